Background: an optimization exercise with open tools, aiming at small area. Do not read the settings as production practice. RTL that was checked went through simulation tests only; none was proved equivalent to the original. The runs stand in the order in which they began. Some may have run side by side, so a run need not build on the results above it, and the first need not be the original design. The series may have gaps, and a smaller design here may also do less where the tests do not look. No functional check of the RTL was part of runs 1, 2 and 10. Power is estimated from default activity; no workload was simulated.

`design/flow/run.sh`:
```
#!/bin/bash
# synth_recipe.tcl (not shown) runs the flow's synth.tcl, then flattens the netlist and writes it again
# the make line also repeats each setting of config.mk as NAME=value (left out here)
make -C /OpenROAD-flow-scripts/flow DESIGN_CONFIG=/design/flow/config.mk WORK_HOME=/design/flow/orfs CLKGATE_MAP_FILE= SYNTH_SCRIPT=/design/flow/synth_recipe.tcl finish
```
`design/flow/config.mk`:
```
export PLATFORM = sky130hd
export DESIGN_NAME = radar_digitizer
export DESIGN_NICKNAME = radar_digitizer
export VERILOG_FILES = /design/flow/design.v
export SDC_FILE = /design/flow/constraint.sdc
export NUM_CORES = 4
export LEC_CHECK = 0
export CAP_MARGIN = 20
export CORE_MARGIN = 2
export CORE_UTILIZATION = 40
export SLEW_MARGIN = 20
```
`design/flow/design.v`:
```
`timescale 1ns/1ps
`timescale 1ns/1ps
`timescale 1ns/1ps
`timescale 1ns/1ps
`timescale 1ns/1ps
`timescale 1ns/1ps
module radar_digitizer
(
   input  logic        clk64,
   input  logic        rx_dsp_reset,
   input  logic        apb_psel,
   input  logic        apb_penable,
   input  logic        apb_pwrite,
   input  logic [7:0]  apb_paddr,
   input  logic [31:0] apb_pwdata,
   output logic [31:0] apb_prdata,
   output logic        apb_pready,
   output logic        apb_pslverr,
   input  logic [11:0] chan_video,
   input  logic [11:0] chan_trig,
   input  logic [11:0] chan_arp,
   input  logic [11:0] chan_acp,
   output logic [15:0] sample_data,
   output logic        sample_first,
   output logic        sample_valid,
   input  logic        sample_ready
);
   function automatic logic [31:0] rd_inc32(input logic [31:0] a, input logic cin);
      logic [31:0] r;
      logic        c;
      c = cin;
      for (int i = 0; i < 32; i++)
      begin
         r[i] = a[i] ^ c;
         c    = a[i] & c;
      end
      rd_inc32 = r;
   endfunction
   function automatic logic [15:0] rd_inc16(input logic [15:0] a);
      logic [15:0] r;
      logic        c;
      c = 1'b1;
      for (int i = 0; i < 16; i++)
      begin
         r[i] = a[i] ^ c;
         c    = a[i] & c;
      end
      rd_inc16 = r;
   endfunction
   function automatic logic [32:0] rd_dec32(input logic [31:0] a);
      logic [31:0] r;
      logic        b;
      b = 1'b1;
      for (int i = 0; i < 32; i++)
      begin
         r[i] = a[i] ^ b;
         b    = ~a[i] & b;
      end
      rd_dec32 = {b, r};
   endfunction
   function automatic logic rd_ge16(input logic [15:0] a, input logic [15:0] b);
      logic c;
      c = 1'b1;
      for (int i = 0; i < 16; i++)
         c = (a[i] & ~b[i]) | ((a[i] | ~b[i]) & c);
      rd_ge16 = c;
   endfunction
   logic rst;
   assign rst = rx_dsp_reset;
   logic        cfg_enable;
   logic [2:0]  cfg_mode;
   logic        cfg_negate;
   logic [15:0] cfg_decim;
   logic [31:0] cfg_nsamp;
   logic [11:0] trig_exc, trig_rel;
   logic [11:0] arp_exc,  arp_rel;
   logic [11:0] acp_exc,  acp_rel;
   logic        overrun_flag;
   logic        overrun;        
   logic        access, wr, lo_ok;
   logic [3:0]  idx;
   logic [31:0] wd;             
   assign access = apb_psel & apb_penable;
   assign wr     = access & apb_pwrite;
   assign lo_ok  = (apb_paddr[1:0] == 2'b00) && (apb_paddr[7:6] == 2'b00);
   assign idx    = apb_paddr[5:2];
   assign wd     = rst ? 32'd0 : apb_pwdata;
   logic we_ctrl, we_decim, we_trig, we_arp, we_acp, we_nsamp;
   assign we_ctrl  = rst | (wr & lo_ok & (idx == 4'd0));
   assign we_decim = rst | (wr & lo_ok & (idx == 4'd1));
   assign we_trig  = rst | (wr & lo_ok & (idx == 4'd2));
   assign we_arp   = rst | (wr & lo_ok & (idx == 4'd3));
   assign we_acp   = rst | (wr & lo_ok & (idx == 4'd4));
   assign we_nsamp = rst | (wr & lo_ok & (idx == 4'd5));
   always_ff @(posedge clk64)
   begin
      if (we_ctrl)
      begin
         cfg_enable <= wd[0];
         cfg_mode   <= wd[3:1];
         cfg_negate <= wd[4];
      end
      if (we_decim) cfg_decim <= wd[15:0];
      if (we_trig)  {trig_rel, trig_exc} <= {wd[27:16], wd[11:0]};
      if (we_arp)   {arp_rel,  arp_exc}  <= {wd[27:16], wd[11:0]};
      if (we_acp)   {acp_rel,  acp_exc}  <= {wd[27:16], wd[11:0]};
      if (we_nsamp) cfg_nsamp <= wd;
   end
   always_ff @(posedge clk64)
   begin
      if (rst)
         overrun_flag <= 1'b0;
      else if (overrun)
         overrun_flag <= 1'b1;
      else if (wr && lo_ok && idx == 4'd6 && apb_pwdata[0])
         overrun_flag <= 1'b0;
   end
   logic        trig_st, arp_st, acp_st;         
   logic        trig_fire, arp_fire, acp_fire;
   logic        trig_strobe, arp_strobe, acp_strobe;
   logic [31:0] n_trigs, n_arps, n_acps;
   rd_detector trig_det (.clk64 (clk64), .rst (rst), .enable (cfg_enable), .level (chan_trig),
                         .excite (trig_exc), .relax (trig_rel), .excited (trig_st), .fire (trig_fire));
   rd_detector arp_det  (.clk64 (clk64), .rst (rst), .enable (cfg_enable), .level (chan_arp),
                         .excite (arp_exc), .relax (arp_rel), .excited (arp_st), .fire (arp_fire));
   rd_detector acp_det  (.clk64 (clk64), .rst (rst), .enable (cfg_enable), .level (chan_acp),
                         .excite (acp_exc), .relax (acp_rel), .excited (acp_st), .fire (acp_fire));
   always_ff @(posedge clk64)
   begin
      trig_strobe <= trig_fire & ~rst;
      arp_strobe  <= arp_fire  & ~rst;
      acp_strobe  <= acp_fire  & ~rst;
   end
   rd_counter trig_cnt (.clk64 (clk64), .rst (rst), .inc (trig_fire), .count (n_trigs));
   rd_counter arp_cnt  (.clk64 (clk64), .rst (rst), .inc (arp_fire),  .count (n_arps));
   rd_counter acp_cnt  (.clk64 (clk64), .rst (rst), .inc (acp_fire),  .count (n_acps));
   logic [31:0] age, age_inc, trig_interval;
   assign age_inc = rd_inc32(age, 1'b1);
   always_ff @(posedge clk64)
   begin
      if (rst || trig_fire)
         age <= '0;
      else
         age <= age_inc;
   end
   always_ff @(posedge clk64)
   begin
      if (rst)
         trig_interval <= '0;
      else if (trig_fire)
         trig_interval <= age_inc;
   end
   logic [31:0] acp_run, acp_per_rev;
   always_ff @(posedge clk64)
   begin
      acp_run <= rd_inc32((rst | arp_strobe) ? 32'd0 : acp_run, acp_strobe & ~rst);
   end
   always_ff @(posedge clk64)
   begin
      if (rst)
         acp_per_rev <= '0;
      else if (arp_strobe)
         acp_per_rev <= acp_run;
   end
   logic [15:0] dc;
   logic        tick;
   assign tick = rd_ge16(dc, cfg_decim);
   always_ff @(posedge clk64)
   begin
      if (rst || tick)
         dc <= 16'd1;
      else
         dc <= rd_inc16(dc);
   end
   logic        pulsed, streaming, ilv_mode;
   logic        capturing, first_pend, take;
   logic [31:0] rem_m1;          
   logic [31:0] dec_in, dec_out;
   logic        dec_borrow;      
   logic        trigger_start;
   assign pulsed    = (cfg_mode == 3'd0);
   assign ilv_mode  = (cfg_mode == 3'd5);
   assign streaming = (cfg_mode != 3'd0) && (cfg_mode[2:1] != 2'b11);
   assign take      = tick & (streaming ? cfg_enable : capturing);
   assign dec_in = capturing ? rem_m1 : cfg_nsamp;
   assign {dec_borrow, dec_out} = rd_dec32(dec_in);
   assign trigger_start = trig_strobe & ~dec_borrow;
   always_ff @(posedge clk64)
   begin
      if (rst || !pulsed || !cfg_enable)
         capturing <= 1'b0;        
      else if (!capturing)
         capturing <= trigger_start;
      else if (tick && dec_borrow)
         capturing <= 1'b0;
   end
   always_ff @(posedge clk64)
   begin
      if (!capturing ? trigger_start : tick)
         rem_m1 <= dec_out;
   end
   always_ff @(posedge clk64)
   begin
      if (!capturing)
      begin
         if (trigger_start)
            first_pend <= 1'b1;
      end
      else if (tick)
         first_pend <= 1'b0;
   end
   logic [1:0] ilv_idx;
   always_ff @(posedge clk64)
   begin
      if (rst || !ilv_mode || !cfg_enable)
         ilv_idx <= 2'd0;
      else if (take)
         ilv_idx <= ilv_idx + 1'b1;
   end
   logic [1:0]  ch;
   logic [11:0] chv, sel;
   always_comb
   begin
      case (cfg_mode)
         3'd2:    ch = 2'd1;
         3'd3:    ch = 2'd2;
         3'd4:    ch = 2'd3;
         3'd5:    ch = ilv_idx;
         default: ch = 2'd0;
      endcase
      case (ch)
         2'd0:    chv = chan_video;
         2'd1:    chv = chan_trig;
         2'd2:    chv = chan_arp;
         default: chv = chan_acp;
      endcase
      if (cfg_mode[2:1] == 2'b11)
         sel = 12'd0;               
      else
         sel = chv ^ {12{pulsed & cfg_negate}};
   end
   logic        blocked;
   logic [11:0] s_data;
   logic        s_first;
   assign blocked = sample_valid & ~sample_ready;
   always_ff @(posedge clk64)
   begin
      if (rst)
      begin
         sample_valid <= 1'b0;
         overrun      <= 1'b0;
      end
      else
      begin
         overrun <= take & blocked;
         if (take)
            sample_valid <= 1'b1;
         else if (sample_ready)
            sample_valid <= 1'b0;
      end
   end
   always_ff @(posedge clk64)
   begin
      if (take && !blocked)
      begin
         s_data  <= sel;
         s_first <= pulsed & first_pend;
      end
   end
   assign sample_data  = {4'd0, s_data};
   assign sample_first = s_first;
   logic [31:0] rdata;
   always_comb
   begin
      case (idx)
         4'd0:    rdata = {27'd0, cfg_negate, cfg_mode, cfg_enable};
         4'd1:    rdata = {16'd0, cfg_decim};
         4'd2:    rdata = {4'd0, trig_rel, 4'd0, trig_exc};
         4'd3:    rdata = {4'd0, arp_rel, 4'd0, arp_exc};
         4'd4:    rdata = {4'd0, acp_rel, 4'd0, acp_exc};
         4'd5:    rdata = cfg_nsamp;
         4'd6:    rdata = {31'd0, overrun_flag};
         4'd7:    rdata = n_trigs;
         4'd8:    rdata = n_arps;
         4'd9:    rdata = n_acps;
         4'd10:   rdata = trig_interval;
         default: rdata = acp_per_rev;
      endcase
   end
   assign apb_prdata  = rdata;
   assign apb_pready  = 1'b1;
   assign apb_pslverr = access & ~(lo_ok & ~(idx[3] & idx[2]));
endmodule
module rd_counter
(
   input  logic        clk64,
   input  logic        rst,
   input  logic        inc,
   output logic [31:0] count
);
   function automatic logic [31:0] rd_inc32(input logic [31:0] a, input logic cin);
      logic [31:0] r;
      logic        c;
      c = cin;
      for (int i = 0; i < 32; i++)
      begin
         r[i] = a[i] ^ c;
         c    = a[i] & c;
      end
      rd_inc32 = r;
   endfunction
   always_ff @(posedge clk64)
      count <= rd_inc32(count, inc) & {32{~rst}};
endmodule
module rd_detector
(
   input  logic        clk64,
   input  logic        rst,
   input  logic        enable,
   input  logic [11:0] level,
   input  logic [11:0] excite,
   input  logic [11:0] relax,
   output logic        excited,
   output logic        fire
);
   function automatic logic rd_ge12(input logic [11:0] a, input logic [11:0] b);
      logic c;
      c = 1'b1;
      for (int i = 0; i < 12; i++)
         c = (a[i] & ~b[i]) | ((a[i] | ~b[i]) & c);
      rd_ge12 = c;
   endfunction
   logic [11:0] thr;
   logic        ge;
   assign thr  = excited ? relax : excite;
   assign ge   = rd_ge12(level, thr);
   assign fire = ~excited & enable & ge;
   always_ff @(posedge clk64)
      excited <= ~rst & ge & (excited | enable);
endmodule
```
`design/flow/constraint.sdc`:
```
create_clock -name core_clock -period 8.0 [get_ports {clk64}]
set_input_delay 1.6000 -clock core_clock [delete_from_list [all_inputs] [get_ports {clk64}]]
set_output_delay 1.6000 -clock core_clock [all_outputs]
set_load 0.01 [all_outputs]
```
==> flow_metrics.tcl, run 1 <==
set metrics [dict create \
    antenna_found_initial 0 \
    drive_above_1_share_pct 18.0 \
    power_density_nw_per_um2 212 \
    vias 13710 \
    ys_seq_area_share_pct 52.2 \
    fmax_mhz 128 \
    postPlaceCellArea_um2 22100 \
    total_leakage_power_nw 9.56 \
    gp_congestion 0.863 \
    grt_remaining_overflow 0 \
    finalCritPeriodShare_pct 98.0 \
    drtPass1Iterations 5 \
    grt_pass1_vias 13508 \
    cts.sinks 423 \
    htreeDepth 2 \
    placed_cells 2372 \
    synth_edf_count 171 \
    intPower_mw 3.89 \
    die-area_um2 50500 \
    cts_tree "built" \
    fill_cells 4143 \
    rsz0062_at_grt "true" \
    synth-seq-cells 423 \
    power_frac_seq_pct 46.6 \
    ys_async_sr_fraction_pct 0 \
    cpMostUsedCell "ha_4" \
    layout.cells.non_filler 2465 \
    cp-end-kind "register" \
    cts-root-buf "clkbuf_16" \
    cts_buffers 47 \
    switching_share_pct 25.1 \
    design_area_um2 24400 \
    avgSynthCellArea_um2 11.8 \
    maxSlewViolCount 0 \
    path_max_fanout 4 \
    maxCapViolations 0 \
    path_class "in2reg" \
    netSwitchingPower_mw 1.30 \
    holdWs_ns 0.401 \
    io_buffers 140 \
    critical_path_arrival_ns 8.29 \
    cp.required_ns 8.45 \
    dieWidth_um 225 \
    netlist_area_um2 19500 \
    hold_viol 0 \
    synth_cell_types 63 \
    finalCriticalPeriod_ns 7.84 \
    pwr-share-comb_pct 11.1 \
    postRouteAntennaNets 0 \
    die_h_um 225 \
    cp-start-kind "input port" \
    clk_latency_ns 0.59 \
    cts_buffer_depth 3 \
    post_drt_wl_per_cell_um 23.0 \
    status "timing/DRC/antenna clean" \
    drcViolationCount 0 \
    register_area_um2 10200 \
    multi_input_area_um2 9820 \
    core_area_um2 47900 \
    skew_ns 0.0279 \
    start_util_pct 40.7 \
    holdBufCountCts 0 \
    area_delta_synth_final_pct 25.4 \
    hold_path.class "reg2reg" \
    final-setup-viol-count 0 \
    routed_wirelength_um 56700 \
    grt_pass1_wl_um 83700 \
    ioPinCount 146 \
    relSlewSlack_pct 31.6 \
    nNetsFinal 2107 \
    tightestPinTransition_ns 1.03 \
    power_mw 5.19 \
    grtUsageTotal_pct 22.2 \
    antenna_cells 0 \
    syn_inst 1646 \
    ys.flop_type "dfxtp_1" \
    dp_hpwl_um 40900 \
    path_clk_slew_ns 0.06 \
    pwr-share-clk_pct 42.3 \
    worst_path_largest_cell_delay_ns 0.28 \
    viasPerCell 5.56 \
    grt_max_degree 68 \
    drtIter0Drc 956 \
    yosysWarnings 3 \
    vdd_drop_max_mv 0.169 \
    critPathSlowestCell "nor4_4" \
    row_count 80 \
]
-- logic make-up (layout without fill, tap and decap cells) --
kind of cell / count (synthesis) / in the layout / synth area share [%]
other: 2 / 5 / 0.0385
muxes: 139 / 139 / 7.93
adders and majority gates: 209 / 209 / 13.3
AOI/OAI and AO/OA: 262 / 262 / 10.2
buffers and inverters: 145 / 346 / 3.16
and+or+nand+nor: 448 / 448 / 12.3
DFF: 423 / 423 / 52.2
xor gates and xnor gates: 18 / 18 / 0.809
-- synthesized netlist by cell type (4+ instances only) --
| library cell | n | area, µm² |
|---|---|---|
| buf_4 | 6 | 45.0 |
| xnor2_1 | 6 | 52.6 |
| a211oi_1 | 7 | 52.6 |
| a221oi_1 | 45 | 394 |
| a41oi_1 | 4 | 35.0 |
| xor2_1 | 12 | 105 |
| buf_2 | 6 | 30.0 |
| o31ai_1 | 5 | 37.5 |
| a22o_1 | 37 | 324 |
| mux2i_1 | 123 | 1230 |
| mux2_2 | 4 | 45.0 |
| clkbuf_1 | 60 | 225 |
| inv_1 | 55 | 206 |
| nand2b_1 | 20 | 125 |
| and2_1 | 77 | 482 |
| nor3b_1 | 6 | 45.0 |
| o21ai_0 | 19 | 95.1 |
| a22oi_1 | 35 | 263 |
| nor3_1 | 17 | 85.1 |
| a21oi_1 | 23 | 115 |
| nor4_1 | 8 | 50.1 |
| maj3_1 | 9 | 90.1 |
| a31oi_1 | 28 | 175 |
| mux4_2 | 12 | 270 |
| buf_1 | 10 | 37.5 |
| clkbuf_2 | 4 | 20.0 |
| nand3_1 | 10 | 50.1 |
| ha_1 | 200 | 2500 |
| edfxtp_1 | 171 | 5130 |
| nand2_1 | 24 | 90.1 |
| nor2_1 | 137 | 514 |
| o211ai_1 | 5 | 37.5 |
| o22ai_1 | 10 | 62.6 |
| a21o_1 | 7 | 52.6 |
| nor2b_1 | 134 | 838 |
| a222oi_1 | 12 | 120 |
| dfxtp_1 | 252 | 5040 |
-- critical path, delay by kind of cell --
kind | cells | cell delay [ns]
fa+ha+maj | 32 | 5.13
compound gates | 3 | 0.67
simple gates | 4 | 0.48
buf+inv | 1 | 0.25
xor+xnor | 1 | 0.14
-- stage by stage --
| step | setup WS, ns | TNS (ns) | util [%] |
|---|---|---|---|
| 6_report | 0.158 | 0 | 51.0 |
| 5_1_grt | -0.0487 | -0.0566 | 51.0 |
| 4_1_cts | 0.000427 | 0 | 49.9 |
| 3_5_place_dp | -1.13 | -22.38 | 46.1 |
| 3_3_place_gp | -1.04 | -19.89 | 46.1 |
| 2_1_floorplan | 0.000510 | 0 | - |
-- registers in the layout, indices dropped and copies added, names as in the netlist, 2 cells and up --
| register | cells |
|---|---|
| acp_cnt.count | 32 |
| acp_exc | 12 |
| acp_per_rev | 32 |
| acp_rel | 12 |
| acp_run | 32 |
| age | 32 |
| arp_cnt.count | 32 |
| arp_exc | 12 |
| arp_rel | 12 |
| cfg_decim | 16 |
| cfg_mode | 3 |
| cfg_nsamp | 32 |
| dc | 16 |
| ilv_idx | 2 |
| rem_m1 | 32 |
| s_data | 12 |
| trig_cnt.count | 32 |
| trig_exc | 12 |
| trig_interval | 32 |
| trig_rel | 12 |
-- repair_timing --
| action | 4_1_cts | 5_1_grt |
|---|---|---|
| endpoints found under the setup margin | 46 | 44 |
| pin swaps | 28 | 32 |
| endpoints found under the hold margin | 0 | 0 |
| cloned | 1 | 1 |
| resized for setup | 70 | 97 |
| setup buffers | 5 | 2 |
-- area by class of cell --
| cell class | count | share of cell area (%) |
|---|---|---|
| Sequential cell | 423 | 41.7 |
| Clock buffer | 68 | 5.65 |
| Tap cell | 615 | 3.15 |
| Clock inverter | 18 | 0.742 |
| Timing Repair Buffer | 205 | 7.77 |
| Inverter | 55 | 0.845 |
| Multi-Input combinational cell | 1081 | 40.2 |
-- layout by cell type, fill, tap and decap left out, types with 14 or more instances in the layout --
| cell type | count |
|---|---|
| a21oi_1 | 19 |
| a221oi_1 | 44 |
| a22o_1 | 37 |
| a22oi_1 | 34 |
| a31oi_1 | 26 |
| and2_1 | 77 |
| buf_4 | 61 |
| clkbuf_1 | 14 |
| clkbuf_16 | 53 |
| clkdlybuf4s50_1 | 115 |
| dfxtp_1 | 250 |
| edfxtp_1 | 171 |
| ha_1 | 100 |
| ha_2 | 53 |
| ha_4 | 47 |
| inv_1 | 53 |
| mux2i_1 | 120 |
| nand2_1 | 23 |
| nand2b_1 | 18 |
| nor2_1 | 131 |
| nor2b_1 | 133 |
-- power by group through the flow --
stage / clock network, mW / logic, mW / registers, mW
CTS: 2.23 / 0.555 / 2.42
global route: 2.31 / 0.622 / 2.42
detailed placement: 0 / 0.529 / 2.46
floorplan: 0 / 0.317 / 2.41
finish: 2.20 / 0.577 / 2.42
global placement: 0 / 0.522 / 2.46
-- path summary, 6_finish.rpt --
kind	from	end	slack (ns)	cells after the start
setup / recovery	chan_arp[0]	arp_cnt.count[31]	0.16	41
hold reg to reg	dc[0]	dc[0]	0.40	1
setup reg to reg	capturing	rem_m1[26]	0.24	36
hold / removal	dc[0]	dc[0]	0.40	1
-- per-layer routing --
layer | wire length [µm] | vias up | GRT usage [%]
li1 | - | 6388 | -
met1 | 25400 | 6833 | 30.6
met2 | 26400 | 408 | 35.9
met3 | 3290 | 81 | 3.72
met4 | 1590 | 0 | 6.39
met5 | 0 | - | 0
==> run 2: changes to the inputs <==
--- a/design/flow/config.mk
+++ b/design/flow/config.mk
@@ -8,4 +8,6 @@
 export CAP_MARGIN = 20
 export CORE_MARGIN = 2
 export CORE_UTILIZATION = 40
+export CTS_BUF_LIST = sky130_fd_sc_hd__clkbuf_4
+export CTS_CLUSTER_SIZE = 20
 export SLEW_MARGIN = 20
==> run 2 against run 1 <==
Net effect:
- worst setup slack gained 0.035 ns
- power down 4.5%
- flip-flop and latch count unchanged
- sequential share of layout area rose by 0.62 points
- combinational power increased by 1%
- critical path depth is 1 higher
- non-clock buffer count rose by 1
- via count is 2.8% higher
- count of clock-buffer cells in the layout up 109
- global-route usage up 0.39 points
- fmax up 0.44%
- critical path type unchanged
- highest routed layer is now met5
==> flow_metrics.tcl, run 2 <==
set metrics [dict create \
    power_density_nw_per_um2 206 \
    grt_max_degree 68 \
    grtUsageTotal_pct 22.6 \
    cts_buffers 109 \
    critPathSlowestCell "nor4_4" \
    hold_path.class "reg2reg" \
    min_path_cells 1 \
    cts.sinks 423 \
    worst_path_largest_cell_delay_ns 0.28 \
    final_common_cell "dfxtp_1" \
    dp_hpwl_um 40900 \
    final-setup-viol-count 0 \
    avgSynthCellArea_um2 11.8 \
    ys_seq_area_share_pct 52.2 \
    hp-start "dc[0]" \
    rsz0062_at_grt "false" \
    start_util_pct 40.7 \
    placed_cells 2372 \
    finalCriticalPeriod_ns 7.81 \
    ys_async_sr_fraction_pct 0 \
    reg2reg_depth 36 \
    post_drt_wl_per_cell_um 22.1 \
    critical_path_arrival_ns 8.49 \
    clk_latency_ns 0.86 \
    io_buffers 140 \
    fill_cells 4259 \
    path_class "in2reg" \
    netlist_area_um2 19500 \
    vdd_drop_max_mv 0.118 \
    nNetsFinal 2170 \
    cp-end-kind "register" \
    drtPass1Iterations 6 \
    total_leakage_power_nw 9.81 \
    min_to "dc[0]" \
    yosysWarnings 3 \
    yosysMostFrequentCell "dfxtp_1" \
    fmax_mhz 128 \
    grt_pass1_wl_um 84300 \
    cts_tree "built" \
    r2r_setup_slack_ns 0.21 \
    final_core_utilization_pct 50.3 \
    cts_buffer_depth 3 \
    layout.cells.non_filler 2580 \
    drcViolationCount 0 \
    relSlewSlack_pct 31.9 \
    grt_pass1_vias 13940 \
    vias 14094 \
    cp.required_ns 8.68 \
    die_h_um 225 \
    synth_cell_types 63 \
    postRouteAntennaNets 0 \
    antenna_found_initial 3 \
    die-area_um2 50500 \
    row_count 80 \
    htreeDepth 3 \
    area_delta_synth_final_pct 23.6 \
    power_mw 4.96 \
    syn_inst 1646 \
    skew_ns 0.0491 \
    drive_above_1_share_pct 22.2 \
    worst_r2r_endpoint "rem_m1[11]" \
    path_clk_slew_ns 0.06 \
    finalCritPeriodShare_pct 97.6 \
    maxCapViolations 0 \
    routed_wirelength_um 57000 \
    gp_congestion 0.863 \
    drtIter0Drc 965 \
    yosysTopAreaCell "edfxtp_1" \
    synth-seq-cells 423 \
    cts-root-buf "clkbuf_4" \
    post-place-ws_ns -1.13 \
    cp-start-kind "input port" \
    tightestPinTransition_ns 1.02 \
    status "timing/DRC/antenna clean" \
    yosys-top-cells-count "dfxtp_1 (252), ha_1 (200), edfxtp_1 (171), nor2_1 (137), nor2b_1 (134)" \
    cpMostUsedCell "ha_2" \
    dieWidth_um 225 \
    ioPinCount 146 \
    grt_remaining_overflow 0 \
    path_max_fanout 2 \
    yosysTopAreaCellShare_pct 26.3 \
    viasPerCell 5.46 \
    mostFrequentLayoutCells "dfxtp_1 (249), clkbuf_4 (177), edfxtp_1 (171)" \
    setup_ws_ns 0.193 \
    hold_viol 0 \
    maxSlewViolCount 0 \
    synth_edf_count 171 \
    core_area_um2 47900 \
    synth_area_leaders "edfxtp_1 (26%), dfxtp_1 (26%), ha_1 (13%)" \
    reg2reg_from "capturing" \
    ys.flop_type "dfxtp_1" \
]
[run 2: area by class of cell]
| type | instances | area [µm²] | share of cell area (%) |
|---|---|---|---|
| antenna | 2 | 5.00 | 0.0208 |
| clock inverter | 21 | 134 | 0.556 |
| sequential | 423 | 10200 | 42.3 |
| clock buffer | 177 | 1330 | 5.51 |
| inverter | 55 | 206 | 0.857 |
| tap | 615 | 769 | 3.19 |
| multi-input combinational | 1081 | 9460 | 39.3 |
| timing repair buffer | 206 | 2000 | 8.31 |
[run 2: worst max path at each step]
stage	start	end	slack, ns
after detailed placement	chan_arp[2]	arp_cnt.count[30]	-1.13
final	chan_arp[2]	arp_cnt.count[31]	0.19
after CTS	chan_arp[3]	arp_cnt.count[31]	0.01
after floorplan	chan_arp[2]	arp_cnt.count[30]	0.0005
after global placement	chan_arp[2]	arp_cnt.count[30]	-1.04
after global routing	chan_trig[7]	trig_cnt.count[30]	0.0002
[run 2: critical path, delay by kind of cell]
| kind | cells | cell delay (ns) |
|---|---|---|
| simple gates | 4 | 0.48 |
| fa+ha+maj | 32 | 5.30 |
| compound gates | 3 | 0.60 |
| xor+xnor | 1 | 0.14 |
| buf+inv | 2 | 0.33 |
[run 2: kinds of logic after synthesis]
family / count (synthesis) / share of synthesized area, %
XOR/XNOR: 18 / 0.809
AO/OA/AOI/OAI: 262 / 10.2
AND/OR/NAND/NOR: 448 / 12.3
flip-flops: 423 / 52.2
buffers and inverters: 145 / 3.16
other: 2 / 0.0385
multiplexers: 139 / 7.93
adder cells (fa/ha/maj): 209 / 13.3
[run 2: through the flow]
stage / setup TNS [ns] / hold slack (ns) / area (µm²)
floorplan: 0 / 0.370 / 19800
global placement: -19.89 / 0.387 / 22100
detailed placement: -22.38 / 0.391 / 22100
CTS: 0 / 0.405 / 23700
global route: 0 / 0.420 / 24100
finish: 0 / 0.403 / 24100
[run 2: layer usage]
metal  global-route usage, %  vias to the layer above  wire length, µm
met5                       0                        -               13
li1                        -                     6579                -
met2                    35.6                      533            26100
met3                    5.03                      106             4000
met1                    29.9                     6874            25000
met4                    9.83                        2             1960
[run 2: report_power, final]
part           leakage (nW)  internal [mW]  total (mW)  switching, mW
Clock                 0.888           1.06        1.96          0.903
Combinational          5.26          0.259       0.584          0.325
Sequential             3.66           2.34        2.42         0.0827
[run 2: repair_timing]
item                       4_1_cts  5_1_grt
gates cloned                     2        0
hold buffers                     0        0
setup endpoints to repair       40       42
pin swaps                       10       33
gates resized for setup         22       87
setup buffers                    4        2
==> run 3: changes to the inputs <==
--- a/design/flow/design.v
+++ b/design/flow/design.v
@@ -27,12 +27,17 @@
 );
    function automatic logic [31:0] rd_inc32(input logic [31:0] a, input logic cin);
       logic [31:0] r;
-      logic        c;
-      c = cin;
-      for (int i = 0; i < 32; i++)
+      logic        c, pre;
+      pre = 1'b1;
+      for (int k = 0; k < 4; k++)
       begin
-         r[i] = a[i] ^ c;
-         c    = a[i] & c;
+         c = cin & pre;
+         for (int i = 8*k; i < 8*k + 8; i++)
+         begin
+            r[i] = a[i] ^ c;
+            c    = a[i] & c;
+         end
+         pre = pre & (&a[8*k +: 8]);
       end
       rd_inc32 = r;
    endfunction
@@ -49,14 +54,19 @@
    endfunction
    function automatic logic [32:0] rd_dec32(input logic [31:0] a);
       logic [31:0] r;
-      logic        b;
-      b = 1'b1;
-      for (int i = 0; i < 32; i++)
+      logic        b, pre;
+      pre = 1'b1;
+      for (int k = 0; k < 4; k++)
       begin
-         r[i] = a[i] ^ b;
-         b    = ~a[i] & b;
+         b = pre;
+         for (int i = 8*k; i < 8*k + 8; i++)
+         begin
+            r[i] = a[i] ^ b;
+            b    = ~a[i] & b;
+         end
+         pre = pre & ~(|a[8*k +: 8]);
       end
-      rd_dec32 = {b, r};
+      rd_dec32 = {pre, r};
    endfunction
    function automatic logic rd_ge16(input logic [15:0] a, input logic [15:0] b);
       logic c;
@@ -153,7 +163,10 @@
    logic [31:0] acp_run, acp_per_rev;
    always_ff @(posedge clk64)
    begin
-      acp_run <= rd_inc32((rst | arp_strobe) ? 32'd0 : acp_run, acp_strobe & ~rst);
+      if (rst | arp_strobe)
+         acp_run <= 32'(acp_strobe & ~rst);
+      else
+         acp_run <= rd_inc32(acp_run, acp_strobe);
    end
    always_ff @(posedge clk64)
    begin
@@ -300,12 +313,17 @@
 );
    function automatic logic [31:0] rd_inc32(input logic [31:0] a, input logic cin);
       logic [31:0] r;
-      logic        c;
-      c = cin;
-      for (int i = 0; i < 32; i++)
+      logic        c, pre;
+      pre = 1'b1;
+      for (int k = 0; k < 4; k++)
       begin
-         r[i] = a[i] ^ c;
-         c    = a[i] & c;
+         c = cin & pre;
+         for (int i = 8*k; i < 8*k + 8; i++)
+         begin
+            r[i] = a[i] ^ c;
+            c    = a[i] & c;
+         end
+         pre = pre & (&a[8*k +: 8]);
       end
       rd_inc32 = r;
    endfunction
--- a/design/flow/config.mk
+++ b/design/flow/config.mk
@@ -8,6 +8,4 @@
 export CAP_MARGIN = 20
 export CORE_MARGIN = 2
 export CORE_UTILIZATION = 40
-export CTS_BUF_LIST = sky130_fd_sc_hd__clkbuf_4
-export CTS_CLUSTER_SIZE = 20
 export SLEW_MARGIN = 20
==> run 3 against run 2 <==
Net effect:
- still clean
- non-clock buffer count down 39
- fmax up 13%
- synthesized cell count rose by 8.1%
- clock power is 12% higher
- count of clock-buffer cells in the layout decreased by 109
- global-route usage grew 1.0 points
- via count is 5.2% higher
- die area is 2.5% higher
- largest cell class unchanged
- highest routed layer unchanged
==> flow_metrics.tcl, run 3 <==
set metrics [dict create \
    grt_pass1_wl_um 89800 \
    path_class "in2out" \
    grt_remaining_overflow 0 \
    path_max_fanout 16 \
    power_density_nw_per_um2 219 \
    cts_buffer_depth 3 \
    r2r_setup_slack_ns 3.18 \
    worst_path_largest_cell_delay_ns 0.87 \
    critPathSlowestCell "clkdlybuf4s50_1" \
    skew_ns 0.0303 \
    rsz0062_at_grt "false" \
    yosysWarnings 3 \
    relSlewSlack_pct 26.4 \
    ys.flop_type "dfxtp_1" \
    postPlaceCellArea_um2 22000 \
    syn_inst 1780 \
    fmax_mhz 145 \
    path_clk_slew_ns 0.06 \
    maxCapViolations 0 \
    tightestPinTransition_ns 1.10 \
    gp_congestion 0.990 \
    routed_wirelength_um 61100 \
    ys_seq_area_share_pct 50.9 \
    design_area_um2 23600 \
    grtUsageTotal_pct 23.6 \
    cts_tree "built" \
    ys_async_sr_fraction_pct 0 \
    drtIter0Drc 1694 \
    status "timing/DRC/antenna clean" \
    dp_hpwl_um 46000 \
    dieWidth_um 228 \
    final_common_cell "dfxtp_1" \
    total_leakage_power_nw 9.33 \
    viasPerCell 5.71 \
    synthAdderAreaFrac_pct 11.6 \
    vias 14831 \
    post_cts_resized 0 \
    die_h_um 228 \
    netlist_area_um2 20000 \
    cpMostUsedCell "clkdlybuf4s50_1" \
    power_mw 5.17 \
    final-setup-viol-count 0 \
    vdd_drop_max_mv 0.162 \
    synth_compound_area_share_pct 11.4 \
    synth_comb_area_leader "simple AND/OR/NAND/NOR gates" \
    yosysTopAreaCell "edfxtp_1" \
    mostFrequentLayoutCells "dfxtp_1 (250), ha_1 (180), edfxtp_1 (171)" \
    crit_cells 7 \
    worst_r2r_endpoint "trig_cnt.count[7]" \
    cp_cell_sequence "clkdlybuf4s50_1 > nand2b_1 > nor2_2 > buf_4 > a221oi_1 > a41oi_1 > clkdlybuf4s50_1" \
    avgSynthCellArea_um2 11.2 \
    finalCriticalPeriod_ns 6.92 \
    drtPass1Iterations 7 \
    row_count 81 \
    synth-seq-cells 423 \
    yosysTopAreaCellShare_pct 25.7 \
    synthXorXnorAreaFrac_pct 1.62 \
    synth_area_leaders "edfxtp_1 (26%), dfxtp_1 (25%), ha_1 (11%)" \
    reg2reg_from "trig_det.excited" \
    synth_edf_count 171 \
    cp.required_ns 6.40 \
    io_buffers 140 \
    cp.buffers_inverters 3 \
    synthMuxAreaShare_pct 6.88 \
    post_drt_wl_per_cell_um 23.5 \
    clk_latency_ns 0.59 \
    die-area_um2 51800 \
    reg2reg_depth 16 \
    placed_cells 2511 \
    cts_setup_buffers 0 \
    start_util_pct 40.7 \
    cp-end-kind "output port" \
    cp-start-kind "input port" \
    nNetsFinal 2169 \
    finalCritPeriodShare_pct 86.5 \
    grt_max_degree 90 \
    core_area_um2 49200 \
    htreeDepth 2 \
    ioPinCount 146 \
    hold_viol 0 \
    area_delta_synth_final_pct 18.2 \
    maxSlewViolCount 0 \
    cts-root-buf "clkbuf_16" \
    yosysMostFrequentCell "dfxtp_1" \
    startpoint "apb_paddr[4]" \
    holdWs_ns 0.412 \
    drive_above_1_share_pct 6.62 \
    holdBufCountCts 0 \
    synth_cell_types 66 \
    cp_top_family "buffers and inverters" \
    critical_path_arrival_ns 5.32 \
    postRouteAntennaNets 0 \
    antenna_found_initial 3 \
    drcViolationCount 0 \
    yosys-top-cells-count "dfxtp_1 (252), ha_1 (180), edfxtp_1 (171), mux2i_1 (135), nor2_1 (129)" \
    layout.cells.non_filler 2598 \
    synthSimpleGateAreaFrac_pct 14.1 \
    fin_setup_tns_ns 0 \
    cts.sinks 423 \
    grt_pass1_vias 14293 \
    hold_path.class "reg2reg" \
    endpoint "apb_prdata[1]" \
    cts_buffers 46 \
]
## run 3: cell types whose count changed in the layout (fill, tap and decap cells not counted), sizes merged, moves of 12 or more
cell,delta
and2,-29
nand4,+29
clkbuf,-112
dlymetal6s2s,-16
mux2i,+12
mux4,-12
nand3,+32
ha,-20
o21ai,+22
nor3b,+28
buf,-39
clkdlybuf4s50,+21
xnor2,+19
a21oi,+23
## run 3: through the flow
stage          utilization [%]  worst slack [ns]
5_1_grt                   48.0              1.10
3_3_place_gp              44.9              1.35
2_1_floorplan                -              3.11
3_5_place_dp              44.9              1.26
6_report                  48.0              1.08
4_1_cts                   48.0              1.26
## run 3: worst min path at each step
stage | depth (start not counted) | from | slack (ns) | to
after global placement | 1 | dc[0] | 0.38 | dc[0]
after floorplan | 1 | dc[0] | 0.37 | dc[0]
after global routing | 1 | dc[0] | 0.43 | dc[0]
after CTS | 1 | dc[0] | 0.42 | dc[0]
final | 1 | dc[0] | 0.41 | dc[0]
after detailed placement | 1 | dc[0] | 0.40 | dc[0]
## run 3: kinds of logic (layout without fill, tap and decap cells)
kind of cell    Yosys count  in the layout
fa+ha+maj               187            187
compound gates          315            315
other cells               2              6
flops                   423            423
xor+xnor                 37             37
mux                     137            137
buf+inv                 162            312
simple gates            517            517
## run 3: layout make-up
type	count	area, µm²
Sequential cell	423	10200
Clock buffer	68	1350
Timing Repair Buffer	167	1610
Fill cell	4515	25500
Multi-Input combinational cell	1198	9210
Tap cell	664	831
Clock inverter	18	219
Antenna cell	1	2.50
Inverter	59	221
## run 3: report_power, final
part,switching (mW),internal [mW]
Sequential,0.108,2.34
Clock,0.893,1.30
Combinational,0.316,0.208
Total,1.32,3.85
## run 3: metal layers
layer  vias up  track usage [%]  wire [µm]
met5         -                0          7
met4         2             9.76       2490
met3       123             5.24       5290
met1      7236             31.8      26000
li1       6811                -          -
met2       659             36.6      27300
## run 3: worst reg2reg max path, stage by stage, from the launching register on
cell and delay, ns:
dfxtp_1 0.90, mux2i_1 0.37, a22o_1 0.16, o21ai_0 0.12, a211oi_1 0.37, a31o_2 0.63, nor2_2 0.16, inv_2 0.59
ha_1 0.27, ha_1 0.14, ha_1 0.14, ha_1 0.15, ha_1 0.17, ha_1 0.15, ha_1 0.15, xnor2_1 0.13
nor2_1 0.06
==> run 4: changes to the inputs <==
==> design/flow/flow/run.sh (new file) <==
#!/bin/bash
# Own layout flow: the standard ORFS flow (standard.sh) with three changes:
#  - synthesis maps logic with an area-oriented ABC script (abc_area_map.script)
#    in place of ORFS's delay-oriented one; registers are mapped as in the
#    standard synthesis (dfflibmap runs before ABC and is unchanged)
#  - port buffers use the smallest buffer cell (every port still gets one)
#  - clock tree synthesis inserts no dummy loads
# Every tool's output goes to ORFS's logs under orfs/logs; make's own output
# goes to own_flow.log in the work folder.
set -euo pipefail
W=$(pwd)
F=$W/flow

{
  echo "set ::own_abc_script $F/abc_area_map.script"
  cat "$F/abc_override.tcl"
  cat "$W/synth_recipe.tcl"
} > "$W/own_synth.tcl"

sed "s|SYNTH_SCRIPT=[^ ]*|SYNTH_SCRIPT=$W/own_synth.tcl|" "$W/standard.sh" > "$W/own_standard.sh"
grep -q "SYNTH_SCRIPT=$W/own_synth.tcl" "$W/own_standard.sh"

export BUFFER_PORTS_ARGS="-buffer_cell sky130_fd_sc_hd__buf_1"
export CTS_ARGS="-sink_clustering_enable -repair_clock_nets -dont_use_dummy_load"

bash "$W/own_standard.sh" > "$W/own_flow.log" 2>&1
==> design/flow/flow/abc_area_map.script (new file) <==
strash
dch -f
amap -m
==> design/flow/flow/abc_override.tcl (new file) <==
# Map with an area-oriented ABC script instead of ORFS's delay-oriented one.
proc abc {args} {
  set i [lsearch -exact $args -script]
  if {$i >= 0} {
    set args [lreplace $args [expr {$i + 1}] [expr {$i + 1}] $::own_abc_script]
  }
  yosys abc {*}$args
}
==> design/flow/standard.sh (new file) <==
#!/bin/bash
# synth_recipe.tcl (not shown) runs the flow's synth.tcl, then flattens the netlist and writes it again
# the make line also repeats each setting of config.mk as NAME=value (left out here)
make -C /OpenROAD-flow-scripts/flow DESIGN_CONFIG=/design/flow/config.mk WORK_HOME=/design/flow/orfs CLKGATE_MAP_FILE= SYNTH_SCRIPT=/design/flow/synth_recipe.tcl "${@:-finish}"
removed: design/flow/run.sh
==> run 4 against run 3 <==
Net effect:
- area after synthesis is 7.9% lower
- combinational power is about 20% lower
- power decreased by 10%
- clock skew increased by 0.016 ns
- clock power shrank 16%
- via count fell by 4.2%
- highest routed layer is now met4
==> flow_metrics.tcl, run 4 <==
set metrics [dict create \
    start_util_pct 40.5 \
    die_h_um 218 \
    post-place-ws_ns 1.70 \
    vdd_drop_max_mv 0.136 \
    drive_above_1_share_pct 4.59 \
    yosysMostFrequentCell "dfxtp_1" \
    yosysTopAreaCellShare_pct 27.9 \
    cp-end-kind "output port" \
    maxCapViolations 0 \
    yosysWarnings 3 \
    netSwitchingPower_mw 1.16 \
    cp.required_ns 6.40 \
    register_area_um2 10200 \
    relSlewSlack_pct 23.9 \
    nNetsFinal 2150 \
    tightestPinTransition_ns 1.14 \
    cts_buffers 47 \
    power_frac_seq_pct 51.7 \
    synth_area_leaders "edfxtp_1 (28%), dfxtp_1 (27%), ha_1 (12%)" \
    htreeDepth 2 \
    fin_setup_tns_ns 0 \
    clk_latency_ns 0.59 \
    fill_cells 4216 \
    cts_setup_buffers 0 \
    switching_share_pct 24.9 \
    maxSlewViolCount 0 \
    holdBufCountCts 0 \
    post_cts_resized 0 \
    placed_cells 2426 \
    drcViolationCount 0 \
    vias 14215 \
    cts_buffer_depth 3 \
    skew_ns 0.0458 \
    status "timing/DRC/antenna clean" \
    die-area_um2 47700 \
    hold_viol 0 \
    mostFrequentLayoutCells "dfxtp_1 (252), nor2_1 (185), ha_1 (180)" \
    path_class "in2out" \
    pwr-share-clk_pct 39.3 \
    final_common_cell "dfxtp_1" \
    netlist_area_um2 18400 \
    ys_seq_area_share_pct 55.3 \
    grt_pass1_vias 13737 \
    io_buffers 140 \
    critical_path_arrival_ns 4.73 \
    cts_tree "built" \
    rsz0062_at_grt "false" \
    hold_path.class "reg2reg" \
    setup_ws_ns 1.67 \
    path_clk_slew_ns 0.05 \
    yosysTopAreaCell "edfxtp_1" \
    synth_edf_count 171 \
    avgSynthCellArea_um2 11.1 \
    finalCriticalPeriod_ns 6.33 \
    ys_async_sr_fraction_pct 0 \
    ys.flop_type "dfxtp_1" \
    core_area_um2 45400 \
    ioPinCount 146 \
    intPower_mw 3.50 \
    cts-root-buf "clkbuf_16" \
    row_count 78 \
    finalCritPeriodShare_pct 79.1 \
    final-setup-viol-count 0 \
    syn_inst 1663 \
    pwr-share-comb_pct 9.0 \
    synth_cell_types 39 \
    grt_pass1_wl_um 83700 \
    yosys-top-cells-count "dfxtp_1 (252), nor2_1 (187), ha_1 (180), edfxtp_1 (171), clkinv_1 (143)" \
    total_leakage_power_nw 8.23 \
    dp_hpwl_um 41000 \
    path_max_fanout 22 \
    post_drt_wl_per_cell_um 22.9 \
    power_density_nw_per_um2 221 \
    power_mw 4.65 \
    cts.sinks 423 \
    dieWidth_um 218 \
    antenna_found_initial 0 \
    viasPerCell 5.74 \
    drtPass1Iterations 8 \
    grt_max_degree 83 \
    fmax_mhz 158 \
    synth-seq-cells 423 \
    routed_wirelength_um 56800 \
    layout.cells.non_filler 2475 \
    holdWs_ns 0.433 \
    grtUsageTotal_pct 23.6 \
    postRouteAntennaNets 0 \
    area_delta_synth_final_pct 14.6 \
    cp-start-kind "input port" \
    gp_congestion 0.921 \
    multi_input_area_um2 7720 \
    drtIter0Drc 1424 \
    grt_remaining_overflow 0 \
]
-- run 4: changes by cell type in the layout (fill, tap and decap cells not counted), moves of 48 or more --
cell | previous run | this run
nor2_1 | 124 | 185
mux2i_1 | 135 | 0
clkinv_1 | 0 | 142
o22ai_1 | 11 | 105
clkdlybuf4s50_1 | 139 | 0
and2_1 | 48 | 0
buf_1 | 0 | 139
inv_1 | 58 | 0
-- run 4: cells by family after synthesis --
group,count (synthesis),synth area share [%]
compound gates,387,15.2
flops,423,55.3
simple gates,523,14.1
buf+inv,148,3.12
fa+ha+maj,180,12.2
other cells,2,0.0408
-- run 4: path summary, 6_finish.rpt --
check	start	to	slack (ns)	depth (start not counted)
max	apb_paddr[4]	apb_prdata[16]	1.67	8
min	dc[0]	dc[0]	0.43	1
max reg2reg	arp_det.excited	arp_cnt.count[31]	1.85	35
min reg2reg	dc[0]	dc[0]	0.43	1
-- run 4: layout make-up --
cell class / instances / area share [%]
Clock buffer: 47 / 5.58
Sequential cell: 423 / 48.3
Antenna cell: 1 / 0.0119
Multi-Input combinational cell: 1095 / 36.6
Tap cell: 600 / 3.56
Inverter: 143 / 2.55
Timing Repair Buffer: 166 / 3.42
-- run 4: routing by layer --
layer / global-route usage [%] / share of wire [%] / vias to the layer above
met2: 37.2 / 45 / 631
li1: - / - / 6662
met3: 4.87 / 8.9 / 116
met5: 0 / 0 / -
met1: 31.9 / 42 / 6806
met4: 9.02 / 3.6 / 0
-- run 4: worst max-delay path, cell delays in order --
cell and delay, ns:
buf_1 0.38, clkinv_1 0.19, nand3_1 0.27, clkinv_1 0.78, a222oi_1 0.79, o2111ai_1 0.19
a221o_1 0.35, buf_1 0.14
-- run 4: power by group through the flow --
stage / clock, mW / sequential, mW / combinational [mW]
2_1_floorplan: 0 / 2.42 / 0.243
3_3_place_gp: 0 / 2.45 / 0.407
3_5_place_dp: 0 / 2.45 / 0.415
4_1_cts: 1.86 / 2.40 / 0.416
5_1_grt: 1.94 / 2.41 / 0.457
6_report: 1.83 / 2.41 / 0.419
-- run 4: per-stage QoR --
stage	area, µm²	util [%]
floorplan	18400	-
global placement	19900	43.8
detailed placement	19900	43.8
CTS	21100	46.4
global route	21100	46.5
finish	21100	46.5
==> run 5: changes to the inputs <==
--- a/design/flow/flow/run.sh
+++ b/design/flow/flow/run.sh
@@ -21,6 +21,6 @@
 grep -q "SYNTH_SCRIPT=$W/own_synth.tcl" "$W/own_standard.sh"
 
 export BUFFER_PORTS_ARGS="-buffer_cell sky130_fd_sc_hd__buf_1"
-export CTS_ARGS="-sink_clustering_enable -repair_clock_nets -dont_use_dummy_load"
+export CTS_ARGS="-sink_clustering_enable -repair_clock_nets -dont_use_dummy_load -buf_list {sky130_fd_sc_hd__clkbuf_8} -sink_clustering_size 18 -sink_clustering_max_diameter 70"
 
-bash "$W/own_standard.sh" > "$W/own_flow.log" 2>&1
+bash "$W/own_standard.sh" "$@" > "$W/own_flow.log" 2>&1
--- a/design/flow/config.mk
+++ b/design/flow/config.mk
@@ -7,5 +7,5 @@
 export LEC_CHECK = 0
 export CAP_MARGIN = 20
 export CORE_MARGIN = 2
-export CORE_UTILIZATION = 40
+export CORE_UTILIZATION = 72
 export SLEW_MARGIN = 20
==> run 5 against run 4 <==
Net effect:
- non-clock buffer count shrank 1
- largest power group unchanged
- cell area decreased by 5.4%
- core utilization up 33 points
- final cell count is 12% lower
- sequential power barely moved
- power decreased by 19%
- fmax decreased by 3.9%
- still clean on timing, DRC and antenna
- sequential share of layout area up 2.8 points
- routed wire length fell by 9.6%
- first-iteration DRC count up 48%
- via count is 3.5% higher
==> flow_metrics.tcl, run 5 <==
set metrics [dict create \
    start_util_pct 73.3 \
    yosysWarnings 3 \
    drcViolationCount 0 \
    drive_above_1_share_pct 3.51 \
    path_max_fanout 28 \
    fill_cells 1651 \
    placed_cells 2155 \
    fmax_mhz 152 \
    final_core_utilization_pct 79.4 \
    maxCapViolations 0 \
    cts_buffers 27 \
    yosysTopAreaCell "edfxtp_1" \
    routed_wirelength_um 51400 \
    grtUsageTotal_pct 37.8 \
    synthSimpleGateAreaFrac_pct 14.1 \
    r2r_setup_slack_ns 1.98 \
    dp_hpwl_um 37700 \
    viasPerCell 6.74 \
    synthMuxAreaShare_pct 0 \
    postRouteAntennaNets 0 \
    die_h_um 164 \
    grt_remaining_overflow 0 \
    final_common_cell "dfxtp_1" \
    cts.sinks 423 \
    cp-start-kind "input port" \
    path_clk_slew_ns 0.11 \
    rsz0062_at_grt "false" \
    drtPass1Iterations 10 \
    dieWidth_um 164 \
    ys_async_sr_fraction_pct 0 \
    switching_share_pct 26.2 \
    total_leakage_power_nw 7.84 \
    synth_cell_types 39 \
    yosys-top-cells-count "dfxtp_1 (252), nor2_1 (187), ha_1 (180), edfxtp_1 (171), clkinv_1 (143)" \
    avgSynthCellArea_um2 11.1 \
    fin_setup_tns_ns 0 \
    critical_path_arrival_ns 4.98 \
    hold_viol 0 \
    io_buffers 140 \
    grt_max_degree 78 \
    tightestPinTransition_ns 1.15 \
    ys_seq_area_share_pct 55.3 \
    power_frac_seq_pct 64.0 \
    finalCritPeriodShare_pct 82.3 \
    skew_ns 0.0396 \
    postPlaceCellArea_um2 19500 \
    synth_compound_area_share_pct 15.2 \
    grt_pass1_wl_um 76700 \
    netlist_area_um2 18400 \
    drtIter0Drc 2103 \
    core_area_um2 25100 \
    cts_tree "built" \
    post_drt_wl_per_cell_um 23.5 \
    ys.flop_type "dfxtp_1" \
    netSwitchingPower_mw 0.986 \
    area_delta_synth_final_pct 8.41 \
    yosysTopAreaCellShare_pct 27.9 \
    finalCriticalPeriod_ns 6.58 \
    hold_path.class "reg2reg" \
    status "timing/DRC/antenna clean" \
    layout.cells.non_filler 2184 \
    synthXorXnorAreaFrac_pct 0 \
    htreeDepth 1 \
    synth_comb_area_leader "compound AO/OA/AOI/OAI gates" \
    syn_inst 1663 \
    antenna_found_initial 0 \
    mostFrequentLayoutCells "dfxtp_1 (252), nor2_1 (185), ha_1 (180)" \
    synth_edf_count 171 \
    synthAdderAreaFrac_pct 12.2 \
    synth_area_leaders "edfxtp_1 (28%), dfxtp_1 (27%), ha_1 (12%)" \
    holdBufCountCts 0 \
    post_cts_resized 0 \
    cp.required_ns 6.40 \
    power_mw 3.76 \
    grt_pass1_vias 13770 \
    vias 14711 \
    relSlewSlack_pct 23.2 \
    vdd_drop_max_mv 0.166 \
    power_density_nw_per_um2 188 \
    intPower_mw 2.77 \
    pwr-share-clk_pct 25.1 \
    final-setup-viol-count 0 \
    die-area_um2 26800 \
    cts_setup_buffers 0 \
    cp-end-kind "output port" \
    gp_congestion 0.990 \
    design_area_um2 19900 \
    clk_latency_ns 0.61 \
    row_count 58 \
    ioPinCount 146 \
    synth-seq-cells 423 \
    nNetsFinal 2129 \
    cts_buffer_depth 3 \
    path_class "in2out" \
    cts-root-buf "clkbuf_8" \
    pwr-share-comb_pct 10.9 \
    maxSlewViolCount 0 \
    yosysMostFrequentCell "dfxtp_1" \
]
==> run 5: cells by family (layout without fill, tap and decap cells) <==
family | Yosys count | count (layout)
AND/OR/NAND/NOR | 523 | 523
flip-flops | 423 | 423
AO/OA/AOI/OAI | 387 | 387
adder cells (fa/ha/maj) | 180 | 180
buffers and inverters | 148 | 335
other | 2 | 6
==> run 5: power groups by stage <==
stage                     sequential [mW]  combinational [mW]  clock (mW)
after floorplan                      2.42               0.243           0
after global placement               2.45               0.380           0
after detailed placement             2.45               0.393           0
after CTS                            2.40               0.395       0.940
after global routing                 2.41               0.439        1.01
final                                2.41               0.408       0.944
==> run 5: layer usage <==
layer / GRT usage [%] / routed length [µm] / vias to the layer above
met5: 0 / 0 / -
met4: 15.5 / 2500 / 0
met1: 51.2 / 19800 / 6958
met2: 60.0 / 23300 / 933
li1: - / - / 6641
met3: 7.47 / 5790 / 179
==> run 5: final timing paths <==
| kind | from | endpoint | depth (start not counted) |
|---|---|---|---|
| max | apb_paddr[5] | apb_prdata[20] | 9 |
| max reg2reg | acp_det.excited | acp_cnt.count[31] | 35 |
| min | age[0] | age[0] | 1 |
| min reg2reg | age[0] | age[0] | 1 |
==> run 5: layout make-up <==
type                            count  area (µm²)  share of cell area (%)
Sequential cell                   423       10200                    51.0
Multi-Input combinational cell   1095        7710                    38.7
Timing Repair Buffer              165         728                    3.65
Inverter                          143         537                    2.69
Tap cell                          330         413                    2.07
Clock buffer                       27         372                    1.86
Antenna cell                        1        2.50                  0.0125
==> run 5: worst max-delay path: stages <==
cell      delay (ns)
buf_1           0.26
clkinv_1        0.24
nand3_1         0.30
clkinv_1        0.88
a22oi_1         0.51
o221ai_1        0.25
a211oi_1        0.49
o21ai_0         0.24
buf_1           0.18
==> run 5: metrics by stage <==
step / hold WS (ns) / setup WS [ns]
CTS: 0.472 / 1.52
floorplan: 0.405 / 1.56
detailed placement: 0.444 / 1.55
global placement: 0.419 / 1.80
finish: 0.471 / 1.42
global route: 0.478 / 1.33
==> run 6: changes to the inputs <==
--- a/design/flow/design.v
+++ b/design/flow/design.v
@@ -52,13 +52,13 @@
       end
       rd_inc16 = r;
    endfunction
-   function automatic logic [32:0] rd_dec32(input logic [31:0] a);
+   function automatic logic [32:0] rd_dec32(input logic [31:0] a, input logic bin);
       logic [31:0] r;
       logic        b, pre;
       pre = 1'b1;
       for (int k = 0; k < 4; k++)
       begin
-         b = pre;
+         b = bin & pre;
          for (int i = 8*k; i < 8*k + 8; i++)
          begin
             r[i] = a[i] ^ b;
@@ -66,7 +66,7 @@
          end
          pre = pre & ~(|a[8*k +: 8]);
       end
-      rd_dec32 = {pre, r};
+      rd_dec32 = {bin & pre, r};
    endfunction
    function automatic logic rd_ge16(input logic [15:0] a, input logic [15:0] b);
       logic c;
@@ -196,7 +196,7 @@
    assign streaming = (cfg_mode != 3'd0) && (cfg_mode[2:1] != 2'b11);
    assign take      = tick & (streaming ? cfg_enable : capturing);
    assign dec_in = capturing ? rem_m1 : cfg_nsamp;
-   assign {dec_borrow, dec_out} = rd_dec32(dec_in);
+   assign {dec_borrow, dec_out} = rd_dec32(dec_in, ~capturing | tick);
    assign trigger_start = trig_strobe & ~dec_borrow;
    always_ff @(posedge clk64)
    begin
@@ -204,23 +204,13 @@
          capturing <= 1'b0;        
       else if (!capturing)
          capturing <= trigger_start;
-      else if (tick && dec_borrow)
+      else if (dec_borrow)         
          capturing <= 1'b0;
    end
    always_ff @(posedge clk64)
    begin
-      if (!capturing ? trigger_start : tick)
-         rem_m1 <= dec_out;
-   end
-   always_ff @(posedge clk64)
-   begin
-      if (!capturing)
-      begin
-         if (trigger_start)
-            first_pend <= 1'b1;
-      end
-      else if (tick)
-         first_pend <= 1'b0;
+      rem_m1     <= dec_out;
+      first_pend <= ~capturing | (first_pend & ~tick);
    end
    logic [1:0] ilv_idx;
    always_ff @(posedge clk64)
--- a/design/flow/flow/run.sh
+++ b/design/flow/flow/run.sh
@@ -21,6 +21,6 @@
 grep -q "SYNTH_SCRIPT=$W/own_synth.tcl" "$W/own_standard.sh"
 
 export BUFFER_PORTS_ARGS="-buffer_cell sky130_fd_sc_hd__buf_1"
-export CTS_ARGS="-sink_clustering_enable -repair_clock_nets -dont_use_dummy_load -buf_list {sky130_fd_sc_hd__clkbuf_8} -sink_clustering_size 18 -sink_clustering_max_diameter 70"
+export CTS_ARGS="-sink_clustering_enable -repair_clock_nets -dont_use_dummy_load -buf_list {sky130_fd_sc_hd__clkbuf_8} -sink_clustering_size 12 -sink_clustering_max_diameter 50"
 
 bash "$W/own_standard.sh" "$@" > "$W/own_flow.log" 2>&1
--- a/design/flow/config.mk
+++ b/design/flow/config.mk
@@ -7,5 +7,5 @@
 export LEC_CHECK = 0
 export CAP_MARGIN = 20
 export CORE_MARGIN = 2
-export CORE_UTILIZATION = 72
+export CORE_UTILIZATION = 65
 export SLEW_MARGIN = 20
==> run 6 against run 5 <==
Net effect:
- first-iteration DRC count shrank 10%
- sequential power is essentially flat
- sequential share of layout area shrank 1.7 points
- worst setup slack gained 0.62 ns
- count of clock-buffer cells in the layout grew 16
- hold slack lost 0.057 ns
- die area grew 9.0%
- routed wire length shrank 2.9%
- synthesized cell count grew 0.90%
==> flow_metrics.tcl, run 6 <==
set metrics [dict create \
    status "timing/DRC/antenna clean" \
    synthSimpleGateAreaFrac_pct 13.8 \
    post_cts_resized 0 \
    ys_seq_area_share_pct 54.3 \
    cp-end-kind "register" \
    fin_setup_tns_ns 0 \
    cts_buffers 43 \
    synth-seq-cells 423 \
    yosys-top-cells-count "dfxtp_1 (285), nor2_1 (188), ha_1 (182), clkinv_1 (161), nor2b_1 (141)" \
    hold_path.class "reg2reg" \
    cts_setup_buffers 0 \
    drtPass1Iterations 6 \
    avgSynthCellArea_um2 10.8 \
    path_class "reg2reg" \
    yosysTopAreaCellShare_pct 31.5 \
    pwr-share-clk_pct 29.4 \
    min_path_cells 1 \
    cts-root-buf "clkbuf_8" \
    yosysMostFrequentCell "dfxtp_1" \
    finalCriticalPeriod_ns 5.96 \
    cts_tree "built" \
    worst_r2r_endpoint "rem_m1[31]" \
    ys.flop_type "dfxtp_1" \
    ioPinCount 146 \
    finalCritPeriodShare_pct 74.5 \
    min_to "dc[0]" \
    die-area_um2 29300 \
    multi_input_area_um2 7750 \
    drive_above_1_share_pct 4.36 \
    grt_pass1_wl_um 75400 \
    worst_path_largest_cell_delay_ns 0.64 \
    cp.required_ns 8.43 \
    reg2reg_from "cfg_decim[1]" \
    register_area_um2 9850 \
    grtUsageTotal_pct 34.1 \
    hp-start "dc[0]" \
    synth_comb_area_leader "compound AO/OA/AOI/OAI gates" \
    maxSlewViolCount 0 \
    tightestPinTransition_ns 1.16 \
    clk_latency_ns 0.57 \
    row_count 61 \
    hold_viol 0 \
    ys_async_sr_fraction_pct 0 \
    synthXorXnorAreaFrac_pct 0 \
    final_common_cell "dfxtp_1" \
    skew_ns 0.0576 \
    nNetsFinal 2159 \
    path_clk_slew_ns 0.08 \
    io_buffers 140 \
    yosysTopAreaCell "dfxtp_1" \
    synth_area_leaders "dfxtp_1 (31%), edfxtp_1 (23%), ha_1 (13%)" \
    grt_remaining_overflow 0 \
    r2r_setup_slack_ns 2.04 \
    final_core_utilization_pct 72.3 \
    routed_wirelength_um 49900 \
    drtIter0Drc 1884 \
    htreeDepth 2 \
    area_delta_synth_final_pct 10.1 \
    fill_cells 2078 \
    intPower_mw 2.93 \
    core_area_um2 27600 \
    start_util_pct 65.6 \
    yosysWarnings 3 \
    gp_congestion 0.953 \
    maxCapViolations 0 \
    netlist_area_um2 18100 \
    holdBufCountCts 0 \
    die_h_um 171 \
    viasPerCell 6.35 \
    syn_inst 1678 \
    antenna_found_initial 0 \
    synth_edf_count 138 \
    final-setup-viol-count 0 \
    pwr-share-comb_pct 10.0 \
    synth_compound_area_share_pct 15.8 \
    synthMuxAreaShare_pct 0 \
    mostFrequentLayoutCells "dfxtp_1 (285), nor2_1 (185), ha_1 (182)" \
    postRouteAntennaNets 0 \
    total_leakage_power_nw 7.89 \
    cts.sinks 423 \
    critical_path_arrival_ns 6.39 \
    path_max_fanout 4 \
    reg2reg_depth 37 \
    relSlewSlack_pct 22.6 \
    grt_max_degree 81 \
    vdd_drop_max_mv 0.192 \
    cp-start-kind "register" \
    dieWidth_um 171 \
    rsz0062_at_grt "false" \
    dp_hpwl_um 36800 \
    switching_share_pct 25.8 \
    vias 14342 \
    netSwitchingPower_mw 1.02 \
    cts_buffer_depth 3 \
    post_drt_wl_per_cell_um 22.1 \
    fmax_mhz 168 \
    critPathSlowestCell "nor2_1" \
    grt_pass1_vias 13308 \
    synthAdderAreaFrac_pct 12.6 \
    power_density_nw_per_um2 198 \
    synth_cell_types 45 \
    drcViolationCount 0 \
    power_frac_seq_pct 60.7 \
]
## run 6: logic make-up after synthesis
family / count (synthesis)
simple gates: 503
fa+ha+maj: 182
other cells: 2
flops: 423
compound gates: 402
buf+inv: 166
## run 6: how the worst max path moves through the flow
stage	to	startpoint	cells after the start	slack [ns]
after detailed placement	trig_cnt.count[30]	chan_trig[1]	32	1.95
final	rem_m1[31]	cfg_decim[1]	37	2.04
after global routing	rem_m1[31]	cfg_decim[1]	37	1.58
after floorplan	cfg_nsamp[0]	apb_paddr[2]	4	1.44
after global placement	trig_cnt.count[30]	chan_trig[1]	32	2.08
after CTS	rem_m1[31]	cfg_decim[1]	37	1.98
## run 6: power groups by stage
stage                     clock, mW  combinational [mW]  sequential (mW)
after floorplan                   0               0.245             2.40
after global placement            0               0.377             2.43
after detailed placement          0               0.384             2.44
after CTS                      1.17               0.387             2.39
after global routing           1.25               0.433             2.40
final                          1.16               0.394             2.39
## run 6: critical path, delay by kind of cell, from the launching register on
kind	cells	cell delay (ns)
simple gates	9	1.33
compound gates	20	2.55
flops	1	0.39
buf+inv	1	0.09
fa+ha+maj	7	1.48
## run 6: through the flow
step	setup slack [ns]	cell area, µm²	power [mW]	std cells	hold slack, ns
2_1_floorplan	1.44	18100	2.64	1681	0.379
3_3_place_gp	2.08	19400	2.81	2216	0.394
3_5_place_dp	1.95	19400	2.82	2216	0.397
4_1_cts	1.98	20000	3.94	2259	0.416
5_1_grt	1.58	20000	4.08	2259	0.432
6_report	2.04	20000	3.94	2260	0.414
## run 6: routing by layer
layer | part of all wire [%] | routed length (µm) | vias to the layer above | track usage [%]
li1 | - | - | 6659 | -
met4 | 3.4 | 1710 | 0 | 11.0
met5 | 0 | 0 | - | 0
met3 | 9.5 | 4720 | 114 | 4.79
met2 | 46 | 22900 | 745 | 55.0
met1 | 41 | 20600 | 6824 | 47.8
## run 6: final cells by class
type                            instances  share of cell area (%)
Inverter                              161                    3.03
Timing Repair Buffer                  162                    3.48
Multi-Input combinational cell       1092                    38.8
Antenna cell                            1                  0.0125
Sequential cell                       423                    49.3
Tap cell                              378                    2.37
Clock buffer                           43                    2.96
==> run 7: changes to the inputs <==
--- a/design/flow/flow/run.sh
+++ b/design/flow/flow/run.sh
@@ -21,6 +21,6 @@
 grep -q "SYNTH_SCRIPT=$W/own_synth.tcl" "$W/own_standard.sh"
 
 export BUFFER_PORTS_ARGS="-buffer_cell sky130_fd_sc_hd__buf_1"
-export CTS_ARGS="-sink_clustering_enable -repair_clock_nets -dont_use_dummy_load -buf_list {sky130_fd_sc_hd__clkbuf_8} -sink_clustering_size 12 -sink_clustering_max_diameter 50"
+export CTS_ARGS="-sink_clustering_enable -repair_clock_nets -dont_use_dummy_load -buf_list {sky130_fd_sc_hd__clkbuf_16} -sink_clustering_size 24 -sink_clustering_max_diameter 80"
 
 bash "$W/own_standard.sh" "$@" > "$W/own_flow.log" 2>&1
==> run 7 against run 6 <==
Net effect:
- sequential power about the same
- critical path depth is the same
- area after synthesis is the same
- synthesized cell count unchanged
- clock skew decreased by 0.027 ns
- via count down 1.0%
- hold slack gained 0.0034 ns
- register-to-register slack improved by 0.03 ns
- critical path type unchanged
- largest power group unchanged
==> flow_metrics.tcl, run 7 <==
set metrics [dict create \
    grt_remaining_overflow 0 \
    post_drt_wl_per_cell_um 22.3 \
    critPathSlowestCell "nor2_1" \
    viasPerCell 6.35 \
    drtIter0Drc 1943 \
    yosys-top-cells-count "dfxtp_1 (285), nor2_1 (188), ha_1 (182), clkinv_1 (161), nor2b_1 (141)" \
    cts-root-buf "clkbuf_16" \
    relSlewSlack_pct 28.7 \
    row_count 61 \
    synth_cell_types 45 \
    area_delta_synth_final_pct 9.71 \
    r2r_setup_slack_ns 2.07 \
    clk_latency_ns 0.54 \
    placed_cells 2216 \
    grt_max_degree 81 \
    antenna_cells 0 \
    yosysTopAreaCell "dfxtp_1" \
    worst_r2r_endpoint "rem_m1[31]" \
    core_area_um2 27600 \
    vias 14197 \
    min_path_cells 1 \
    rsz0062_at_grt "false" \
    dieWidth_um 171 \
    cp.buffers_inverters 1 \
    die_h_um 171 \
    path_class "reg2reg" \
    critical_path_arrival_ns 6.35 \
    grt_pass1_vias 13084 \
    nNetsFinal 2137 \
    yosysWarnings 3 \
    cts_buffer_depth 3 \
    ys_seq_area_share_pct 54.3 \
    fmax_mhz 169 \
    cp.required_ns 8.42 \
    reg2reg_from "cfg_decim[1]" \
    dp_hpwl_um 36800 \
    layout.cells.non_filler 2237 \
    htreeDepth 1 \
    synth_area_leaders "dfxtp_1 (31%), edfxtp_1 (23%), ha_1 (13%)" \
    die-area_um2 29300 \
    status "timing/DRC/antenna clean" \
    power_density_nw_per_um2 197 \
    holdWs_ns 0.417 \
    final_core_utilization_pct 72.0 \
    fin_setup_tns_ns 0 \
    power_mw 3.91 \
    start_util_pct 65.6 \
    postRouteAntennaNets 0 \
    final-setup-viol-count 0 \
    maxSlewViolCount 0 \
    tightestPinTransition_ns 1.06 \
    holdBufCountCts 0 \
    netlist_area_um2 18100 \
    hold_path.class "reg2reg" \
    drcViolationCount 0 \
    cts_tree "built" \
    finalCritPeriodShare_pct 74.1 \
    avgSynthCellArea_um2 10.8 \
    finalCriticalPeriod_ns 5.93 \
    hold_viol 0 \
    syn_inst 1678 \
    cts_setup_buffers 0 \
    reg2reg_depth 37 \
    min_to "dc[0]" \
    final_common_cell "dfxtp_1" \
    path_max_fanout 4 \
    grt_pass1_wl_um 74900 \
    path_clk_slew_ns 0.09 \
    total_leakage_power_nw 7.84 \
    mostFrequentLayoutCells "dfxtp_1 (285), nor2_1 (185), ha_1 (182)" \
    cts.sinks 423 \
    routed_wirelength_um 49800 \
    post_cts_resized 0 \
    yosysMostFrequentCell "dfxtp_1" \
    ys.flop_type "dfxtp_1" \
    skew_ns 0.0305 \
    synth-seq-cells 423 \
    cp-start-kind "register" \
    antenna_found_initial 1 \
    grtUsageTotal_pct 33.8 \
    yosysTopAreaCellShare_pct 31.5 \
    vdd_drop_max_mv 0.176 \
    worst_path_largest_cell_delay_ns 0.65 \
    maxCapViolations 0 \
    ioPinCount 146 \
    cts_buffers 21 \
    cp_top_family "compound AO/OA/AOI/OAI gates" \
    io_buffers 140 \
    ys_async_sr_fraction_pct 0 \
    hp-start "dc[0]" \
    drive_above_1_share_pct 3.23 \
    gp_congestion 0.953 \
    synth_edf_count 138 \
    cp-end-kind "register" \
    drtPass1Iterations 6 \
]
run 7: changes by cell type in the layout (fill, tap and decap cells not counted):
| cell | before | now |
|---|---|---|
| clkbuf_16 | 0 | 21 |
| diode_2 | 1 | 0 |
| clkbuf_8 | 43 | 0 |
run 7: worst reg2reg max path: cells and delay by family, from the launching register on:
family,cells,cell delay [ns]
AOI/OAI and AO/OA,20,2.55
adders and majority gates,7,1.47
buffers and inverters,1,0.09
DFF,1,0.38
and+or+nand+nor,9,1.34
run 7: metal layers:
metal / GRT usage, % / vias up / part of all wire (%)
li1: - / 6633 / -
met4: 11.7 / 0 / 3.9
met5: 0 / - / 0
met2: 54.6 / 682 / 46
met3: 3.10 / 102 / 9.0
met1: 48.0 / 6780 / 41
run 7: final cells by class:
class	instances	area (µm²)
clock buffer	21	526
timing repair buffer	162	694
fill	2075	7730
sequential	423	9850
inverter	161	604
multi-input combinational	1092	7750
tap	378	473
run 7: report_power, final:
group | internal, mW | switching (mW) | total (mW)
Sequential | 2.31 | 0.0802 | 2.39
Clock | 0.471 | 0.656 | 1.13
Combinational | 0.134 | 0.260 | 0.394
run 7: worst max path at each step:
stage                           from                  to  slack (ns)  depth (start not counted)
floorplan               apb_paddr[2]        cfg_nsamp[0]        1.44                          4
global placement        chan_trig[1]  trig_cnt.count[30]        2.08                         32
detailed placement      chan_trig[1]  trig_cnt.count[30]        1.95                         32
CTS                     cfg_decim[1]          rem_m1[31]        1.98                         37
global route        trig_det.excited  trig_cnt.count[31]        1.55                         34
finish                  cfg_decim[1]          rem_m1[31]        2.07                         37
run 7: metrics by stage:
step | setup WS [ns] | cell area (µm²)
after floorplan | 1.44 | 18100
after global placement | 2.08 | 19400
after detailed placement | 1.95 | 19400
after CTS | 1.98 | 19900
after global routing | 1.55 | 19900
final | 2.07 | 19900
run 7: logic make-up after synthesis:
kind of cell    share of synthesized area [%]
compound gates                           15.8
fa+ha+maj                                12.6
buf+inv                                  3.54
flops                                    54.3
other cells                            0.0414
simple gates                             13.8
==> run 8: changes to the inputs <==
==> design/flow/flow/abc_area_map.script (replaced) <==
strash
ifraig
dch -f
amap -m
==> run 8 against run 7 <==
Net effect:
- worst setup slack lost 0.27 ns
- largest cell class unchanged
- sequential share of layout area grew 0.24 points
- flip-flop and latch count did not move
- sequential power about the same
==> flow_metrics.tcl, run 8 <==
set metrics [dict create \
    row_count 60 \
    fin_setup_tns_ns 0 \
    setup_ws_ns 1.80 \
    yosysTopAreaCell "dfxtp_1" \
    yosysWarnings 3 \
    yosys-top-cells-count "dfxtp_1 (285), ha_1 (182), nor2_1 (179), clkinv_1 (151), nor2b_1 (142)" \
    power_frac_seq_pct 61.1 \
    finalCritPeriodShare_pct 77.5 \
    pwr-share-comb_pct 10.0 \
    fmax_mhz 161 \
    holdWs_ns 0.415 \
    finalCriticalPeriod_ns 6.20 \
    grt_remaining_overflow 0 \
    htreeDepth 1 \
    intPower_mw 2.90 \
    mostFrequentLayoutCells "dfxtp_1 (285), ha_1 (182), nor2_1 (178)" \
    critPathSlowestCell "dfxtp_1" \
    tightestPinTransition_ns 1.03 \
    clk_latency_ns 0.54 \
    nNetsFinal 2108 \
    avgSynthCellArea_um2 11.0 \
    cp_top_family "simple AND/OR/NAND/NOR gates" \
    vdd_drop_max_mv 0.200 \
    grt_max_degree 79 \
    skew_ns 0.0224 \
    cp.required_ns 8.40 \
    ys.flop_type "dfxtp_1" \
    path_class "reg2reg" \
    fill_cells 2022 \
    worst_path_largest_cell_delay_ns 0.71 \
    antenna_found_initial 1 \
    cts.sinks 423 \
    post-place-ws_ns 1.64 \
    synth_area_leaders "dfxtp_1 (32%), edfxtp_1 (23%), ha_1 (13%)" \
    post_drt_wl_per_cell_um 22.9 \
    path_clk_slew_ns 0.10 \
    post_cts_resized 0 \
    drcViolationCount 0 \
    viasPerCell 6.42 \
    die_h_um 171 \
    postPlaceCellArea_um2 19300 \
    synth_cell_types 39 \
    relSlewSlack_pct 30.9 \
    final_core_utilization_pct 73.1 \
    rsz0062_at_grt "false" \
    start_util_pct 66.6 \
    drtIter0Drc 2031 \
    holdBufCountCts 0 \
    design_area_um2 19800 \
    core_area_um2 27100 \
    cp-end-kind "register" \
    total_leakage_power_nw 7.80 \
    gp_congestion 0.939 \
    cts_buffer_depth 3 \
    ioPinCount 146 \
    cts-root-buf "clkbuf_16" \
    netSwitchingPower_mw 0.983 \
    cts_setup_buffers 0 \
    syn_inst 1646 \
    cts_buffers 21 \
    cp.buffers_inverters 2 \
    cp-start-kind "register" \
    grtUsageTotal_pct 34.4 \
    drive_above_1_share_pct 3.33 \
    maxCapViolations 0 \
    power_density_nw_per_um2 196 \
    layout.cells.non_filler 2203 \
    grt_pass1_vias 13173 \
    maxSlewViolCount 0 \
    final-setup-viol-count 0 \
    synth_edf_count 138 \
    ys_seq_area_share_pct 54.6 \
    pwr-share-clk_pct 28.9 \
    placed_cells 2180 \
    grt_pass1_wl_um 75100 \
    drtPass1Iterations 9 \
    critical_path_arrival_ns 6.60 \
    synth-seq-cells 423 \
    cpMostUsedCell "ha_1" \
    yosysTopAreaCellShare_pct 31.6 \
    netlist_area_um2 18000 \
    switching_share_pct 25.3 \
    path_max_fanout 14 \
    routed_wirelength_um 50400 \
    yosysMostFrequentCell "dfxtp_1" \
    cts_tree "built" \
    power_mw 3.89 \
    status "timing/DRC/antenna clean" \
    io_buffers 140 \
    final_common_cell "dfxtp_1" \
    area_delta_synth_final_pct 9.78 \
    dp_hpwl_um 36800 \
    die-area_um2 29100 \
    vias 14137 \
    hold_viol 0 \
    hold_path.class "reg2reg" \
    ys_async_sr_fraction_pct 0 \
    dieWidth_um 171 \
    postRouteAntennaNets 0 \
]
[run 8: changes by cell type after synthesis, moves of 5 or more]
cell,delta
a221o_1,-9
a22oi_1,+19
clkinv_1,-10
nor2_1,-9
a222oi_1,-5
a22o_1,+8
nand2_1,-8
o211ai_1,+5
a21oi_1,-21
a32oi_1,-5
a211oi_1,-8
o21ai_0,-8
a221oi_1,+17
[run 8: kinds of logic after synthesis]
logic type      synth area share, %
fa+ha+maj                      12.6
compound gates                 15.7
buf+inv                        3.35
other cells                  0.0416
simple gates                   13.7
flops                          54.6
[run 8: power groups by stage]
stage / Clock [mW] / Combinational (mW) / Sequential (mW)
global placement: 0 / 0.369 / 2.42
floorplan: 0 / 0.227 / 2.39
finish: 1.12 / 0.387 / 2.37
detailed placement: 0 / 0.377 / 2.42
global route: 1.20 / 0.420 / 2.38
CTS: 1.13 / 0.379 / 2.37
[run 8: area by class of cell]
class | instances | area (µm²) | area share (%)
tap | 372 | 465 | 2.35
sequential | 423 | 9850 | 49.7
timing repair buffer | 165 | 721 | 3.64
clock buffer | 21 | 526 | 2.65
antenna | 1 | 2.50 | 0.0126
inverter | 151 | 567 | 2.86
multi-input combinational | 1070 | 7670 | 38.7
[run 8: path summary, 6_finish.rpt]
| check | from | endpoint | slack, ns | cells past startpoint |
|---|---|---|---|---|
| worst max-delay path | arp_det.excited | arp_cnt.count[30] | 1.80 | 34 |
| worst min-delay path | dc[0] | dc[0] | 0.42 | 1 |
| worst max register to register | arp_det.excited | arp_cnt.count[30] | 1.80 | 34 |
| worst min register to register | dc[0] | dc[0] | 0.42 | 1 |
[run 8: layer usage]
layer / global-route usage, % / part of all wire, % / vias up
li1: - / - / 6558
met1: 46.8 / 40 / 6726
met2: 54.9 / 45 / 752
met3: 8.14 / 12 / 99
met4: 10.0 / 3.2 / 2
met5: 1.57 / 0.12 / -
==> run 9: changes to the inputs <==
--- a/design/flow/flow/run.sh
+++ b/design/flow/flow/run.sh
@@ -1,10 +1,11 @@
 #!/bin/bash
 # Own layout flow: the standard ORFS flow (standard.sh) with three changes:
-#  - synthesis maps logic with an area-oriented ABC script (abc_area_map.script)
+#  - synthesis maps logic, adders included, with an area-oriented ABC script
+#    (abc_area_map.script; no half/full adder cells are extracted first)
 #    in place of ORFS's delay-oriented one; registers are mapped as in the
 #    standard synthesis (dfflibmap runs before ABC and is unchanged)
 #  - port buffers use the smallest buffer cell (every port still gets one)
-#  - clock tree synthesis inserts no dummy loads
+#  - clock tree synthesis inserts no dummy loads and uses larger sink clusters
 # Every tool's output goes to ORFS's logs under orfs/logs; make's own output
 # goes to own_flow.log in the work folder.
 set -euo pipefail
--- a/design/flow/flow/abc_override.tcl
+++ b/design/flow/flow/abc_override.tcl
@@ -6,3 +6,6 @@
   }
   yosys abc {*}$args
 }
+
+# Leave adders to ABC: no half/full adder cells are extracted before mapping.
+proc extract_fa {args} {}
--- a/design/flow/config.mk
+++ b/design/flow/config.mk
@@ -7,5 +7,5 @@
 export LEC_CHECK = 0
 export CAP_MARGIN = 20
 export CORE_MARGIN = 2
-export CORE_UTILIZATION = 65
+export CORE_UTILIZATION = 70
 export SLEW_MARGIN = 20
==> run 9 against run 8 <==
Net effect:
- worst setup slack got worse by 1.2 ns
- cell area fell by 3.4%
- sequential share of layout area rose by 1.8 points
- critical endpoint is now capturing
- non-clock buffer count rose by 11
- power rose by 0.21%
- still clean
- routed wire length rose by 9.1%
- hold slack got worse by 0.0095 ns
- combinational power rose by 6.7%
- core utilization rose by 5.6 points
- count of clock-buffer cells in the layout did not move
==> flow_metrics.tcl, run 9 <==
set metrics [dict create \
    status "timing/DRC/antenna clean" \
    synth_area_leaders "dfxtp_1 (33%), edfxtp_1 (24%), nor2_1 (6.2%)" \
    yosysTopAreaCell "dfxtp_1" \
    cp.buffers_inverters 31 \
    row_count 57 \
    maxSlewViolCount 0 \
    cts_buffer_depth 3 \
    fmax_mhz 136 \
    grt_pass1_vias 14619 \
    setup_ws_ns 0.632 \
    drtPass1Iterations 10 \
    total_leakage_power_nw 6.17 \
    grt_max_degree 54 \
    core_area_um2 24300 \
    path_max_fanout 4 \
    antenna_found_initial 1 \
    path_class "reg2reg" \
    viasPerCell 6.73 \
    gp_congestion 0.984 \
    drive_above_1_share_pct 5.29 \
    finalCritPeriodShare_pct 92.1 \
    worst_path_largest_cell_delay_ns 0.32 \
    grtUsageTotal_pct 41.3 \
    yosysTopAreaCellShare_pct 33.0 \
    postRouteAntennaNets 0 \
    grt_remaining_overflow 0 \
    nNetsFinal 2120 \
    hold_path.class "reg2reg" \
    critPathSlowestCell "dfxtp_1" \
    finalCriticalPeriod_ns 7.37 \
    cp-end-kind "register" \
    yosys-top-cells-count "dfxtp_1 (285), nor2_1 (285), clkinv_1 (217), nand2_1 (159), edfxtp_1 (138)" \
    cp-start-kind "register" \
    ys_seq_area_share_pct 57.0 \
    dp_hpwl_um 39100 \
    path_clk_slew_ns 0.10 \
    netlist_area_um2 17300 \
    tightestPinTransition_ns 1.13 \
    ys_async_sr_fraction_pct 0 \
    cts_buffers 21 \
    cts-root-buf "clkbuf_16" \
    maxCapViolations 0 \
    avgSynthCellArea_um2 9.45 \
    final-setup-viol-count 0 \
    drtIter0Drc 2593 \
    post_drt_wl_per_cell_um 23.4 \
    htreeDepth 1 \
    cp.required_ns 8.46 \
    mostFrequentLayoutCells "dfxtp_1 (285), nor2_1 (281), clkinv_1 (200)" \
    synth_cell_types 43 \
    critical_path_arrival_ns 7.82 \
    drcViolationCount 0 \
    final_common_cell "dfxtp_1" \
    skew_ns 0.0138 \
    cpMostUsedCell "nand2_1" \
    synth-seq-cells 423 \
    start_util_pct 71.1 \
    post-place-ws_ns -0.0257 \
    vdd_drop_max_mv 0.173 \
    ys.flop_type "dfxtp_1" \
    yosysWarnings 3 \
    die_h_um 161 \
    cts.sinks 423 \
    synth_edf_count 138 \
    routed_wirelength_um 55000 \
    io_buffers 140 \
    power_density_nw_per_um2 204 \
    dieWidth_um 161 \
    hold_viol 0 \
    grt_pass1_wl_um 82100 \
    holdWs_ns 0.406 \
    area_delta_synth_final_pct 10.6 \
    relSlewSlack_pct 23.8 \
    syn_inst 1829 \
    vias 15814 \
    clk_latency_ns 0.54 \
    cts_tree "built" \
    die-area_um2 26000 \
    ioPinCount 146 \
    cp_top_family "simple AND/OR/NAND/NOR gates" \
]
run 9: cell types whose count changed in the layout (fill, tap and decap cells not counted), sizes merged, moves of 17 or more:
cell    delta
and3      -19
nor2     +106
nor2b    -105
inv       +17
a211oi    +52
clkinv    +49
ha       -182
nand2    +104
o21ai     +78
nor3      +30
a21oi     +18
nand4     -18
run 9: path summary, 6_finish.rpt:
kind / startpoint / to / slack [ns] / cells past startpoint
max: dc[1] / capturing / 0.63 / 89
min: dc[0] / dc[0] / 0.41 / 1
min reg2reg: dc[0] / dc[0] / 0.41 / 1
max reg2reg: dc[1] / capturing / 0.63 / 89
run 9: layout make-up:
class	count	area, µm²
sequential	423	9850
multi-input combinational	1187	6720
fill	1709	5190
inverter	217	817
timing repair buffer	176	807
clock buffer	21	526
tap	324	405
antenna	1	2.50
run 9: per-stage QoR:
stage	std cells	setup TNS [ns]	instance area, µm²	util [%]	power, mW
2_1_floorplan	1832	0	17300	-	2.61
3_3_place_gp	2324	0	18500	76.0	2.78
3_5_place_dp	2325	-0.0257	18500	76.1	2.80
4_1_cts	2347	0	19000	78.3	3.87
5_1_grt	2348	-0.166	19100	78.6	3.99
6_report	2349	0	19100	78.6	3.89
run 9: cell families (layout without fill, tap and decap cells):
family | Yosys count | count (layout) | synth area share [%]
buf+inv | 222 | 414 | 4.93
flops | 423 | 423 | 57.0
simple gates | 629 | 629 | 16.0
xor+xnor | 1 | 1 | 0.0507
other cells | 2 | 6 | 0.0434
compound gates | 552 | 552 | 22.0
run 9: per-layer routing:
metal	vias up	wire length, µm	track usage (%)
met5	-	0	0
met4	0	3040	20.1
met3	189	7670	10.1
met2	1116	23500	60.6
met1	7335	20800	58.0
li1	7174	-	-
run 9: worst reg2reg max path, delay by kind of cell, from the launching register on:
kind                   cells  cell delay (ns)
buffers and inverters     31             1.90
flip-flops                 1             0.32
AND/OR/NAND/NOR           39             3.12
AO/OA/AOI/OAI             19             1.97
run 9: what timing repair did:
item	4_1_cts	5_1_grt
hold buffers	0	0
resized for setup	2	41
setup buffers	1	1
pin swaps	0	9
endpoints found under the setup margin	1	9
run 9: report_power, final:
part	switching (mW)	leakage, nW	internal, mW
Clock	0.650	0.259	0.471
Sequential	0.0567	3.63	2.30
Combinational	0.293	2.28	0.121
Total	0.999	6.17	2.90
==> run 10: changes to the inputs <==
--- a/design/flow/design.v
+++ b/design/flow/design.v
@@ -27,17 +27,12 @@
 );
    function automatic logic [31:0] rd_inc32(input logic [31:0] a, input logic cin);
       logic [31:0] r;
-      logic        c, pre;
-      pre = 1'b1;
-      for (int k = 0; k < 4; k++)
+      logic        c;
+      c = cin;
+      for (int i = 0; i < 32; i++)
       begin
-         c = cin & pre;
-         for (int i = 8*k; i < 8*k + 8; i++)
-         begin
-            r[i] = a[i] ^ c;
-            c    = a[i] & c;
-         end
-         pre = pre & (&a[8*k +: 8]);
+         r[i] = a[i] ^ c;
+         c    = a[i] & c;
       end
       rd_inc32 = r;
    endfunction
==> run 10 against run 9 <==
Net effect:
- core utilization up 0.46 points
- fmax shrank 0.67%
- sequential power about the same
- synthesized cell count is essentially flat
- die area fell by 0.40%
- power shrank 0.38%
==> flow_metrics.tcl, run 10 <==
set metrics [dict create \
    path_clk_slew_ns 0.10 \
    antenna_cells 0 \
    register_area_um2 9850 \
    drtIter0Drc 2293 \
    finalCriticalPeriod_ns 7.42 \
    reg2reg_from "cfg_decim[1]" \
    tightestPinTransition_ns 1.14 \
    yosysTopAreaCell "dfxtp_1" \
    postRouteAntennaNets 0 \
    synth_area_leaders "dfxtp_1 (33%), edfxtp_1 (24%), nor2_1 (6.3%)" \
    cts_buffers 21 \
    finalCritPeriodShare_pct 92.7 \
    setup_ws_ns 0.583 \
    ys_async_sr_fraction_pct 0 \
    synthXorXnorAreaFrac_pct 0 \
    clk_latency_ns 0.53 \
    dp_hpwl_um 38200 \
    yosysMostFrequentCell "nor2_1" \
    skew_ns 0.0285 \
    hp-start "dc[0]" \
    cp-start-kind "register" \
    vias 15681 \
    dieWidth_um 161 \
    final_common_cell "nor2_1" \
    post_drt_wl_per_cell_um 22.5 \
    critPathSlowestCell "edfxtp_1" \
    fill_cells 1619 \
    path_class "reg2reg" \
    maxCapViolations 0 \
    grt_max_degree 90 \
    nNetsFinal 2127 \
    hold_path.class "reg2reg" \
    drive_above_1_share_pct 7.04 \
    row_count 57 \
    synthAdderAreaFrac_pct 0 \
    hold_viol 0 \
    cp.required_ns 8.44 \
    worst_path_largest_cell_delay_ns 0.39 \
    relSlewSlack_pct 23.9 \
    vdd_drop_max_mv 0.283 \
    cpMostUsedCell "inv_2" \
    synth-seq-cells 423 \
    synth_comb_area_leader "compound AO/OA/AOI/OAI gates" \
    drcViolationCount 0 \
    cts-root-buf "clkbuf_16" \
    cts_tree "built" \
    drtPass1Iterations 10 \
    ioPinCount 146 \
    yosysWarnings 3 \
    grt_pass1_wl_um 79300 \
    ys.flop_type "dfxtp_1" \
    die_h_um 161 \
    reg2reg_depth 91 \
    synth_compound_area_share_pct 21.3 \
    cp-end-kind "register" \
    final-setup-viol-count 0 \
    routed_wirelength_um 53000 \
    io_buffers 140 \
    yosysTopAreaCellShare_pct 33.1 \
    maxSlewViolCount 0 \
    start_util_pct 71.0 \
    grt_remaining_overflow 0 \
    synth_cell_types 39 \
    critical_path_arrival_ns 7.85 \
    synth_edf_count 138 \
    netlist_area_um2 17200 \
    path_max_fanout 2 \
    r2r_setup_slack_ns 0.58 \
    ys_seq_area_share_pct 57.2 \
    antenna_found_initial 0 \
    post-place-ws_ns -0.173 \
    power_density_nw_per_um2 202 \
    viasPerCell 6.66 \
    htreeDepth 1 \
    cts_buffer_depth 3 \
    core_area_um2 24200 \
    die-area_um2 25900 \
    synthMuxAreaShare_pct 0 \
    holdWs_ns 0.424 \
    area_delta_synth_final_pct 11.4 \
    total_leakage_power_nw 6.41 \
    cts.sinks 423 \
    multi_input_area_um2 6700 \
    fmax_mhz 135 \
    gp_congestion 1.04 \
    min_path_cells 1 \
    synthSimpleGateAreaFrac_pct 16.5 \
    avgSynthCellArea_um2 9.42 \
    syn_inst 1828 \
    status "timing/DRC/antenna clean" \
    min_to "dc[0]" \
    grtUsageTotal_pct 39.7 \
    mostFrequentLayoutCells "nor2_1 (286), dfxtp_1 (285), clkinv_1 (189)" \
    worst_r2r_endpoint "capturing" \
    power_mw 3.88 \
    grt_pass1_vias 14501 \
    yosys-top-cells-count "nor2_1 (287), dfxtp_1 (285), clkinv_1 (220), nand2_1 (147), edfxtp_1 (138)" \
]
[run 10: logic make-up after synthesis]
family | Yosys count
AO/OA/AOI/OAI | 536
buffers and inverters | 225
other | 2
AND/OR/NAND/NOR | 642
flip-flops | 423
[run 10: worst max path at each step]
stage / from / slack [ns] / end
finish: cfg_decim[1] / 0.58 / capturing
global placement: cfg_decim[1] / 0.1 / capturing
global route: cfg_decim[1] / -0.18 / capturing
floorplan: cfg_decim[1] / 0.69 / capturing
detailed placement: cfg_decim[1] / -0.17 / capturing
CTS: cfg_decim[1] / 0.003 / capturing
[run 10: power breakdown]
group | switching (mW) | total [mW] | internal [mW]
Combinational | 0.271 | 0.391 | 0.120
Sequential | 0.0691 | 2.37 | 2.30
Clock | 0.645 | 1.12 | 0.471
[run 10: final cells by class]
cell class | instances | share of cell area (%)
sequential | 423 | 51.4
multi-input combinational | 1183 | 35.0
timing repair buffer | 184 | 4.48
inverter | 220 | 4.36
clock buffer | 21 | 2.74
tap | 324 | 2.11
[run 10: repair_timing]
action,CTS,global route
gates resized for setup,18,67
setup buffers,2,10
setup endpoints to repair,3,10
pin swaps,5,9
hold buffers,0,0
[run 10: metrics by stage]
stage	setup TNS, ns	util (%)	instances	cell area (µm²)
3_3_place_gp	0	75.9	2322	18400
3_5_place_dp	-0.329	75.9	2322	18400
5_1_grt	-0.283	79.1	2355	19200
4_1_cts	0	78.3	2345	19000
6_report	0	79.1	2355	19200
2_1_floorplan	0	-	1831	17200
[run 10: per-layer routing]
| metal | up-vias | part of all wire, % | GRT usage, % |
|---|---|---|---|
| met5 | - | 0 | 0 |
| met4 | 0 | 6.2 | 19.4 |
| met3 | 194 | 13 | 8.24 |
| met2 | 1060 | 43 | 60.3 |
| met1 | 7262 | 38 | 54.8 |
| li1 | 7165 | - | - |
[run 10: critical path, delay by kind of cell (launching register included)]
kind	cells	cell delay, ns
AO/OA/AOI/OAI	23	2.64
buffers and inverters	31	2.15
flip-flops	1	0.39
AND/OR/NAND/NOR	37	2.14

-- what the ideal ports hide --
The flow's constraints put no driver on any port. The routed layouts listed below were extracted and timed again, unchanged, in two steps.
Step 1: set_driving_cell puts a clkbuf_16 on clk64 and a buf_2 on each other input, an assumption about the parent block.
Step 2 adds t to the input delays and takes it off the output delays; t is the mean of the earliest and latest rising clock arrival at the registers after step 1. Input paths then give back, and output paths get back, about the clock's delay inside the block.
Three values: no drivers, after step 1, after step 2; two values: the first two.
run | t, ns | setup slack, ns | worst setup path after step 2 | worst register clock-pin slew, ns
run 1 | 0.633 | 0.158 / 0.186 / -0.448 | input to register | 0.07 / 0.07
run 2 | 0.889 | 0.193 / 0.208 / -0.672 | input to register | 0.08 / 0.08
run 3 | 0.634 | 1.081 / 1.053 / 1.053 | input to output | 0.07 / 0.07
run 4 | 0.621 | 1.673 / 1.650 / 1.650 | input to output | 0.06 / 0.06
run 5 | 0.643 | 1.419 / 1.378 / 1.378 | input to output | 0.12 / 0.12
run 6 | 0.593 | 2.038 / 2.038 / 1.868 | input to register | 0.09 / 0.09
run 7 | 0.578 | 2.072 / 2.072 / 1.846 | input to register | 0.10 / 0.10
run 8 | 0.575 | 1.799 / 1.799 / 1.653 | input to register | 0.10 / 0.10
run 9 | 0.583 | 0.632 / 0.632 / 0.632 | register to register | 0.10 / 0.10
run 10 | 0.575 | 0.583 / 0.583 / 0.583 | register to register | 0.10 / 0.10
With both steps, setup timing fails in run 1 and run 2, where it was met with ideal ports. The setup slack of run 2, which loses most, moves by +0.015 ns with the drivers and by -0.865 ns with both steps.
